Background: an optimization exercise with open tools, aiming at small area, a short achievable clock period and few clock cycles per item. Do not read the settings as production practice.
At most, simulation tests tie the RTL to the original design; equivalence was not proved.
Order is by start time. A run may have started before the one above it ended, and the first run may already hold edits.
Some runs may be left out. An edit can pass the tests and still lose a function that they never use.
The RTL of runs 3 to 6, 8 and 9 was laid out without a check of its function.
No activity file was given, so power comes from the tool's default toggle rates.

==> flow/design.v <==
`default_nettype none
package mrc_pkg;
    localparam int ELEM_W = 32;
    localparam int DIM_W  = 4;
    localparam logic [DIM_W-1:0] DIM_RESET = 4'd3;
    typedef logic signed [ELEM_W-1:0] t_elem;
    typedef logic [DIM_W-1:0]         t_dim;
    typedef enum logic {
        ST_LOAD,
        ST_READ
    } t_state;
    typedef struct packed {
        logic wr;      
        logic start;   
        logic rd;      
    } t_cmd;
    typedef struct packed {
        logic load_full;   
        logic rd_last;     
        logic slot_free;   
    } t_sts;
endpackage
`default_nettype wire
`default_nettype none
module mrc_ram #(
    parameter int WIDTH = 32,
    parameter int DEPTH = 64,
    localparam int ADDR_W = (DEPTH > 1) ? $clog2(DEPTH) : 1
) (
    input  wire logic                     i_clk,
    input  wire logic                     i_wr_en,
    input  wire logic [ADDR_W-1:0]        i_wr_addr,
    input  wire logic [WIDTH-1:0]         i_wr_data,
    input  wire logic                     i_rd_en,
    input  wire logic [ADDR_W-1:0]        i_rd_addr,
    output logic      [WIDTH-1:0]         o_rd_data
);
    logic [WIDTH-1:0] r_mem [DEPTH];
    always_ff @(posedge i_clk) begin
        if (i_wr_en) begin
            r_mem[i_wr_addr] <= i_wr_data;
        end
        if (i_rd_en) begin
            o_rd_data <= r_mem[i_rd_addr];
        end
    end
endmodule
`default_nettype wire
`default_nettype none
module mrc_ctrl (
    input  wire logic           i_clk,
    input  wire logic           i_rst_n,
    input  wire logic           i_in_valid,
    output logic                o_in_ready,
    input  wire mrc_pkg::t_sts  i_sts,
    output mrc_pkg::t_cmd       o_cmd
);
    mrc_pkg::t_state r_state;
    mrc_pkg::t_state n_state;
    always_ff @(posedge i_clk) begin
        if (!i_rst_n) begin
            r_state <= mrc_pkg::ST_LOAD;
        end else begin
            r_state <= n_state;
        end
    end
    always_comb begin
        n_state    = r_state;
        o_in_ready = 1'b0;
        o_cmd      = '0;
        unique case (r_state)
            mrc_pkg::ST_LOAD: begin
                o_in_ready = 1'b1;
                o_cmd.wr   = i_in_valid;
                if (i_in_valid && i_sts.load_full) begin
                    o_cmd.start = 1'b1;
                    n_state     = mrc_pkg::ST_READ;
                end
            end
            mrc_pkg::ST_READ: begin
                o_cmd.rd = i_sts.slot_free;
                if (i_sts.slot_free && i_sts.rd_last) begin
                    n_state = mrc_pkg::ST_LOAD;
                end
            end
            default: begin
                n_state = mrc_pkg::ST_LOAD;
            end
        endcase
    end
endmodule
`default_nettype wire
`default_nettype none
module mrc_dp #(
    parameter int MAX_DIM = 8
) (
    input  wire logic            i_clk,
    input  wire logic            i_rst_n,
    input  wire logic            i_cfg_wr,
    input  wire mrc_pkg::t_dim   i_cfg_dim,
    input  wire mrc_pkg::t_elem  i_elem,
    input  wire logic            i_out_ready,
    input  wire mrc_pkg::t_cmd   i_cmd,
    output mrc_pkg::t_sts        o_sts,
    output logic                 o_out_valid,
    output mrc_pkg::t_elem       o_out_elem,
    output logic                 o_out_last
);
    localparam int DEPTH     = MAX_DIM * MAX_DIM;
    localparam int AW        = (DEPTH > 1) ? $clog2(DEPTH) : 1;
    localparam int DW        = $clog2(MAX_DIM + 1);
    localparam int CW        = $clog2(DEPTH + 1);
    localparam int RW        = (MAX_DIM > 1) ? $clog2(MAX_DIM) : 1;
    localparam int ELEM_BITS = mrc_pkg::ELEM_W;
    mrc_pkg::t_dim  r_dim;
    logic [CW-1:0]  r_load_cnt;
    logic [RW-1:0]  r_row;
    logic [RW-1:0]  r_col;
    logic [AW-1:0]  r_src;
    logic           r_out_valid;
    logic           r_last;
    logic [DW-1:0]  w_dim;
    logic [RW-1:0]  w_dim_m1;
    logic [CW-1:0]  w_total;
    logic [CW-1:0]  w_base;
    logic [CW-1:0]  w_row_src;
    logic [CW-1:0]  w_col_src;
    logic           w_row_end;
    logic [ELEM_BITS-1:0] w_rd_data;
    always_comb begin
        priority if (r_dim == '0) begin
            w_dim = DW'(1);
        end else if (r_dim > mrc_pkg::DIM_W'(MAX_DIM)) begin
            w_dim = DW'(MAX_DIM);
        end else begin
            w_dim = DW'(r_dim);
        end
    end
    assign w_dim_m1  = RW'(w_dim - DW'(1));
    assign w_total   = CW'(w_dim) * CW'(w_dim);
    assign w_base    = w_total - CW'(w_dim);             
    assign w_row_end = (r_col == w_dim_m1);
    assign w_row_src = w_base + CW'(r_row) + CW'(1);     
    assign w_col_src = CW'(r_src) - CW'(w_dim);          
    always_ff @(posedge i_clk) begin
        if (!i_rst_n) begin
            r_dim       <= mrc_pkg::DIM_RESET;
            r_load_cnt  <= '0;
            r_out_valid <= 1'b0;
        end else begin
            if (i_cfg_wr) begin
                r_dim      <= i_cfg_dim;
                r_load_cnt <= '0;
            end else if (i_cmd.wr) begin
                r_load_cnt <= i_cmd.start ? '0 : r_load_cnt + CW'(1);
            end
            if (i_cmd.rd) begin
                r_out_valid <= 1'b1;
            end else if (i_out_ready) begin
                r_out_valid <= 1'b0;
            end
        end
    end
    always_ff @(posedge i_clk) begin
        if (i_cmd.start) begin
            r_row <= '0;
            r_col <= '0;
            r_src <= w_base[AW-1:0];
        end else if (i_cmd.rd) begin
            if (w_row_end) begin
                r_row <= r_row + RW'(1);
                r_col <= '0;
                r_src <= w_row_src[AW-1:0];
            end else begin
                r_col <= r_col + RW'(1);
                r_src <= w_col_src[AW-1:0];
            end
        end
        if (i_cmd.rd) begin
            r_last <= o_sts.rd_last;
        end
    end
    mrc_ram #(
        .WIDTH (ELEM_BITS),
        .DEPTH (DEPTH)
    ) u_store (
        .i_clk     (i_clk),
        .i_wr_en   (i_cmd.wr),
        .i_wr_addr (r_load_cnt[AW-1:0]),
        .i_wr_data (i_elem),
        .i_rd_en   (i_cmd.rd),
        .i_rd_addr (r_src),
        .o_rd_data (w_rd_data)
    );
    assign o_sts.load_full = (r_load_cnt == w_total - CW'(1));
    assign o_sts.rd_last   = w_row_end && (r_row == w_dim_m1);
    assign o_sts.slot_free = !r_out_valid || i_out_ready;
    assign o_out_valid = r_out_valid;
    assign o_out_elem  = w_rd_data;
    assign o_out_last  = r_last;
endmodule
`default_nettype wire
`default_nettype none
module matrix_rotate_clockwise_core #(
    parameter int MAX_DIM = 8    
) (
    input  wire logic                  i_clk,
    input  wire logic                  i_rst_n,
    input  wire logic                  i_cfg_valid,
    output logic                       o_cfg_ready,
    input  wire logic [3:0]            i_cfg_matrix_dim,
    input  wire logic                  i_elem_valid,
    output logic                       o_elem_ready,
    input  wire logic [31:0]           i_elem_element_in,
    output logic                       o_rot_valid,
    input  wire logic                  i_rot_ready,
    output logic [31:0]                o_rot_element_out,
    output logic                       o_rot_last_of_matrix
);
    mrc_pkg::t_cmd w_cmd;
    mrc_pkg::t_sts w_sts;
    logic          w_in_ready;
    assign o_cfg_ready = 1'b1;
    mrc_ctrl u_ctrl (
        .i_clk      (i_clk),
        .i_rst_n    (i_rst_n),
        .i_in_valid (i_elem_valid),
        .o_in_ready (w_in_ready),
        .i_sts      (w_sts),
        .o_cmd      (w_cmd)
    );
    assign o_elem_ready = w_in_ready;
    mrc_dp #(
        .MAX_DIM (MAX_DIM)
    ) u_dp (
        .i_clk       (i_clk),
        .i_rst_n     (i_rst_n),
        .i_cfg_wr    (i_cfg_valid),
        .i_cfg_dim   (i_cfg_matrix_dim),
        .i_elem      (i_elem_element_in),
        .i_out_ready (i_rot_ready),
        .i_cmd       (w_cmd),
        .o_sts       (w_sts),
        .o_out_valid (o_rot_valid),
        .o_out_elem  (o_rot_element_out),
        .o_out_last  (o_rot_last_of_matrix)
    );
endmodule
`default_nettype wire
==> flow/run.sh <==
#!/bin/bash
# synth_recipe.tcl (not shown) runs the flow's synth.tcl, then flattens the netlist and writes it again
# the make line also repeats each setting of config.mk as NAME=value (left out here)
make -C /OpenROAD-flow-scripts/flow DESIGN_CONFIG=/design/flow/config.mk WORK_HOME=/design/flow/orfs CLKGATE_MAP_FILE= SYNTH_SCRIPT=/design/flow/synth_recipe.tcl finish
==> flow/config.mk <==
export PLATFORM = sky130hd
export DESIGN_NAME = matrix_rotate_clockwise_core
export DESIGN_NICKNAME = matrix_rotate_clockwise_core
export VERILOG_FILES = /design/flow/design.v
export SDC_FILE = /design/flow/constraint.sdc
export NUM_CORES = 4
export LEC_CHECK = 0
export CAP_MARGIN = 20
export CORE_MARGIN = 2
export CORE_UTILIZATION = 40
export PLACE_DENSITY = 0.6
export SLEW_MARGIN = 20
==> flow/constraint.sdc <==
create_clock -name core_clock -period 5.0 [get_ports {i_clk}]
set_input_delay 1.0000 -clock core_clock [delete_from_list [all_inputs] [get_ports {i_clk}]]
set_output_delay 1.0000 -clock core_clock [all_outputs]
set_load 0.01 [all_outputs]
==> flow_summary.toml, run 1 <==
[cts]
cts.reportedPaths.clkPinSlew_ns = 0.06
root_buffer = "clkbuf_16"
clock_sinks = 2106
cts_setup_buffers = 0
cts.path.max_buffers = 3
cts_resized = 0
cts_buffers = 208
cts_hold_buffers = 0
insertion_delay_ns = 0.82
cts_tree = "built"
htree_levels = 4

[power]
p_per_area_nw_per_um2 = 401
p_int_mw = 28.9
leakagePower_nw = 28.4
p_sw_mw = 8.13
swShare_pct = 22.0
seq_power_share_pct = 52.8
p_clk_share_pct = 40.5
p_comb_share_pct = 6.7
ir_drop_mv = 0.411

[critical_path]
path_cells = "o21ba_2 -> nor2_1 -> ha_1 -> fa_1 -> ha_1 -> a21oi_1 -> o21ai_0 -> xnor2_1 -> or3_1 -> and2_0 -> o21ai_0 -> o21ai_1"
cpMaxStageDelayCell = "fa_1"
start_kind = "flop"
end_kind = "flop"
crit_family = "adder cells"
worstPathRequired_ns = 5.55
max_stage_delay_ns = 0.47
setup.worst_path.class = "flop to flop"
cp_max_fo = 7
critPathBufInv = 0
critical_path_arrival_ns = 4.33

[min_path]
hold_class = "flop to flop"

[floorplanning]
coreArea_um2 = 200000
dieArea_um2 = 205000
initial_core_util_pct = 40.3
die_w_um = 453
die_h_um = 453
rows = 164
num_io_pins = 77

[detailed_routing]
firstDrtPassIters = 5
wire_per_inst_um = 30.6
route.detailed.drc = 0
vias = 36500
drt_iter0_markers = 4186
via_per_inst = 5.68
postRouteAntennaNets = 0
routed_wl_um = 197000

[synthesis]
synth_edf_count = 2087
synth_cells = 3322
yosys_warnings = 3
yosysUniqueCellTypes = 49
ys_seq_area_share_pct = 78.2
synthTopCellsByCount = "edfxtp_1, mux4_2, clkbuf_1"
async_flop_share_pct = 0
synth.top_cell.area_share_pct = 77.7
yosys.area.top_type = "edfxtp_1"
ys_top_cells_by_area = "edfxtp_1, mux4_2, a22oi_1"
ys.flop_type = "edfxtp_1"
syn_area_per_cell_um2 = 24.3
ys_seq_elements = 2106
synth_most_common_cell = "edfxtp_1"
syn_area_um2 = 80600

[grt]
grt_usage_pct = 19.3
antenna_found_initial = 24
grt_max_degree = 89
grt_pass1_wl_um = 282000
gr-total-overflow = 0
grt_pass1_vias = 36900

[timing]
fin_crit_sh_pct = 75.6
clock.fmax_ghz = 0.264
grt_setup_unrepaired = "false"
worst_slack_ns = 1.22
whs_ns = 0.502
drv_slew = 0
relSlewSlack_pct = 30.7
setup_violations = 0
fin_skew_ns = 0.0352
tns_ns = 0
hold_viol = 0
layout_min_cycle_time_ns = 3.78
worstMarginPinSlew_ns = 1.04

[place]
gp_congestion = 0.798
dp_slack_ns = 0.848
hpwlAfterDp_um = 116000
portBuffers = 75

[finish]
fillers = 16400
area_delta_synth_final_pct = 14.5
finalNetCount = 3653
drive_above_1_share_pct = 31.2

[job]
max_cap_violations = 0

[status]
status = "finished clean"
## layout make-up
| class | count | area (um^2) | area share, % |
|---|---|---|---|
| clock inverters | 119 | 1100 | 1.19 |
| multi-input cells | 1028 | 17200 | 18.7 |
| inverters | 14 | 52.6 | 0.0569 |
| clock buffers | 264 | 5420 | 5.86 |
| flip-flops and latches | 2106 | 63100 | 68.3 |
| well taps | 2656 | 3320 | 3.60 |
| diodes | 9 | 22.5 | 0.0244 |
| repair buffers | 231 | 2150 | 2.32 |
## logic make-up after synthesis
kind of cell | after synthesis | synth area share [%]
mux | 642 | 17.8
fa+ha+maj | 23 | 0.394
flops | 2106 | 78.2
simple gates | 207 | 1.16
other cells | 2 | 0.00931
buf+inv | 189 | 1.06
compound gates | 121 | 1.03
xor+xnor | 32 | 0.365
## layout by cell type (no fill, tap or decap), drive strengths merged, types with 11 or more instances in the layout
cell	n
a21oi	21
bufinv	14
nand2	65
clkdlybuf4s50	43
a211oi	11
clkinv	92
xnor2	19
edfxtp	2087
inv	22
clkbuf	264
ha	19
xor2	12
dfxtp	19
a22oi	64
nor3	13
nor2	76
buf	188
mux4	633
nor2b	14
## sequential cells by signal, summed over array words and instances, names as in the netlist
register	count
u_dp.u_store.r_mem	2048
u_dp.u_store.o_rd_data	32
u_dp.r_load_cnt	7
u_dp.r_src	6
u_dp.r_dim	4
u_dp.r_col	3
u_dp.r_row	3
u_ctrl.r_state	1
u_dp.r_last	1
u_dp.r_out_valid	1
## layer usage
layer | vias up | track usage (%) | wire, um
li1 | 14900 | - | -
met1 | 20100 | 27.7 | 83000
met4 | 0 | 4.29 | 3920
met2 | 1294 | 31.1 | 97300
met3 | 265 | 3.12 | 12700
met5 | - | 0 | 0
## power groups by stage
| stage | Sequential (mW) | Clock, mW | Combinational, mW |
|---|---|---|---|
| after floorplan | 19.9 | 0 | 1.43 |
| after global placement | 19.9 | 0 | 2.50 |
| after detailed placement | 19.9 | 0 | 2.52 |
| after CTS | 19.5 | 15.3 | 2.52 |
| after global routing | 19.5 | 16.0 | 2.63 |
| final | 19.5 | 15.0 | 2.47 |
## stage by stage
| stage | utilization (%) | total power [mW] | area, um^2 | cells |
|---|---|---|---|---|
| after global placement | 42.9 | 22.4 | 85800 | 6035 |
| after detailed placement | 42.9 | 22.4 | 85800 | 6035 |
| after floorplan | - | 21.3 | 80600 | 3323 |
| after CTS | 46.1 | 37.4 | 92300 | 6418 |
| after global routing | 46.2 | 38.2 | 92300 | 6422 |
| final | 46.2 | 37.0 | 92300 | 6427 |
## final timing paths
| kind | to | slack [ns] | start | cells after the start |
|---|---|---|---|---|
| setup / recovery | u_dp.r_src[5] | 1.22 | u_dp.r_dim[1] | 12 |
| hold / removal | u_dp.r_col[2] | 0.50 | u_dp.r_col[2] | 2 |
| setup reg to reg | u_dp.r_src[5] | 1.22 | u_dp.r_dim[1] | 12 |
| hold reg to reg | u_dp.r_col[2] | 0.50 | u_dp.r_col[2] | 2 |
## tightest hold or removal path, stage by stage (launching register included)
cell and delay (ns):
dfxtp_1 0.32, o21ai_0 0.07, a21oi_1 0.06
Testbench counts, summed over its fixed seeds: cycles 22,392, items 11,148.
==> run 2, diff against run 1 <==
==> flow/design.v (replaced) <==
`default_nettype none
module matrix_rotate_clockwise_core (
    input  wire logic                  i_clk,
    input  wire logic                  i_rst_n,
    input  wire logic                  i_cfg_valid,
    output logic                       o_cfg_ready,
    input  wire logic [3:0]            i_cfg_matrix_dim,
    input  wire logic                  i_elem_valid,
    output logic                       o_elem_ready,
    input  wire logic [31:0]           i_elem_element_in,
    output logic                       o_rot_valid,
    input  wire logic                  i_rot_ready,
    output logic [31:0]                o_rot_element_out,
    output logic                       o_rot_last_of_matrix
);
    logic [2:0]  r_dm1;      
    logic [1:0]  r_ph;       
    logic [5:0]  r_waddr;    
    logic        r_rv;       
    logic [5:0]  r_raddr;    
    logic [6:0]  r_gap;      
    logic        r_ready;
    logic        r_ovalid;
    logic        r_olast;
    logic [31:0] r_odata;
    logic [31:0] r_mem [64];
    function automatic logic [5:0] f_start(input logic [1:0] m, input logic [2:0] dm1);
        case (m)
            2'd0: f_start = {3'd0, 3'd0};
            2'd1: f_start = {dm1, 3'd0};
            2'd2: f_start = {dm1, dm1};
            default: f_start = {3'd0, dm1};
        endcase
    endfunction
    function automatic logic f_is_last(input logic [1:0] m, input logic [2:0] dm1,
                                       input logic [5:0] a);
        case (m)
            2'd0: f_is_last = (a[5:3] == dm1)  && (a[2:0] == dm1);
            2'd1: f_is_last = (a[5:3] == 3'd0) && (a[2:0] == dm1);
            2'd2: f_is_last = (a[5:3] == 3'd0) && (a[2:0] == 3'd0);
            default: f_is_last = (a[5:3] == dm1) && (a[2:0] == 3'd0);
        endcase
    endfunction
    function automatic logic f_is_wrap(input logic [1:0] m, input logic [2:0] dm1,
                                       input logic [5:0] a);
        case (m)
            2'd0: f_is_wrap = (a[2:0] == dm1);
            2'd1: f_is_wrap = (a[5:3] == 3'd0);
            2'd2: f_is_wrap = (a[2:0] == 3'd0);
            default: f_is_wrap = (a[5:3] == dm1);
        endcase
    endfunction
    function automatic logic [5:0] f_step(input logic [1:0] m, input logic [2:0] dm1,
                                          input logic [5:0] a, input logic wrap);
        logic [2:0] row;
        logic [2:0] col;
        row = a[5:3];
        col = a[2:0];
        case (m)
            2'd0: f_step = wrap ? {row + 3'd1, 3'd0} : {row, col + 3'd1};
            2'd1: f_step = wrap ? {dm1, col + 3'd1}  : {row - 3'd1, col};
            2'd2: f_step = wrap ? {row - 3'd1, dm1}  : {row, col - 3'd1};
            default: f_step = wrap ? {3'd0, col - 3'd1} : {row + 3'd1, col};
        endcase
    endfunction
    function automatic logic [2:0] f_clamp(input logic [3:0] raw);
        if (raw == 4'd0)      f_clamp = 3'd0;
        else if (raw > 4'd8)  f_clamp = 3'd7;
        else                  f_clamp = 3'(raw - 4'd1);
    endfunction
    logic w_we;
    logic w_wlast;
    logic w_wwrap;
    logic w_rlast;
    logic w_rwrap;
    logic w_complete;
    logic w_d1;
    logic w_slot_free;
    logic w_re;
    logic [1:0] w_ph_next;
    assign w_we        = i_elem_valid & r_ready;
    assign w_wlast     = f_is_last(r_ph, r_dm1, r_waddr);
    assign w_wwrap     = f_is_wrap(r_ph, r_dm1, r_waddr);
    assign w_rlast     = f_is_last(r_ph, r_dm1, r_raddr);
    assign w_rwrap     = f_is_wrap(r_ph, r_dm1, r_raddr);
    assign w_complete  = w_we & w_wlast;
    assign w_d1        = (r_dm1 == 3'd0);
    assign w_slot_free = !r_ovalid | i_rot_ready;
    assign w_re        = w_slot_free & (r_rv | (w_complete & !w_d1));
    assign w_ph_next   = w_complete ? r_ph + 2'd1 : r_ph;
    always_ff @(posedge i_clk) begin
        if (!i_rst_n) begin
            r_dm1   <= 3'd2;
            r_ph    <= 2'd0;
            r_waddr <= 6'd0;
            r_rv    <= 1'b0;
            r_raddr <= {3'd2, 3'd0};
            r_gap   <= 7'd0;
            r_ready <= 1'b1;
        end else if (i_cfg_valid) begin
            r_dm1   <= f_clamp(i_cfg_matrix_dim);
            r_ph    <= 2'd0;
            r_waddr <= 6'd0;
            r_rv    <= 1'b0;
            r_raddr <= {f_clamp(i_cfg_matrix_dim), 3'd0};
            r_gap   <= 7'd0;
            r_ready <= 1'b1;
        end else begin
            r_ph <= w_ph_next;
            if (w_we) begin
                r_waddr <= w_wlast ? f_start(r_ph + 2'd1, r_dm1)
                                   : f_step(r_ph, r_dm1, r_waddr, w_wwrap);
            end
            if (r_rv) begin
                if (w_re) begin
                    r_raddr <= w_rlast ? f_start(r_ph + 2'd1, r_dm1)
                                       : f_step(r_ph, r_dm1, r_raddr, w_rwrap);
                end
                if (w_re & w_rlast) begin
                    r_rv <= 1'b0;
                end
                r_gap <= r_gap + 7'(w_re) - 7'(w_we);
                if (w_re & w_rlast) begin
                    r_ready <= 1'b1;
                end else if (w_re & !w_we) begin
                    r_ready <= 1'b1;
                end else if (!w_re & w_we) begin
                    r_ready <= (r_gap > 7'd1);
                end else begin
                    r_ready <= (r_gap != 7'd0);
                end
            end else if (w_complete) begin
                r_rv <= 1'b1;
                if (w_re) begin
                    r_raddr <= f_step(r_ph + 2'd1, r_dm1, r_raddr, 1'b0);
                end
                r_gap   <= 7'(w_re);
                r_ready <= w_re;
            end else begin
                r_ready <= 1'b1;
            end
        end
    end
    always_ff @(posedge i_clk) begin
        if (w_we) begin
            r_mem[r_waddr] <= i_elem_element_in;
        end
        if (w_re) begin
            r_odata <= r_mem[r_raddr];
            r_olast <= r_rv & w_rlast;
        end
    end
    always_ff @(posedge i_clk) begin
        if (!i_rst_n) begin
            r_ovalid <= 1'b0;
        end else if (w_re) begin
            r_ovalid <= 1'b1;
        end else if (i_rot_ready) begin
            r_ovalid <= 1'b0;
        end
    end
    assign o_cfg_ready          = 1'b1;
    assign o_elem_ready         = r_ready;
    assign o_rot_valid          = r_ovalid;
    assign o_rot_element_out    = r_odata;
    assign o_rot_last_of_matrix = r_olast;
endmodule
`default_nettype wire
==> flow_summary.toml, run 2 <==
[critical_path]
setup.worst_path.class = "flop to flop"
r2r_cells = 16
reg2reg_setup_slack_ns = 0.98
max_stage_delay_ns = 0.65
end_kind = "flop"
cpMaxStageDelayCell = "dfxtp_1"
critical_path_arrival_ns = 4.68
worstPathRequired_ns = 5.67
rr_endpoint = "r_gap[6]"
path_cells = "xor2_1 -> or3_1 -> or4_4 -> a31oi_4 -> inv_1 -> ha_1 -> inv_1 -> ha_1 -> fa_1 -> nand2b_1 -> a21oi_1 -> o21bai_1 -> a21oi_1 -> o21a_1 -> o21ai_0 -> a21oi_1"
rr_startpoint = "r_waddr[5]"
start_kind = "flop"
crit_end = "r_gap[6]"
cp_common_cell = "a21oi_1"
crit_path_start = "r_waddr[5]"
cp_max_fo = 15

[timing]
tns_ns = 0
relSlewSlack_pct = 29.4
fin_skew_ns = 0.0501
setup_violations = 0
clock.fmax_ghz = 0.249
worstMarginPinSlew_ns = 1.05
drv_slew = 0
grt_setup_unrepaired = "false"
hold_viol = 0
fin_crit_sh_pct = 80.4
layout_min_cycle_time_ns = 4.02
worst_slack_ns = 0.982

[cts]
root_buffer = "clkbuf_16"
insertion_delay_ns = 0.87
cts_hold_buffers = 0
cts_setup_buffers = 0
cts.path.max_buffers = 3
clock_sinks = 2108
htree_levels = 4
cts_tree = "built"
cts_resized = 0
cts.reportedPaths.clkPinSlew_ns = 0.06
cts_buffers = 208

[synthesis]
synth_most_common_cell = "edfxtp_1"
synth.top_cell.area_share_pct = 76.4
yosys.area.top_type = "edfxtp_1"
async_flop_share_pct = 0
syn_area_um2 = 81800
yosysUniqueCellTypes = 67
syn_area_per_cell_um2 = 23.9
synth_comb_area_leader = "multiplexers"
synth_xor_area_share_pct = 0.257
synthSimpleGateAreaFrac_pct = 1.31
yosys_warnings = 1
ys_top_cells_by_area = "edfxtp_1, mux4_2, dfxtp_1"
synthAdderAreaFrac_pct = 0.569
ys_seq_area_share_pct = 77.1
ys_seq_elements = 2108
synthMuxAreaShare_pct = 18.4
synth_cells = 3428
synth_compound_area_share_pct = 1.20
synthTopCellsByCount = "edfxtp_1, mux4_2, nor2_1"
ys.flop_type = "edfxtp_1"
synth_edf_count = 2081

[status]
status = "finished clean"

[grt]
grt_usage_pct = 20.1
grt_pass1_vias = 38700
grt_max_degree = 65
antenna_found_initial = 37
grt_pass1_wl_um = 297000
gr-total-overflow = 0

[finish]
final_cell_mix = "edfxtp_1, mux4_2, clkbuf_16, buf_4"
mostFrequentLayoutCell = "edfxtp_1"
finalNetCount = 3789
drive_above_1_share_pct = 32.2
final_cell_area_um2 = 94300
largest_register = "r_mem"
area_delta_synth_final_pct = 15.3
largest_register_ffs = 2048

[detailed_routing]
wire_per_inst_um = 32.0
vias = 38600
drt_iter0_markers = 5349
route.detailed.drc = 0
routed_wl_um = 211000
via_per_inst = 5.87
firstDrtPassIters = 7
postRouteAntennaNets = 0

[min_path]
hold_class = "flop to flop"

[floorplanning]
dieArea_um2 = 208000
die_h_um = 456
coreArea_um2 = 203000
rows = 165
die_w_um = 456
initial_core_util_pct = 40.3
num_io_pins = 77

[job]
max_cap_violations = 0

[place]
dp_slack_ns = 0.460
placed_area_um2 = 87600
portBuffers = 75
hpwlAfterDp_um = 122000
gp_congestion = 0.800

[power]
fin_total_pwr_mw = 35.8
leakagePower_nw = 28.1
p_per_area_nw_per_um2 = 379
ir_drop_mv = 0.374
## run 2: changes by cell type after synthesis, moves of 14 or more
cell	previous run	this run
nor2_1	76	95
nand3_1	5	19
a22oi_1	64	2
buf_2	54	70
ha_1	19	34
inv_1	12	31
mux4_2	633	667
nand2_1	65	46
## run 2: final cells by class
class	instances	area (um^2)
Inverter	35	141
Timing Repair Buffer	262	2800
Fill cell	16500	108000
Antenna cell	4	10.0
Tap cell	2672	3340
Clock inverter	131	1210
Clock buffer	263	5490
Multi-Input combinational cell	1098	18300
Sequential cell	2108	63000
## run 2: worst min path at each step
| stage | from | endpoint | slack, ns | depth (start not counted) |
|---|---|---|---|---|
| 6_report | r_gap[5] | r_gap[5] | 0.47 | 2 |
| 3_5_place_dp | r_gap[5] | r_gap[5] | 0.46 | 2 |
| 4_1_cts | r_gap[5] | r_gap[5] | 0.47 | 2 |
| 3_3_place_gp | r_gap[5] | r_gap[5] | 0.47 | 2 |
| 5_1_grt | r_gap[5] | r_gap[5] | 0.50 | 2 |
| 2_1_floorplan | r_gap[5] | r_gap[5] | 0.44 | 2 |
## run 2: routing by layer
| metal | vias to the layer above | GRT usage [%] | part of all wire, % |
|---|---|---|---|
| met2 | 1678 | 31.2 | 47 |
| met3 | 250 | 4.10 | 8.6 |
| met1 | 21200 | 29.6 | 43 |
| met4 | 4 | 4.25 | 1.8 |
| met5 | - | 0 | 0.013 |
| li1 | 15400 | - | - |
## run 2: metrics by stage
| stage | std cells | util, % | hold WS (ns) |
|---|---|---|---|
| after floorplan | 3428 | - | 0.444 |
| after global placement | 6175 | 43.2 | 0.468 |
| after detailed placement | 6175 | 43.2 | 0.462 |
| after CTS | 6569 | 46.5 | 0.471 |
| after global routing | 6570 | 46.5 | 0.498 |
| final | 6573 | 46.5 | 0.473 |
## run 2: cell families after synthesis
group,after synthesis
compound gates,134
xor+xnor,24
fa+ha+maj,37
buf+inv,222
flops,2108
mux,672
other cells,1
simple gates,230
## run 2: report_power, final
group          switching (mW)  internal, mW
sequential             0.0353          19.5
clock                    6.69          8.63
combinational           0.678         0.274
## run 2: worst max-delay path, delay by kind of cell, from the launching register on
family | cells | cell delay [ns]
compound gates | 7 | 0.94
xor+xnor | 1 | 0.18
fa+ha+maj | 3 | 0.88
buf+inv | 2 | 0.12
flops | 1 | 0.65
simple gates | 3 | 1.07
Testbench counts for the RTL of run 2, summed over its fixed seeds: cycles 13,066, items 11,148.
==> run 3, diff against run 2 <==
==> flow/design.v (replaced) <==
`default_nettype none
module matrix_rotate_clockwise_core (
    input  wire logic                  i_clk,
    input  wire logic                  i_rst_n,
    input  wire logic                  i_cfg_valid,
    output logic                       o_cfg_ready,
    input  wire logic [3:0]            i_cfg_matrix_dim,
    input  wire logic                  i_elem_valid,
    output logic                       o_elem_ready,
    input  wire logic [31:0]           i_elem_element_in,
    output logic                       o_rot_valid,
    input  wire logic                  i_rot_ready,
    output logic [31:0]                o_rot_element_out,
    output logic                       o_rot_last_of_matrix
);
    logic [2:0]  r_dm1;      
    logic        r_d1;       
    logic [1:0]  r_ph;       
    logic [5:0]  r_waddr;
    logic [2:0]  r_wrow;
    logic [2:0]  r_wcol;
    logic        r_wwrap;    
    logic        r_wlast;    
    logic        r_rv;       
    logic [5:0]  r_raddr;
    logic [2:0]  r_rrow;
    logic [2:0]  r_rcol;
    logic        r_rwrap;
    logic        r_rlast;
    logic [6:0]  r_gap;      
    logic        r_ready;
    logic        r_ovalid;
    logic        r_olast;
    logic [31:0] r_odata;
    logic [31:0] r_mem [64];
    function automatic logic [5:0] f_start(input logic [1:0] m, input logic [2:0] dm1);
        case (m)
            2'd0: f_start = {3'd0, 3'd0};
            2'd1: f_start = {dm1, 3'd0};
            2'd2: f_start = {dm1, dm1};
            default: f_start = {3'd0, dm1};
        endcase
    endfunction
    function automatic logic [5:0] f_step(input logic [1:0] m, input logic [2:0] dm1,
                                          input logic [5:0] a, input logic wrap);
        logic [2:0] row;
        logic [2:0] col;
        row = a[5:3];
        col = a[2:0];
        case (m)
            2'd0: f_step = wrap ? {row + 3'd1, 3'd0} : {row, col + 3'd1};
            2'd1: f_step = wrap ? {dm1, col + 3'd1}  : {row - 3'd1, col};
            2'd2: f_step = wrap ? {row - 3'd1, dm1}  : {row, col - 3'd1};
            default: f_step = wrap ? {3'd0, col - 3'd1} : {row + 3'd1, col};
        endcase
    endfunction
    function automatic logic [2:0] f_clamp(input logic [3:0] raw);
        if (raw == 4'd0)      f_clamp = 3'd0;
        else if (raw > 4'd8)  f_clamp = 3'd7;
        else                  f_clamp = 3'(raw - 4'd1);
    endfunction
    logic [1:0] c_ph1;
    logic [5:0] c_waddr;
    logic [2:0] c_wrow;
    logic [2:0] c_wcol;
    logic       c_wwrap;
    logic       c_wlast;
    logic [5:0] c_raddr;
    logic [2:0] c_rrow;
    logic [2:0] c_rcol;
    logic       c_rwrap;
    logic       c_rlast;
    logic [6:0] c_gap_inc;
    logic [6:0] c_gap_dec;
    logic       c_gap_ge1;
    logic       c_gap_ge2;
    logic [2:0] c_cfg_dm1;
    always_comb begin
        c_ph1   = r_ph + 2'd1;
        c_waddr = r_wlast ? f_start(c_ph1, r_dm1) : f_step(r_ph, r_dm1, r_waddr, r_wwrap);
        c_wcol  = r_wwrap ? 3'd0 : r_wcol + 3'd1;
        c_wrow  = r_wlast ? 3'd0 : (r_wwrap ? r_wrow + 3'd1 : r_wrow);
        c_wwrap = (c_wcol == r_dm1);
        c_wlast = c_wwrap && (c_wrow == r_dm1);
        c_raddr = r_rlast ? f_start(c_ph1, r_dm1)
                          : f_step(r_rv ? r_ph : c_ph1, r_dm1, r_raddr, r_rwrap);
        c_rcol  = r_rwrap ? 3'd0 : r_rcol + 3'd1;
        c_rrow  = r_rlast ? 3'd0 : (r_rwrap ? r_rrow + 3'd1 : r_rrow);
        c_rwrap = (c_rcol == r_dm1);
        c_rlast = c_rwrap && (c_rrow == r_dm1);
        c_gap_inc = r_gap + 7'd1;
        c_gap_dec = r_gap - 7'd1;
        c_gap_ge1 = (r_gap != 7'd0);
        c_gap_ge2 = (r_gap[6:1] != 6'd0);
        c_cfg_dm1 = f_clamp(i_cfg_matrix_dim);
    end
    logic w_we;
    logic w_complete;
    logic w_re;
    assign w_we       = i_elem_valid & r_ready;
    assign w_complete = w_we & r_wlast;
    assign w_re       = (!r_ovalid | i_rot_ready) & (r_rv | (w_complete & !r_d1));
    always_ff @(posedge i_clk) begin
        if (!i_rst_n || i_cfg_valid) begin
            r_dm1   <= i_rst_n ? c_cfg_dm1 : 3'd2;
            r_d1    <= i_rst_n ? (c_cfg_dm1 == 3'd0) : 1'b0;
            r_ph    <= 2'd0;
            r_waddr <= 6'd0;
            r_wrow  <= 3'd0;
            r_wcol  <= 3'd0;
            r_wwrap <= i_rst_n ? (c_cfg_dm1 == 3'd0) : 1'b0;
            r_wlast <= i_rst_n ? (c_cfg_dm1 == 3'd0) : 1'b0;
            r_rv    <= 1'b0;
            r_raddr <= {(i_rst_n ? c_cfg_dm1 : 3'd2), 3'd0};
            r_rrow  <= 3'd0;
            r_rcol  <= 3'd0;
            r_rwrap <= i_rst_n ? (c_cfg_dm1 == 3'd0) : 1'b0;
            r_rlast <= i_rst_n ? (c_cfg_dm1 == 3'd0) : 1'b0;
            r_gap   <= 7'd0;
            r_ready <= 1'b1;
        end else begin
            if (w_complete) begin
                r_ph <= c_ph1;
            end
            if (w_we) begin
                r_waddr <= c_waddr;
                r_wrow  <= c_wrow;
                r_wcol  <= c_wcol;
                r_wwrap <= c_wwrap;
                r_wlast <= c_wlast;
            end
            if (w_re) begin
                r_raddr <= c_raddr;
                r_rrow  <= c_rrow;
                r_rcol  <= c_rcol;
                r_rwrap <= c_rwrap;
                r_rlast <= c_rlast;
            end
            if (r_rv) begin
                if (w_re & r_rlast) begin
                    r_rv <= 1'b0;
                end
                if (w_re & !w_we) begin
                    r_gap   <= c_gap_inc;
                    r_ready <= 1'b1;
                end else if (!w_re & w_we) begin
                    r_gap   <= c_gap_dec;
                    r_ready <= c_gap_ge2;
                end else begin
                    r_ready <= c_gap_ge1 | (w_re & r_rlast);
                end
            end else begin
                r_rv    <= w_complete;
                r_gap   <= {6'd0, w_re};
                r_ready <= !w_complete | w_re;
            end
        end
    end
    logic [63:0] w_rsel;
    logic [31:0] w_rdata;
    always_comb begin
        w_rsel  = 64'd1 << r_raddr;
        w_rdata = '0;
        for (int i = 0; i < 64; i++) begin
            w_rdata = w_rdata | (r_mem[i] & {32{w_rsel[i]}});
        end
    end
    always_ff @(posedge i_clk) begin
        if (w_we) begin
            r_mem[r_waddr] <= i_elem_element_in;
        end
        if (w_re) begin
            r_odata <= w_rdata;
            r_olast <= r_rv & r_rlast;
        end
    end
    always_ff @(posedge i_clk) begin
        if (!i_rst_n) begin
            r_ovalid <= 1'b0;
        end else if (w_re) begin
            r_ovalid <= 1'b1;
        end else if (i_rot_ready) begin
            r_ovalid <= 1'b0;
        end
    end
    assign o_cfg_ready          = 1'b1;
    assign o_elem_ready         = r_ready;
    assign o_rot_valid          = r_ovalid;
    assign o_rot_element_out    = r_odata;
    assign o_rot_last_of_matrix = r_olast;
endmodule
`default_nettype wire
--- a/flow/config.mk
+++ b/flow/config.mk
@@ -10,3 +10,4 @@
 export CORE_UTILIZATION = 40
 export PLACE_DENSITY = 0.6
+export SETUP_SLACK_MARGIN = 3.0
 export SLEW_MARGIN = 20
==> flow_summary.toml, run 3 <==
[status]
status = "finished clean"

[cts]
root_buffer = "clkbuf_16"
cts.reportedPaths.clkPinSlew_ns = 0.06
cts_hold_buffers = 0
insertion_delay_ns = 0.89
cts_tree = "built"
cts_buffers = 200
cts.path.max_buffers = 3
clock_sinks = 2125
htree_levels = 4

[critical_path]
worstPathRequired_ns = 5.61
r2r_cells = 10
critical_path_arrival_ns = 3.77
cp_max_fo = 23
start_kind = "flop"
end_kind = "flop"
setup.worst_path.class = "flop to flop"

[synthesis]
syn_area_per_cell_um2 = 17.6
yosysUniqueCellTypes = 71
synth_edf_count = 2092
ys_top_cells_by_area = "edfxtp_1, a22oi_1, mux2i_1"
async_flop_share_pct = 0
syn_area_um2 = 79200
ys_seq_area_share_pct = 80.2
yosys.area.top_type = "edfxtp_1"
ys.flop_type = "edfxtp_1"
synth_cells = 4509
yosys_warnings = 1
ys_seq_elements = 2125
synth_most_common_cell = "edfxtp_1"
synthTopCellsByCount = "edfxtp_1, a22oi_1, nand2_1"
synth.top_cell.area_share_pct = 79.3

[place]
gp_congestion = 0.897
portBuffers = 75
hpwlAfterDp_um = 168000
dp_slack_ns = 1.07

[finish]
mostFrequentLayoutCell = "edfxtp_1"
largest_register = "r_mem"
drive_above_1_share_pct = 27.8
area_delta_synth_final_pct = 24.3
fillers = 15900
largest_register_ffs = 2048
finalNetCount = 5211
final_cell_mix = "edfxtp_1, a22oi_1, buf_4, clkbuf_16, nand2_1"

[detailed_routing]
via_per_inst = 6.42
route.detailed.drc = 0
drt_iter0_markers = 9005
postRouteAntennaNets = 0
wire_per_inst_um = 37.1
routed_wl_um = 296000
vias = 51100
firstDrtPassIters = 8

[timing]
layout_min_cycle_time_ns = 3.16
worst_slack_ns = 1.84
relSlewSlack_pct = 37.5
fin_skew_ns = 0.0573
clock.fmax_ghz = 0.316
tns_ns = 0
setup_violations = 0
grt_setup_unrepaired = "true"
fin_crit_sh_pct = 63.2
drv_slew = 0
worstMarginPinSlew_ns = 0.931
hold_viol = 0

[floorplanning]
coreArea_um2 = 197000
rows = 163
num_io_pins = 77
dieArea_um2 = 202000
initial_core_util_pct = 40.2
die_w_um = 449
die_h_um = 449

[min_path]
hold_depth = 2
hold_class = "flop to flop"

[grt]
grt_pass1_wl_um = 392000
grt_usage_pct = 28.1
antenna_found_initial = 14
grt_max_degree = 65
grt_pass1_vias = 47400
gr-total-overflow = 0

[power]
p_int_mw = 28.8
ir_drop_mv = 0.324
p_comb_share_pct = 5.8
p_sw_mw = 8.20
leakagePower_nw = 31.8
seq_power_share_pct = 53.3
p_clk_share_pct = 40.9
p_per_area_nw_per_um2 = 375
swShare_pct = 22.2

[job]
max_cap_violations = 0
run 3: final timing paths:
| kind | end | startpoint | slack (ns) |
|---|---|---|---|
| worst min register to register | r_rrow[2] | r_rrow[2] | 0.47 |
| worst max-delay path | r_odata[2] | r_raddr[3] | 1.84 |
| worst max register to register | r_odata[2] | r_raddr[3] | 1.84 |
| worst min-delay path | r_rrow[2] | r_rrow[2] | 0.47 |
run 3: routing by layer:
layer	part of all wire, %	vias up	GRT usage (%)
met3	14	828	8.06
met1	36	26100	36.9
li1	-	19900	-
met5	0.013	-	0
met4	6.2	6	14.3
met2	44	4168	42.6
run 3: cell families after synthesis:
group | count (synthesis) | synth area share (%)
compound gates | 1112 | 10.6
flops | 2125 | 80.2
simple gates | 783 | 4.95
buf+inv | 281 | 1.52
fa+ha+maj | 32 | 0.515
mux | 141 | 1.82
other cells | 1 | 0.00474
xor+xnor | 34 | 0.376
run 3: timing repair:
item / CTS / global route
setup buffers: 254 / 88
gates resized for setup: 637 / 193
endpoints found under the setup margin: 2179 / 632
cloned: 29 / 9
pin swaps: 137 / 127
run 3: worst max-delay path: stages, from the launching register on:
cell	delay [ns]
edfxtp_1	0.41
buf_6	0.14
buf_16	0.12
buf_4	0.15
nor2_4	0.08
buf_8	0.19
a22oi_2	0.23
o22ai_4	0.15
a221o_1	0.34
or4_4	0.54
or4_1	0.53
run 3: metrics by stage:
step           total power [mW]  util [%]  hold WS [ns]  instance area [um^2]  instances
2_1_floorplan              20.8         -         0.448                 81100       4509
3_3_place_gp               21.6      43.3         0.456                 85200       7195
3_5_place_dp               21.6      43.3         0.466                 85300       7196
4_1_cts                    36.8      49.0         0.474                 96500       7850
5_1_grt                    37.7      50.0         0.498                 98400       7949
6_report                   37.0      50.0         0.472                 98500       7955
run 3: power by group through the flow:
| stage | Clock, mW | Sequential, mW | Combinational (mW) |
|---|---|---|---|
| final | 15.1 | 19.7 | 2.14 |
| after floorplan | 0 | 20.1 | 0.766 |
| after global placement | 0 | 20.1 | 1.49 |
| after detailed placement | 0 | 20.1 | 1.52 |
| after global routing | 15.8 | 19.7 | 2.17 |
| after CTS | 15.1 | 19.7 | 1.94 |
run 3: cell type report:
class                           count  area (um^2)  share of cell area, %
Clock inverter                    122         1210                   1.23
Timing Repair Buffer              666         7100                   7.21
Inverter                           28          141                  0.144
Sequential cell                  2125        63500                   64.5
Multi-Input combinational cell   2117        17900                   18.2
Antenna cell                        8         20.0                 0.0203
Tap cell                         2640         3300                   3.36
Clock buffer                      249         5210                   5.29
==> run 4, diff against run 3 <==
--- a/flow/config.mk
+++ b/flow/config.mk
@@ -10,4 +10,3 @@
 export CORE_UTILIZATION = 40
 export PLACE_DENSITY = 0.6
-export SETUP_SLACK_MARGIN = 3.0
 export SLEW_MARGIN = 20
==> flow_summary.toml, run 4 <==
[critical_path]
cp_max_fo = 11
start_kind = "flop"
setup.worst_path.class = "flop to flop"
critical_path_arrival_ns = 4.52
end_kind = "flop"
worstPathRequired_ns = 5.59

[power]
p_per_area_nw_per_um2 = 398
p_comb_share_pct = 4.3
swShare_pct = 21.7
p_clk_share_pct = 41.6
seq_power_share_pct = 54.2
ir_drop_mv = 0.345
p_sw_mw = 7.89
leakagePower_nw = 28.8
p_int_mw = 28.5

[synthesis]
synth.top_cell.area_share_pct = 79.3
synthTopCellsByCount = "edfxtp_1, a22oi_1, nand2_1"
yosys_warnings = 1
synth_most_common_cell = "edfxtp_1"
ys_seq_area_share_pct = 80.2
synth_cells = 4509
synth_edf_count = 2092
syn_area_per_cell_um2 = 17.6
syn_area_um2 = 79200
async_flop_share_pct = 0
ys.flop_type = "edfxtp_1"
yosys.area.top_type = "edfxtp_1"
yosysUniqueCellTypes = 71
ys_seq_elements = 2125
ys_top_cells_by_area = "edfxtp_1, a22oi_1, mux2i_1"

[timing]
relSlewSlack_pct = 17.3
worst_slack_ns = 1.07
fin_skew_ns = 0.0560
layout_min_cycle_time_ns = 3.93
grt_setup_unrepaired = "false"
tns_ns = 0
drv_slew = 0
clock.fmax_ghz = 0.254
fin_crit_sh_pct = 78.6
worstMarginPinSlew_ns = 1.24
setup_violations = 0
hold_viol = 0

[floorplanning]
rows = 163
num_io_pins = 77
die_w_um = 449
dieArea_um2 = 202000
coreArea_um2 = 197000
initial_core_util_pct = 40.2
die_h_um = 449

[detailed_routing]
vias = 47500
via_per_inst = 6.27
drt_iter0_markers = 7796
route.detailed.drc = 0
postRouteAntennaNets = 0
wire_per_inst_um = 35.3
routed_wl_um = 268000
firstDrtPassIters = 6

[cts]
cts_setup_buffers = 0
cts_resized = 0
cts_buffers = 208
htree_levels = 4
cts.reportedPaths.clkPinSlew_ns = 0.06
cts_tree = "built"
root_buffer = "clkbuf_16"
insertion_delay_ns = 0.87
cts.path.max_buffers = 3
clock_sinks = 2125
cts_hold_buffers = 0

[grt]
antenna_found_initial = 8
grt_pass1_vias = 44700
grt_max_degree = 68
grt_usage_pct = 26.0
grt_pass1_wl_um = 366000
gr-total-overflow = 0

[place]
hpwlAfterDp_um = 170000
portBuffers = 75
dp_slack_ns = 0.811
dp.cells = 7208
gp_congestion = 0.897

[min_path]
hold_class = "flop to flop"

[finish]
final_cell_mix = "edfxtp_1, a22oi_1, clkbuf_16, nand2_1, buf_4"
finalNetCount = 4851
drive_above_1_share_pct = 13.8
largest_register_ffs = 2048
stdcell_count = 7588
mostFrequentLayoutCell = "edfxtp_1"
largest_register = "r_mem"
area_delta_synth_final_pct = 15.6

[status]
status = "finished clean"

[job]
max_cap_violations = 0
run 4: cell counts after synthesis:
No cell type changed its count.
run 4: layout make-up:
type                            count  area [um^2]
Multi-Input combinational cell   2103        15300
Sequential cell                  2125        63500
Antenna cell                        6         15.0
Fill cell                       16700       106000
Clock inverter                     95          938
Clock buffer                      279         5550
Timing Repair Buffer              312         2850
Tap cell                         2640         3300
Inverter                           28          105
run 4: worst paths after layout:
path	startpoint	end	slack (ns)	cells past startpoint
worst max register to register	r_raddr[2]	r_odata[9]	1.07	8
worst min register to register	r_rrow[2]	r_rrow[2]	0.47	2
worst min-delay path	r_rrow[2]	r_rrow[2]	0.47	2
worst max-delay path	r_raddr[2]	r_odata[9]	1.07	8
run 4: power by group through the flow:
stage | combinational, mW | clock (mW) | sequential, mW
5_1_grt | 1.61 | 15.9 | 19.7
2_1_floorplan | 0.677 | 0 | 20.1
4_1_cts | 1.52 | 15.2 | 19.7
6_report | 1.55 | 15.1 | 19.7
3_3_place_gp | 1.50 | 0 | 20.1
3_5_place_dp | 1.52 | 0 | 20.1
run 4: kinds of logic after synthesis:
logic type	after synthesis	synth area share, %
mux	141	1.82
buf+inv	281	1.52
compound gates	1112	10.6
other cells	1	0.00474
simple gates	783	4.95
xor+xnor	34	0.376
flops	2125	80.2
fa+ha+maj	32	0.515
run 4: per-stage QoR:
| step | power (mW) | util, % | cell area (um^2) | hold slack (ns) |
|---|---|---|---|---|
| floorplan | 20.7 | - | 79200 | 0.448 |
| global placement | 21.6 | 43.1 | 85000 | 0.455 |
| detailed placement | 21.6 | 43.1 | 85000 | 0.463 |
| CTS | 36.5 | 46.4 | 91500 | 0.439 |
| global route | 37.2 | 46.4 | 91500 | 0.480 |
| finish | 36.4 | 46.4 | 91500 | 0.470 |
run 4: metal layers:
metal | GRT usage [%] | part of all wire [%] | vias to the layer above
met3 | 4.86 | 11 | 520
met2 | 40.7 | 46 | 3224
li1 | - | - | 19200
met1 | 35.0 | 38 | 24600
met4 | 12.9 | 5.5 | 2
met5 | 0 | 0.0052 | -
run 4: worst max-delay path, cell delays in order, from the launching register on:
cell and delay, ns:
dfxtp_1 0.66, buf_4 0.35, nand2b_1 0.54, nor2_4 0.33, buf_4 0.34, a22oi_1 0.23
nand3_1 0.20, or4_1 0.54, or4_1 0.48
==> run 5, diff against run 4 <==
--- a/flow/design.v
+++ b/flow/design.v
@@ -1,2 +1,29 @@
+`default_nettype none
+module mrc_rd_aoi (
+    input  wire logic [31:0] i_a,
+    input  wire logic        i_sa,
+    input  wire logic [31:0] i_b,
+    input  wire logic        i_sb,
+    output logic      [31:0] o_y
+);
+    assign o_y = ~((i_a & {32{i_sa}}) | (i_b & {32{i_sb}}));
+endmodule
+module mrc_rd_nand4 (
+    input  wire logic [31:0] i_x0,
+    input  wire logic [31:0] i_x1,
+    input  wire logic [31:0] i_x2,
+    input  wire logic [31:0] i_x3,
+    output logic      [31:0] o_y
+);
+    assign o_y = ~(i_x0 & i_x1 & i_x2 & i_x3);
+endmodule
+module mrc_rd_nor2 (
+    input  wire logic [31:0] i_x0,
+    input  wire logic [31:0] i_x1,
+    output logic      [31:0] o_y
+);
+    assign o_y = ~(i_x0 | i_x1);
+endmodule
+`default_nettype wire
 `default_nettype none
 module matrix_rotate_clockwise_core (
@@ -24,4 +51,5 @@
     logic        r_rv;       
     logic [5:0]  r_raddr;
+    logic [63:0] r_rsel;     
     logic [2:0]  r_rrow;
     logic [2:0]  r_rcol;
@@ -113,4 +141,5 @@
             r_rv    <= 1'b0;
             r_raddr <= {(i_rst_n ? c_cfg_dm1 : 3'd2), 3'd0};
+            r_rsel  <= 64'd1 << {(i_rst_n ? c_cfg_dm1 : 3'd2), 3'd0};
             r_rrow  <= 3'd0;
             r_rcol  <= 3'd0;
@@ -132,4 +161,5 @@
             if (w_re) begin
                 r_raddr <= c_raddr;
+                r_rsel  <= 64'd1 << c_raddr;
                 r_rrow  <= c_rrow;
                 r_rcol  <= c_rcol;
@@ -157,13 +187,40 @@
         end
     end
-    logic [63:0] w_rsel;
+    logic [31:0] w_rd_l1 [32];
+    logic [31:0] w_rd_l2 [8];
+    logic [31:0] w_rd_l3 [4];
     logic [31:0] w_rdata;
-    always_comb begin
-        w_rsel  = 64'd1 << r_raddr;
-        w_rdata = '0;
-        for (int i = 0; i < 64; i++) begin
-            w_rdata = w_rdata | (r_mem[i] & {32{w_rsel[i]}});
-        end
-    end
+    for (genvar g = 0; g < 32; g++) begin : g_rd_l1
+        mrc_rd_aoi u_aoi (
+            .i_a  (r_mem[2*g]),
+            .i_sa (r_rsel[2*g]),
+            .i_b  (r_mem[2*g+1]),
+            .i_sb (r_rsel[2*g+1]),
+            .o_y  (w_rd_l1[g])
+        );
+    end
+    for (genvar g = 0; g < 8; g++) begin : g_rd_l2
+        mrc_rd_nand4 u_nand (
+            .i_x0 (w_rd_l1[4*g]),
+            .i_x1 (w_rd_l1[4*g+1]),
+            .i_x2 (w_rd_l1[4*g+2]),
+            .i_x3 (w_rd_l1[4*g+3]),
+            .o_y  (w_rd_l2[g])
+        );
+    end
+    for (genvar g = 0; g < 4; g++) begin : g_rd_l3
+        mrc_rd_nor2 u_nor (
+            .i_x0 (w_rd_l2[2*g]),
+            .i_x1 (w_rd_l2[2*g+1]),
+            .o_y  (w_rd_l3[g])
+        );
+    end
+    mrc_rd_nand4 u_rd_l4 (
+        .i_x0 (w_rd_l3[0]),
+        .i_x1 (w_rd_l3[1]),
+        .i_x2 (w_rd_l3[2]),
+        .i_x3 (w_rd_l3[3]),
+        .o_y  (w_rdata)
+    );
     always_ff @(posedge i_clk) begin
         if (w_we) begin
--- a/flow/config.mk
+++ b/flow/config.mk
@@ -8,5 +8,7 @@
 export CAP_MARGIN = 20
 export CORE_MARGIN = 2
-export CORE_UTILIZATION = 40
-export PLACE_DENSITY = 0.6
+export CORE_UTILIZATION = 55
+export PLACE_DENSITY = 0.7
 export SLEW_MARGIN = 20
+export SYNTH_HIERARCHICAL = 1
+export SYNTH_MINIMUM_KEEP_SIZE = 0
==> flow_summary.toml, run 5 <==
[status]
status = "finished clean"

[critical_path]
start_kind = "flop"
crit_end = "r_rsel[0]"
reg2reg_setup_slack_ns = 0.89
path_depth = 8
cp_max_fo = 18
cpMaxStageDelayCell = "a31oi_1"
crit_family = "compound AO/OA/AOI/OAI gates"
end_kind = "flop"
cp_common_cell = "inv_1"
critPathBufInv = 2
worstPathRequired_ns = 5.55
max_stage_delay_ns = 0.76
rr_endpoint = "r_rsel[0]"
crit_path_start = "r_ph[0]"
critical_path_arrival_ns = 4.65
r2r_cells = 8
path_cells = "inv_1 -> ha_1 -> nor3b_1 -> o21ai_0 -> a31oi_1 -> inv_1 -> nand4b_1 -> nor2_1"
rr_startpoint = "r_ph[0]"
setup.worst_path.class = "flop to flop"

[finish]
largest_register = "r_mem"
final_cell_mix = "edfxtp_1, a22oi_1, nand4_1, clkbuf_16, nor2_1"
final_cell_area_um2 = 90100
finalNetCount = 4745
mostFrequentLayoutCell = "edfxtp_1"
largest_register_ffs = 2048
drive_above_1_share_pct = 11.9
area_delta_synth_final_pct = 11.7

[power]
p_int_mw = 29.0
p_comb_share_pct = 5.7
p_sw_mw = 8.19
p_clk_share_pct = 39.6
ir_drop_mv = 0.376
seq_power_share_pct = 54.7
p_per_area_nw_per_um2 = 412
fin_total_pwr_mw = 37.1
leakagePower_nw = 27.7
swShare_pct = 22.0

[synthesis]
ys_top_cells_by_area = "edfxtp_1, a22oi_1, nand4_1"
syn_area_per_cell_um2 = 18.2
synthAdderAreaFrac_pct = 0.499
async_flop_share_pct = 0
syn_area_um2 = 80700
yosys.area.top_type = "edfxtp_1"
synth_cells = 4444
synth_most_common_cell = "edfxtp_1"
synth_comb_area_leader = "compound AO/OA/AOI/OAI gates"
synth.top_cell.area_share_pct = 80.2
synth_edf_count = 2156
synthTopCellsByCount = "edfxtp_1, a22oi_1, nand4_1"
ys.flop_type = "edfxtp_1"
yosysUniqueCellTypes = 83
ys_seq_area_share_pct = 81.0
synth_xor_area_share_pct = 0.315
synth_compound_area_share_pct = 10.8
synthMuxAreaShare_pct = 0.132
synthSimpleGateAreaFrac_pct = 4.88
ys_seq_elements = 2189
yosys_warnings = 10

[floorplanning]
coreArea_um2 = 146000
die_w_um = 387
die_h_um = 387
num_io_pins = 77
initial_core_util_pct = 55.4
rows = 140
dieArea_um2 = 150000

[timing]
fin_skew_ns = 0.0333
grt_setup_unrepaired = "false"
fin_crit_sh_pct = 82.1
hold_viol = 0
setup_violations = 0
relSlewSlack_pct = 26.1
layout_min_cycle_time_ns = 4.11
tns_ns = 0
clock.fmax_ghz = 0.243
worstMarginPinSlew_ns = 1.11
drv_slew = 0
whs_ns = 0.469

[detailed_routing]
via_per_inst = 6.72
postRouteAntennaNets = 0
wire_per_inst_um = 31.8
drt_iter0_markers = 6222
routed_wl_um = 215000
vias = 45400
firstDrtPassIters = 6
route.detailed.drc = 0

[cts]
htree_levels = 4
cts_setup_buffers = 0
cts_buffers = 206
insertion_delay_ns = 0.83
cts_hold_buffers = 0
cts.path.max_buffers = 3
cts.reportedPaths.clkPinSlew_ns = 0.06
root_buffer = "clkbuf_16"
cts_tree = "built"
cts_resized = 0
clock_sinks = 2189

[place]
placed_area_um2 = 83800
gp_congestion = 0.889
hpwlAfterDp_um = 126000
portBuffers = 75

[grt]
gr-total-overflow = 0
antenna_found_initial = 8
grt_usage_pct = 28.2
grt_pass1_vias = 42800
grt_max_degree = 65
grt_pass1_wl_um = 304000

[min_path]
hold_class = "flop to flop"

[job]
max_cap_violations = 0
-- run 5: changes by cell type after synthesis, sizes merged, moves of 95 or more --
cell and delta:
buf +95, nand4 +191, clkbuf -108, mux2i -110, nand2 -149, a22oi +344
-- run 5: worst reg2reg max path: stages (launching register included) --
cell,delay [ns]
dfxtp_1,0.74
inv_1,0.27
ha_1,0.51
nor3b_1,0.52
o21ai_0,0.17
a31oi_1,0.76
inv_1,0.43
nand4b_1,0.35
nor2_1,0.06
-- run 5: area by class of cell --
type / instances / area, um^2
Sequential cell: 2189 / 65400
Fill cell: 10200 / 55600
Multi-Input combinational cell: 1989 / 13900
Clock buffer: 267 / 5470
Tap cell: 1917 / 2400
Timing Repair Buffer: 262 / 2020
Clock inverter: 102 / 825
Inverter: 26 / 97.6
Antenna cell: 8 / 20.0
-- run 5: per-layer routing --
metal	routed length (um)	share of wire [%]	global-route usage, %
met5	81	0.038	0
met4	7750	3.6	10.0
met3	24900	12	6.29
met2	99800	46	43.6
met1	82100	38	39.9
-- run 5: logic make-up (layout without fill, tap and decap cells) --
family,after synthesis,in the layout
AOI/OAI and AO/OA,1166,1166
xor gates and xnor gates,29,29
adders and majority gates,32,32
buffers and inverters,266,657
DFF,2189,2189
muxes,10,10
other,1,9
and+or+nand+nor,751,751
-- run 5: stage by stage --
step | setup WS, ns | util [%] | std cells
final | 0.893 | 61.8 | 6760
after CTS | 1.00 | 61.8 | 6752
after global placement | 0.719 | 57.5 | 6383
after global routing | 0.606 | 61.8 | 6752
after detailed placement | 0.758 | 57.5 | 6383
after floorplan | 0.396 | - | 4444
-- run 5: worst min-delay path by stage --
stage / startpoint / end / slack, ns / depth (start not counted)
finish: r_wrow[2] / r_wrow[2] / 0.47 / 2
global placement: r_rcol[1] / r_rcol[1] / 0.45 / 2
CTS: r_rcol[1] / r_rcol[1] / 0.47 / 2
global route: r_rcol[1] / r_rcol[1] / 0.51 / 2
detailed placement: r_rcol[1] / r_rcol[1] / 0.46 / 2
floorplan: r_rcol[1] / r_rcol[1] / 0.44 / 2
-- run 5: power groups by stage --
stage | logic (mW) | registers [mW] | clock network [mW]
after floorplan | 1.06 | 20.7 | 0
after global placement | 2.05 | 20.7 | 0
after detailed placement | 2.09 | 20.7 | 0
after CTS | 2.09 | 20.3 | 14.8
after global routing | 2.22 | 20.3 | 15.5
final | 2.14 | 20.3 | 14.7
-- run 5: modules after synthesis (local to each module, per instance) --
module | area [um^2] | cells inside | flops+latches | times used
matrix_rotate_clockwise_core | 69200 | 2812 | 2189 | 1
mrc_rd_aoi | 289 | 38 | 0 | 32
mrc_rd_nand4 | 200 | 32 | 0 | 9
mrc_rd_nor2 | 120 | 32 | 0 | 4
==> run 6, diff against run 5 <==
--- a/flow/design.v
+++ b/flow/design.v
@@ -42,7 +42,9 @@
 );
     logic [2:0]  r_dm1;      
+    logic [7:0]  r_dm1_oh;   
     logic        r_d1;       
     logic [1:0]  r_ph;       
-    logic [5:0]  r_waddr;
+    logic [7:0]  r_wro;
+    logic [7:0]  r_wco;
     logic [2:0]  r_wrow;
     logic [2:0]  r_wcol;
@@ -50,6 +52,6 @@
     logic        r_wlast;    
     logic        r_rv;       
-    logic [5:0]  r_raddr;
-    logic [63:0] r_rsel;     
+    logic [7:0]  r_rro;
+    logic [7:0]  r_rco;
     logic [2:0]  r_rrow;
     logic [2:0]  r_rcol;
@@ -62,23 +64,29 @@
     logic [31:0] r_odata;
     logic [31:0] r_mem [64];
-    function automatic logic [5:0] f_start(input logic [1:0] m, input logic [2:0] dm1);
+    localparam logic [7:0] OH0 = 8'd1;
+    function automatic logic [15:0] f_start(input logic [1:0] m, input logic [7:0] dm1);
         case (m)
-            2'd0: f_start = {3'd0, 3'd0};
-            2'd1: f_start = {dm1, 3'd0};
+            2'd0: f_start = {OH0, OH0};
+            2'd1: f_start = {dm1, OH0};
             2'd2: f_start = {dm1, dm1};
-            default: f_start = {3'd0, dm1};
+            default: f_start = {OH0, dm1};
         endcase
     endfunction
-    function automatic logic [5:0] f_step(input logic [1:0] m, input logic [2:0] dm1,
-                                          input logic [5:0] a, input logic wrap);
-        logic [2:0] row;
-        logic [2:0] col;
-        row = a[5:3];
-        col = a[2:0];
+    function automatic logic [15:0] f_step(input logic [1:0] m, input logic [7:0] dm1,
+                                           input logic [7:0] row, input logic [7:0] col,
+                                           input logic wrap);
+        logic [7:0] row_up;
+        logic [7:0] row_dn;
+        logic [7:0] col_up;
+        logic [7:0] col_dn;
+        row_up = {row[6:0], 1'b0};
+        row_dn = {1'b0, row[7:1]};
+        col_up = {col[6:0], 1'b0};
+        col_dn = {1'b0, col[7:1]};
         case (m)
-            2'd0: f_step = wrap ? {row + 3'd1, 3'd0} : {row, col + 3'd1};
-            2'd1: f_step = wrap ? {dm1, col + 3'd1}  : {row - 3'd1, col};
-            2'd2: f_step = wrap ? {row - 3'd1, dm1}  : {row, col - 3'd1};
-            default: f_step = wrap ? {3'd0, col - 3'd1} : {row + 3'd1, col};
+            2'd0: f_step = wrap ? {row_up, OH0} : {row, col_up};
+            2'd1: f_step = wrap ? {dm1, col_up} : {row_dn, col};
+            2'd2: f_step = wrap ? {row_dn, dm1} : {row, col_dn};
+            default: f_step = wrap ? {OH0, col_dn} : {row_up, col};
         endcase
     endfunction
@@ -88,29 +96,31 @@
         else                  f_clamp = 3'(raw - 4'd1);
     endfunction
-    logic [1:0] c_ph1;
-    logic [5:0] c_waddr;
-    logic [2:0] c_wrow;
-    logic [2:0] c_wcol;
-    logic       c_wwrap;
-    logic       c_wlast;
-    logic [5:0] c_raddr;
-    logic [2:0] c_rrow;
-    logic [2:0] c_rcol;
-    logic       c_rwrap;
-    logic       c_rlast;
-    logic [6:0] c_gap_inc;
-    logic [6:0] c_gap_dec;
-    logic       c_gap_ge1;
-    logic       c_gap_ge2;
-    logic [2:0] c_cfg_dm1;
+    logic [1:0]  c_ph1;
+    logic [15:0] c_waddr;
+    logic [2:0]  c_wrow;
+    logic [2:0]  c_wcol;
+    logic        c_wwrap;
+    logic        c_wlast;
+    logic [15:0] c_raddr;
+    logic [2:0]  c_rrow;
+    logic [2:0]  c_rcol;
+    logic        c_rwrap;
+    logic        c_rlast;
+    logic [6:0]  c_gap_inc;
+    logic [6:0]  c_gap_dec;
+    logic        c_gap_ge1;
+    logic        c_gap_ge2;
+    logic [2:0]  c_cfg_dm1;
+    logic [2:0]  c_new_dm1;
     always_comb begin
         c_ph1   = r_ph + 2'd1;
-        c_waddr = r_wlast ? f_start(c_ph1, r_dm1) : f_step(r_ph, r_dm1, r_waddr, r_wwrap);
+        c_waddr = r_wlast ? f_start(c_ph1, r_dm1_oh)
+                          : f_step(r_ph, r_dm1_oh, r_wro, r_wco, r_wwrap);
         c_wcol  = r_wwrap ? 3'd0 : r_wcol + 3'd1;
         c_wrow  = r_wlast ? 3'd0 : (r_wwrap ? r_wrow + 3'd1 : r_wrow);
         c_wwrap = (c_wcol == r_dm1);
         c_wlast = c_wwrap && (c_wrow == r_dm1);
-        c_raddr = r_rlast ? f_start(c_ph1, r_dm1)
-                          : f_step(r_rv ? r_ph : c_ph1, r_dm1, r_raddr, r_rwrap);
+        c_raddr = r_rlast ? f_start(c_ph1, r_dm1_oh)
+                          : f_step(r_rv ? r_ph : c_ph1, r_dm1_oh, r_rro, r_rco, r_rwrap);
         c_rcol  = r_rwrap ? 3'd0 : r_rcol + 3'd1;
         c_rrow  = r_rlast ? 3'd0 : (r_rwrap ? r_rrow + 3'd1 : r_rrow);
@@ -122,4 +132,5 @@
         c_gap_ge2 = (r_gap[6:1] != 6'd0);
         c_cfg_dm1 = f_clamp(i_cfg_matrix_dim);
+        c_new_dm1 = i_rst_n ? c_cfg_dm1 : 3'd2;
     end
     logic w_we;
@@ -131,21 +142,23 @@
     always_ff @(posedge i_clk) begin
         if (!i_rst_n || i_cfg_valid) begin
-            r_dm1   <= i_rst_n ? c_cfg_dm1 : 3'd2;
-            r_d1    <= i_rst_n ? (c_cfg_dm1 == 3'd0) : 1'b0;
-            r_ph    <= 2'd0;
-            r_waddr <= 6'd0;
-            r_wrow  <= 3'd0;
-            r_wcol  <= 3'd0;
-            r_wwrap <= i_rst_n ? (c_cfg_dm1 == 3'd0) : 1'b0;
-            r_wlast <= i_rst_n ? (c_cfg_dm1 == 3'd0) : 1'b0;
-            r_rv    <= 1'b0;
-            r_raddr <= {(i_rst_n ? c_cfg_dm1 : 3'd2), 3'd0};
-            r_rsel  <= 64'd1 << {(i_rst_n ? c_cfg_dm1 : 3'd2), 3'd0};
-            r_rrow  <= 3'd0;
-            r_rcol  <= 3'd0;
-            r_rwrap <= i_rst_n ? (c_cfg_dm1 == 3'd0) : 1'b0;
-            r_rlast <= i_rst_n ? (c_cfg_dm1 == 3'd0) : 1'b0;
-            r_gap   <= 7'd0;
-            r_ready <= 1'b1;
+            r_dm1    <= c_new_dm1;
+            r_dm1_oh <= 8'd1 << c_new_dm1;
+            r_d1     <= (c_new_dm1 == 3'd0);
+            r_ph     <= 2'd0;
+            r_wro    <= OH0;
+            r_wco    <= OH0;
+            r_wrow   <= 3'd0;
+            r_wcol   <= 3'd0;
+            r_wwrap  <= (c_new_dm1 == 3'd0);
+            r_wlast  <= (c_new_dm1 == 3'd0);
+            r_rv     <= 1'b0;
+            r_rro    <= 8'd1 << c_new_dm1;
+            r_rco    <= OH0;
+            r_rrow   <= 3'd0;
+            r_rcol   <= 3'd0;
+            r_rwrap  <= (c_new_dm1 == 3'd0);
+            r_rlast  <= (c_new_dm1 == 3'd0);
+            r_gap    <= 7'd0;
+            r_ready  <= 1'b1;
         end else begin
             if (w_complete) begin
@@ -153,5 +166,5 @@
             end
             if (w_we) begin
-                r_waddr <= c_waddr;
+                {r_wro, r_wco} <= c_waddr;
                 r_wrow  <= c_wrow;
                 r_wcol  <= c_wcol;
@@ -160,6 +173,5 @@
             end
             if (w_re) begin
-                r_raddr <= c_raddr;
-                r_rsel  <= 64'd1 << c_raddr;
+                {r_rro, r_rco} <= c_raddr;
                 r_rrow  <= c_rrow;
                 r_rcol  <= c_rcol;
@@ -187,6 +199,13 @@
         end
     end
+    for (genvar i = 0; i < 64; i++) begin : g_word
+        always_ff @(posedge i_clk) begin
+            if (w_we & r_wro[i / 8] & r_wco[i % 8]) begin
+                r_mem[i] <= i_elem_element_in;
+            end
+        end
+    end
     logic [31:0] w_rd_l1 [32];
-    logic [31:0] w_rd_l2 [8];
+    logic [31:0] w_rd_row [8];
     logic [31:0] w_rd_l3 [4];
     logic [31:0] w_rdata;
@@ -194,11 +213,11 @@
         mrc_rd_aoi u_aoi (
             .i_a  (r_mem[2*g]),
-            .i_sa (r_rsel[2*g]),
+            .i_sa (r_rco[(2*g) % 8]),
             .i_b  (r_mem[2*g+1]),
-            .i_sb (r_rsel[2*g+1]),
+            .i_sb (r_rco[(2*g+1) % 8]),
             .o_y  (w_rd_l1[g])
         );
     end
-    for (genvar g = 0; g < 8; g++) begin : g_rd_l2
+    for (genvar g = 0; g < 8; g++) begin : g_rd_row
         mrc_rd_nand4 u_nand (
             .i_x0 (w_rd_l1[4*g]),
@@ -206,11 +225,13 @@
             .i_x2 (w_rd_l1[4*g+2]),
             .i_x3 (w_rd_l1[4*g+3]),
-            .o_y  (w_rd_l2[g])
+            .o_y  (w_rd_row[g])
         );
     end
     for (genvar g = 0; g < 4; g++) begin : g_rd_l3
-        mrc_rd_nor2 u_nor (
-            .i_x0 (w_rd_l2[2*g]),
-            .i_x1 (w_rd_l2[2*g+1]),
+        mrc_rd_aoi u_aoi (
+            .i_a  (w_rd_row[2*g]),
+            .i_sa (r_rro[2*g]),
+            .i_b  (w_rd_row[2*g+1]),
+            .i_sb (r_rro[2*g+1]),
             .o_y  (w_rd_l3[g])
         );
@@ -224,7 +245,4 @@
     );
     always_ff @(posedge i_clk) begin
-        if (w_we) begin
-            r_mem[r_waddr] <= i_elem_element_in;
-        end
         if (w_re) begin
             r_odata <= w_rdata;
--- a/flow/config.mk
+++ b/flow/config.mk
@@ -9,6 +9,10 @@
 export CORE_MARGIN = 2
 export CORE_UTILIZATION = 55
+export CTS_CLUSTER_DIAMETER = 100
+export CTS_CLUSTER_SIZE = 30
 export PLACE_DENSITY = 0.7
+export SETUP_SLACK_MARGIN = 2.3
 export SLEW_MARGIN = 20
 export SYNTH_HIERARCHICAL = 1
 export SYNTH_MINIMUM_KEEP_SIZE = 0
+export TNS_END_PERCENT = 5
==> flow_summary.toml, run 6 <==
[timing]
drv_slew = 0
layout_min_cycle_time_ns = 2.99
fin_skew_ns = 0.0508
worstMarginPinSlew_ns = 1.06
clock.fmax_ghz = 0.335
tns_ns = 0
relSlewSlack_pct = 29.1
setup_violations = 0
hold_viol = 0
grt_setup_unrepaired = "true"
fin_crit_sh_pct = 59.7

[floorplanning]
rows = 140
initial_core_util_pct = 55.3
coreArea_um2 = 145000
num_io_pins = 77
die_h_um = 386
dieArea_um2 = 149000
die_w_um = 386

[synthesis]
syn_area_per_cell_um2 = 18.1
synthSimpleGateAreaFrac_pct = 4.00
ys_seq_area_share_pct = 79.7
ys_seq_elements = 2152
yosys_warnings = 12
synth_edf_count = 2104
synthAdderAreaFrac_pct = 0.305
syn_area_um2 = 80400
synth_cells = 4453
synthMuxAreaShare_pct = 0.446
synth.top_cell.area_share_pct = 78.5
synth_compound_area_share_pct = 12.6
synthTopCellsByCount = "edfxtp_1, a22oi_1, nand4_1"
synth_most_common_cell = "edfxtp_1"
synth_comb_area_leader = "compound AO/OA/AOI/OAI gates"
synth_xor_area_share_pct = 0.258
ys_top_cells_by_area = "edfxtp_1, a22oi_1, nand4_1"
yosysUniqueCellTypes = 74
ys.flop_type = "edfxtp_1"
async_flop_share_pct = 0
yosys.area.top_type = "edfxtp_1"

[detailed_routing]
firstDrtPassIters = 6
route.detailed.drc = 0
wire_per_inst_um = 32.6
via_per_inst = 7.06
drt_iter0_markers = 6582
postRouteAntennaNets = 0
routed_wl_um = 208000
vias = 44900

[place]
portBuffers = 75
gp_congestion = 0.841
placed_area_um2 = 82300
hpwlAfterDp_um = 117000

[finish]
area_delta_synth_final_pct = 5.75
fin_util_pct = 58.5
final_cell_area_um2 = 85100
largest_register_ffs = 2048
drive_above_1_share_pct = 7.75
largest_register = "r_mem"
final_cell_mix = "edfxtp_1, a22oi_1, nand4_1, clkbuf_16, buf_4"
seq_area_um2 = 64200
fillers = 10500
mostFrequentLayoutCell = "edfxtp_1"
finalNetCount = 4475
multiInputGateArea_um2 = 14500

[power]
p_sw_mw = 6.29
p_per_area_nw_per_um2 = 350
p_int_mw = 23.5
p_clk_share_pct = 28.4
p_comb_share_pct = 4.3
leakagePower_nw = 24.8
swShare_pct = 21.1
fin_total_pwr_mw = 29.7
ir_drop_mv = 0.211
seq_power_share_pct = 67.3

[job]
max_cap_violations = 0

[cts]
root_buffer = "clkbuf_16"
cts_tree = "built"
clock_sinks = 2152
cts_buffers = 84
cts.path.max_buffers = 3
insertion_delay_ns = 0.74
cts.reportedPaths.clkPinSlew_ns = 0.11
htree_levels = 3

[critical_path]
critical_path_arrival_ns = 3.41
crit_family = "compound AO/OA/AOI/OAI gates"
worstPathRequired_ns = 5.42
r2r_cells = 5
start_kind = "flop"
cpMaxStageDelayCell = "a22oi_1"
critPathBufInv = 1
max_stage_delay_ns = 0.89
path_depth = 5
setup.worst_path.class = "flop to flop"
path_cells = "buf_4 -> a22oi_1 -> nand4_1 -> a22oi_1 -> nand4_1"
cp_max_fo = 60
end_kind = "flop"

[grt]
grt_pass1_wl_um = 298000
grt_pass1_vias = 42000
grt_max_degree = 119
gr-total-overflow = 0
grt_usage_pct = 27.2
antenna_found_initial = 3

[min_path]
hold_depth = 2
hold_class = "flop to flop"

[status]
status = "finished clean"
run 6: changes by cell type after synthesis, moves of 29 or more:
cell / delta
and3_1: +67
clkbuf_1: +29
nor2_1: -210
a22oi_1: +135
nor3_1: -34
edfxtp_1: -52
run 6: per-module statistics from Yosys (local to each module, per instance):
module	cells	flops+latches	cell area, um^2
mrc_rd_aoi	38	0	289
mrc_rd_nand4	32	0	200
matrix_rotate_clockwise_core	2797	2152	68200
run 6: worst reg2reg max path: stages, from the launching register on:
cell and delay, ns:
dfxtp_4 0.61, buf_4 0.45, a22oi_1 0.22, nand4_1 0.22, a22oi_1 0.89, nand4_1 0.28
run 6: layer usage:
layer / part of all wire, % / wire length (um) / GRT usage [%] / vias to the layer above
met5: 0 / 0 / 0 / -
met4: 3.8 / 7870 / 9.71 / 0
met3: 11 / 22200 / 4.55 / 276
met2: 46 / 96100 / 42.0 / 2754
met1: 39 / 81400 / 39.6 / 23200
li1: - / - / - / 18600
run 6: layout make-up:
cell class	instances	area share [%]
multi-input combinational	1992	17.1
antenna	1	0.00294
tap	1917	2.82
clock buffer	100	2.62
timing repair buffer	168	1.74
sequential	2152	75.5
inverter	17	0.0883
clock inverter	11	0.199
run 6: repair_timing:
item | 4_1_cts | 5_1_grt
gates resized for setup | 16 | 61
setup endpoints to repair | 1734 | 2045
setup buffers | 4 | 2
pin swaps | 2 | 3
hold buffers | 0 | 0
run 6: logic make-up (layout without fill, tap and decap cells):
logic type,count (synthesis),after routing
flip-flops,2152,2152
AO/OA/AOI/OAI,1363,1363
AND/OR/NAND/NOR,555,555
buffers and inverters,309,296
multiplexers,32,32
XOR/XNOR,22,22
adder cells (fa/ha/maj),19,19
other,1,2
run 6: per-stage QoR:
stage / hold slack (ns) / cells / setup slack [ns]
after floorplan: 0.436 / 4453 / 1.57
after global placement: 0.445 / 6240 / 1.12
after detailed placement: 0.459 / 6240 / 1.09
after CTS: 0.473 / 6355 / 1.99
after global routing: 0.503 / 6357 / 2.14
final: 0.470 / 6358 / 2.01
run 6: power by group through the flow:
stage / Combinational (mW) / Sequential (mW) / Clock [mW]
final: 1.27 / 20.0 / 8.45
after global routing: 1.32 / 20.0 / 9.11
after detailed placement: 1.23 / 20.4 / 0
after floorplan: 0.537 / 20.4 / 0
after CTS: 1.24 / 20.0 / 8.53
after global placement: 1.21 / 20.4 / 0
run 6: path summary, 6_finish.rpt:
kind | from | endpoint | slack (ns)
worst max register to register | r_rco[6] | r_odata[2] | 2.01
worst min register to register | r_wcol[1] | r_wcol[1] | 0.47
worst max-delay path | r_rco[6] | r_odata[2] | 2.01
worst min-delay path | r_wcol[1] | r_wcol[1] | 0.47
==> run 7, diff against run 6 <==
--- a/flow/design.v
+++ b/flow/design.v
@@ -24,4 +24,14 @@
 );
     assign o_y = ~(i_x0 | i_x1);
+endmodule
+`default_nettype wire
+`default_nettype none
+module mrc_hold (
+    input  wire logic        i_load,
+    input  wire logic [32:0] i_new,
+    input  wire logic [32:0] i_old,
+    output logic      [32:0] o_d
+);
+    assign o_d = i_load ? i_new : i_old;
 endmodule
 `default_nettype wire
@@ -244,9 +254,13 @@
         .o_y  (w_rdata)
     );
+    logic [32:0] w_out_d;
+    mrc_hold u_out_hold (
+        .i_load (w_re),
+        .i_new  ({r_rv & r_rlast, w_rdata}),
+        .i_old  ({r_olast, r_odata}),
+        .o_d    (w_out_d)
+    );
     always_ff @(posedge i_clk) begin
-        if (w_re) begin
-            r_odata <= w_rdata;
-            r_olast <= r_rv & r_rlast;
-        end
+        {r_olast, r_odata} <= w_out_d;
     end
     always_ff @(posedge i_clk) begin
==> flow_summary.toml, run 7 <==
[cts]
cts.path.max_buffers = 3
insertion_delay_ns = 0.74
htree_levels = 3
cts.reportedPaths.clkPinSlew_ns = 0.11
cts_tree = "built"
root_buffer = "clkbuf_16"
cts_buffers = 84
cts_hold_buffers = 0
clock_sinks = 2152

[floorplanning]
rows = 140
initial_core_util_pct = 55.4
coreArea_um2 = 146000
dieArea_um2 = 150000
die_w_um = 387
die_h_um = 387
num_io_pins = 77

[critical_path]
cp_max_fo = 2
path_depth = 1
path_cells = "clkdlybuf4s50_1"
worstPathRequired_ns = 4.00
cpMaxStageDelayCell = "clkdlybuf4s50_1"
end_kind = "output port"
max_stage_delay_ns = 0.61
setup.worst_path.class = "flop to output port"
start_kind = "flop"
critPathBufInv = 1
critical_path_arrival_ns = 1.91
crit_family = "buffers and inverters"
r2r_cells = 8

[place]
portBuffers = 75
gp_congestion = 0.925
hpwlAfterDp_um = 131000

[finish]
area_delta_synth_final_pct = 7.15
fillers = 10400
mostFrequentLayoutCell = "edfxtp_1"
largest_register = "r_mem"
final_cell_mix = "edfxtp_1, a22oi_1, nand4_1, buf_4, clkbuf_16"
largest_register_ffs = 2048
finalNetCount = 4594
drive_above_1_share_pct = 11.3

[grt]
grt_pass1_wl_um = 316000
grt_usage_pct = 29.6
gr-total-overflow = 0
antenna_found_initial = 32
grt_max_degree = 99
grt_pass1_vias = 42500

[timing]
whs_ns = 0.469
clock.fmax_ghz = 0.343
fin_skew_ns = 0.0630
setup_violations = 0
grt_setup_unrepaired = "true"
hold_viol = 0
layout_min_cycle_time_ns = 2.91
relSlewSlack_pct = 8.49
worstMarginPinSlew_ns = 1.37
fin_crit_sh_pct = 58.3
drv_slew = 0
tns_ns = 0

[synthesis]
syn_area_um2 = 80700
ys_seq_elements = 2152
synth_cells = 4484
synth_edf_count = 2071
yosysUniqueCellTypes = 79
yosys.area.top_type = "edfxtp_1"
syn_area_per_cell_um2 = 18.0
ys_top_cells_by_area = "edfxtp_1, a22oi_1, nand4_1"
async_flop_share_pct = 0
ys.flop_type = "edfxtp_1"
synth_most_common_cell = "edfxtp_1"
yosys_warnings = 12
ys_seq_area_share_pct = 79.1
synth.top_cell.area_share_pct = 77.1
synthTopCellsByCount = "edfxtp_1, a22oi_1, nand4_1"

[power]
p_per_area_nw_per_um2 = 356
ir_drop_mv = 0.242
swShare_pct = 22.3
leakagePower_nw = 26.0
p_int_mw = 23.9
p_sw_mw = 6.87
seq_power_share_pct = 66.3
p_clk_share_pct = 27.8
p_comb_share_pct = 5.9

[detailed_routing]
wire_per_inst_um = 35.2
firstDrtPassIters = 10
postRouteAntennaNets = 0
drt_iter0_markers = 7879
vias = 46200
routed_wl_um = 229000
route.detailed.drc = 0
via_per_inst = 7.10

[status]
status = "finished clean"

[job]
max_cap_violations = 0

[min_path]
hold_depth = 2
hold_class = "flop to flop"
==> run 7: per-layer routing <==
| layer | track usage [%] | vias up | routed length, um |
|---|---|---|---|
| met5 | 0 | - | 108 |
| met3 | 7.30 | 387 | 31300 |
| li1 | - | 18900 | - |
| met1 | 41.6 | 23800 | 83400 |
| met4 | 12.2 | 16 | 10100 |
| met2 | 44.7 | 3033 | 104000 |
==> run 7: final cells by class <==
class                   count  area [um^2]  area share, %
multi-input cells        2015        14900           17.2
flip-flops and latches   2152        63900           74.0
diodes                     14         35.0         0.0405
clock buffers             117         2290           2.65
inverters                  24          103          0.119
clock inverters             9          126          0.146
repair buffers            257         2640           3.05
well taps                1917         2400           2.78
==> run 7: worst paths after layout <==
| check | from | endpoint | slack (ns) |
|---|---|---|---|
| setup / recovery | r_odata[18] | o_rot_element_out[18] | 2.09 |
| hold / removal | r_wcol[1] | r_wcol[1] | 0.47 |
| setup reg to reg | r_rco[6] | r_odata[0] | 2.18 |
| hold reg to reg | r_wcol[1] | r_wcol[1] | 0.47 |
==> run 7: timing repair <==
action	in CTS	in global routing
pin swaps	17	20
setup buffers	30	28
setup endpoints to repair	1379	1324
gates resized for setup	42	101
gates cloned	2	2
==> run 7: cell families (layout without fill, tap and decap cells) <==
logic type	count (synthesis)	after routing	synth area share, %
other cells	1	15	0.00465
buf+inv	317	407	2.79
fa+ha+maj	21	21	0.330
mux	67	67	1.09
simple gates	536	536	3.81
xor+xnor	22	22	0.258
compound gates	1368	1368	12.6
flops	2152	2152	79.1
==> run 7: modules after synthesis (local to each module, per instance) <==
module / cell area, um^2 / flops+latches / cells inside
matrix_rotate_clockwise_core: 67900 / 2152 / 2791
mrc_hold: 556 / 0 / 37
mrc_rd_aoi: 289 / 0 / 38
mrc_rd_nand4: 200 / 0 / 32
==> run 7: stage by stage <==
step	instance area [um^2]	setup WS (ns)	util, %	total power [mW]	std cells
after detailed placement	82700	1.26	56.8	22.5	6303
after CTS	85800	2.09	58.9	30.7	6461
after global routing	86400	2.16	59.3	31.4	6495
after global placement	82700	1.15	56.8	22.4	6303
after floorplan	80700	2.07	-	21.3	4484
final	86400	2.09	59.4	30.8	6505
==> run 7: worst register-to-register path, cell delays in order, from the launching register on <==
cell	delay (ns)
dfxtp_4	0.38
buf_12	0.18
buf_12	0.20
buf_4	0.25
a22oi_1	0.19
nand4_1	0.37
a22oi_1	0.47
nand4_1	0.31
mux2_2	0.36
==> run 7: power by group through the flow <==
stage | clock network [mW] | logic (mW) | registers (mW)
2_1_floorplan | 0 | 0.723 | 20.5
3_3_place_gp | 0 | 1.71 | 20.7
3_5_place_dp | 0 | 1.74 | 20.7
4_1_cts | 8.55 | 1.78 | 20.3
5_1_grt | 9.13 | 1.87 | 20.4
6_report | 8.55 | 1.81 | 20.4
Testbench counts for the RTL of run 7, summed over its fixed seeds: cycles 13,066, items 11,148.
==> run 8, diff against run 7 <==
--- a/flow/design.v
+++ b/flow/design.v
@@ -64,4 +64,5 @@
     logic [7:0]  r_rro;
     logic [7:0]  r_rco;
+    logic [63:0] r_rsel;     
     logic [2:0]  r_rrow;
     logic [2:0]  r_rcol;
@@ -165,4 +166,5 @@
             r_rro    <= 8'd1 << c_new_dm1;
             r_rco    <= OH0;
+            r_rsel   <= 64'd1 << {c_new_dm1, 3'd0};
             r_rrow   <= 3'd0;
             r_rcol   <= 3'd0;
@@ -184,4 +186,7 @@
             if (w_re) begin
                 {r_rro, r_rco} <= c_raddr;
+                for (int i = 0; i < 64; i++) begin
+                    r_rsel[i] <= c_raddr[8 + i / 8] & c_raddr[i % 8];
+                end
                 r_rrow  <= c_rrow;
                 r_rcol  <= c_rcol;
@@ -217,5 +222,5 @@
     end
     logic [31:0] w_rd_l1 [32];
-    logic [31:0] w_rd_row [8];
+    logic [31:0] w_rd_l2 [8];
     logic [31:0] w_rd_l3 [4];
     logic [31:0] w_rdata;
@@ -223,11 +228,11 @@
         mrc_rd_aoi u_aoi (
             .i_a  (r_mem[2*g]),
-            .i_sa (r_rco[(2*g) % 8]),
+            .i_sa (r_rsel[2*g]),
             .i_b  (r_mem[2*g+1]),
-            .i_sb (r_rco[(2*g+1) % 8]),
+            .i_sb (r_rsel[2*g+1]),
             .o_y  (w_rd_l1[g])
         );
     end
-    for (genvar g = 0; g < 8; g++) begin : g_rd_row
+    for (genvar g = 0; g < 8; g++) begin : g_rd_l2
         mrc_rd_nand4 u_nand (
             .i_x0 (w_rd_l1[4*g]),
@@ -235,13 +240,11 @@
             .i_x2 (w_rd_l1[4*g+2]),
             .i_x3 (w_rd_l1[4*g+3]),
-            .o_y  (w_rd_row[g])
+            .o_y  (w_rd_l2[g])
         );
     end
     for (genvar g = 0; g < 4; g++) begin : g_rd_l3
-        mrc_rd_aoi u_aoi (
-            .i_a  (w_rd_row[2*g]),
-            .i_sa (r_rro[2*g]),
-            .i_b  (w_rd_row[2*g+1]),
-            .i_sb (r_rro[2*g+1]),
+        mrc_rd_nor2 u_nor (
+            .i_x0 (w_rd_l2[2*g]),
+            .i_x1 (w_rd_l2[2*g+1]),
             .o_y  (w_rd_l3[g])
         );
==> flow/flow/run.sh (new file) <==
#!/bin/bash
# Standard layout (standard.sh, unchanged synthesis) with one change:
# port buffers are plain sky130_fd_sc_hd__buf_4 cells instead of the delay
# buffer buffer_ports picks by default. Every port still gets a buffer.
set -euo pipefail
bash standard.sh synth > synth.log 2>&1
bash standard.sh "BUFFER_PORTS_ARGS=-buffer_cell sky130_fd_sc_hd__buf_4" finish > layout.log 2>&1
==> flow/standard.sh (new file) <==
#!/bin/bash
# synth_recipe.tcl (not shown) runs the flow's synth.tcl, then flattens the netlist and writes it again
# the make line also repeats each setting of config.mk as NAME=value (left out here)
make -C /OpenROAD-flow-scripts/flow DESIGN_CONFIG=/design/flow/config.mk WORK_HOME=/design/flow/orfs CLKGATE_MAP_FILE= SYNTH_SCRIPT=/design/flow/synth_recipe.tcl "${@:-finish}"
--- a/flow/config.mk
+++ b/flow/config.mk
@@ -12,5 +12,5 @@
 export CTS_CLUSTER_SIZE = 30
 export PLACE_DENSITY = 0.7
-export SETUP_SLACK_MARGIN = 2.3
+export SETUP_SLACK_MARGIN = 2.5
 export SLEW_MARGIN = 20
 export SYNTH_HIERARCHICAL = 1
removed: flow/run.sh
==> flow_summary.toml, run 8 <==
[status]
status = "finished clean"

[power]
p_per_area_nw_per_um2 = 364
p_sw_mw = 7.25
leakagePower_nw = 26.6
ir_drop_mv = 0.263
p_clk_share_pct = 27.5
seq_power_share_pct = 64.8
p_comb_share_pct = 7.7
p_int_mw = 24.6
swShare_pct = 22.8

[job]
max_cap_violations = 0

[cts]
htree_levels = 3
root_buffer = "clkbuf_16"
cts.path.max_buffers = 3
cts_buffers = 86
clock_sinks = 2216
cts.reportedPaths.clkPinSlew_ns = 0.11
cts_tree = "built"
insertion_delay_ns = 0.74

[grt]
gr-total-overflow = 0
grt_pass1_wl_um = 297000
antenna_found_initial = 14
grt_pass1_vias = 42300
grt_usage_pct = 27.1
grt_max_degree = 75

[floorplanning]
rows = 142
coreArea_um2 = 149000
initial_core_util_pct = 55.2
die_h_um = 391
dieArea_um2 = 153000
die_w_um = 391
num_io_pins = 77

[finish]
multiInputGateArea_um2 = 15000
fin_util_pct = 58.6
fillers = 10800
final_cell_area_um2 = 87400
largest_register_ffs = 2048
finalNetCount = 4686
mostFrequentLayoutCell = "edfxtp_1"
area_delta_synth_final_pct = 6.07
largest_register = "r_mem"
seq_area_um2 = 65700
drive_above_1_share_pct = 10.4
final_cell_mix = "edfxtp_1, a22oi_1, nand4_1, nor2_1, buf_4"

[timing]
fin_skew_ns = 0.0408
tns_ns = 0
hold_viol = 0
relSlewSlack_pct = 16.0
whs_ns = 0.476
setup_violations = 0
clock.fmax_ghz = 0.374
drv_slew = 0
fin_crit_sh_pct = 53.5
grt_setup_unrepaired = "true"
layout_min_cycle_time_ns = 2.67
worstMarginPinSlew_ns = 1.26

[detailed_routing]
routed_wl_um = 210000
drt_iter0_markers = 6375
vias = 45200
route.detailed.drc = 0
postRouteAntennaNets = 0
via_per_inst = 6.82
wire_per_inst_um = 31.8
firstDrtPassIters = 6

[synthesis]
ys_seq_area_share_pct = 79.8
ys.flop_type = "edfxtp_1"
yosys.area.top_type = "edfxtp_1"
yosys_warnings = 12
ys_top_cells_by_area = "edfxtp_1, a22oi_1, nand4_1"
synthTopCellsByCount = "edfxtp_1, a22oi_1, nand4_1"
syn_area_per_cell_um2 = 17.8
synth_most_common_cell = "edfxtp_1"
syn_area_um2 = 82400
ys_seq_elements = 2216
synth_cells = 4621
synth.top_cell.area_share_pct = 77.8
synth_edf_count = 2135
async_flop_share_pct = 0
yosysUniqueCellTypes = 81

[critical_path]
start_kind = "flop"
worstPathRequired_ns = 5.63
cp_max_fo = 32
end_kind = "flop"
setup.worst_path.class = "flop to flop"
critical_path_arrival_ns = 3.30

[place]
hpwlAfterDp_um = 122000
placed_area_um2 = 84200
gp_congestion = 0.880
portBuffers = 75

[min_path]
hold_class = "flop to flop"
## run 8: logic make-up (layout without fill, tap and decap cells)
family                   Yosys count  count (layout)  synth area share, %
flip-flops                      2216            2216                 79.8
AO/OA/AOI/OAI                   1255            1255                 11.4
AND/OR/NAND/NOR                  744             744                 4.76
buffers and inverters            296             338                 2.49
multiplexers                      69              69                 1.06
XOR/XNOR                          21              21                0.232
adder cells (fa/ha/maj)           19              19                0.298
other                              1              12              0.00455
## run 8: cell type report
type,count,share of cell area [%]
antenna,11,0.0315
clock buffer,116,2.74
clock inverter,9,0.155
inverter,19,0.106
multi-input combinational,2109,17.2
sequential,2216,75.2
tap,1944,2.78
timing repair buffer,194,1.79
## run 8: timing repair
action / in CTS / in global routing
resized for setup: 50 / 40
pin swaps: 10 / 6
setup buffers: 31 / 8
hold endpoints to repair: 0 / 0
hold buffers: 0 / 0
endpoints found under the setup margin: 1688 / 1647
## run 8: critical path, cell delays in order, from the launching register on
cell,delay [ns]
edfxtp_1,0.40
buf_4,0.26
a22oi_1,0.27
nand4_1,0.21
nor2_1,0.53
nand4_1,0.44
mux2_4,0.38
## run 8: metrics by stage
| stage | worst slack [ns] | total power, mW | cells |
|---|---|---|---|
| floorplan | 1.93 | 22.2 | 4621 |
| global placement | 1.30 | 23.3 | 6443 |
| detailed placement | 1.31 | 23.4 | 6443 |
| CTS | 2.30 | 31.8 | 6599 |
| global route | 2.33 | 32.6 | 6611 |
| finish | 2.33 | 31.8 | 6618 |
## run 8: path summary, 6_finish.rpt
path | startpoint | to | slack [ns] | cells past startpoint
hold / removal | r_wcol[1] | r_wcol[1] | 0.48 | 2
setup reg to reg | r_rsel[22] | r_odata[12] | 2.33 | 6
hold reg to reg | r_wcol[1] | r_wcol[1] | 0.48 | 2
setup / recovery | r_rsel[22] | r_odata[12] | 2.33 | 6
## run 8: layer usage
metal	GRT usage, %	up-vias	share of wire (%)
met5	0	-	0.041
met4	12.0	12	5.0
met3	5.68	442	10
met2	42.9	2414	47
met1	36.7	23200	38
li1	-	19100	-
## run 8: modules after synthesis, one instance, submodules excluded
module	cells inside	flops+latches	copies in the design	cell area [um^2]
mrc_rd_nand4	32	0	9	200
mrc_rd_aoi	38	0	32	289
matrix_rotate_clockwise_core	2952	2216	1	70300
mrc_rd_nor2	32	0	4	120
mrc_hold	37	0	1	556
## run 8: power by group through the flow
stage | Combinational (mW) | Clock, mW | Sequential [mW]
3_5_place_dp | 2.31 | 0 | 21.0
4_1_cts | 2.38 | 8.83 | 20.6
2_1_floorplan | 1.24 | 0 | 21.0
5_1_grt | 2.56 | 9.40 | 20.6
3_3_place_gp | 2.26 | 0 | 21.0
6_report | 2.45 | 8.76 | 20.6
==> run 9, diff against run 8 <==
--- a/flow/config.mk
+++ b/flow/config.mk
@@ -8,8 +8,8 @@
 export CAP_MARGIN = 20
 export CORE_MARGIN = 2
-export CORE_UTILIZATION = 55
+export CORE_UTILIZATION = 65
 export CTS_CLUSTER_DIAMETER = 100
 export CTS_CLUSTER_SIZE = 30
-export PLACE_DENSITY = 0.7
+export PLACE_DENSITY = 0.78
 export SETUP_SLACK_MARGIN = 2.5
 export SLEW_MARGIN = 20
==> flow_summary.toml, run 9 <==
[timing]
relSlewSlack_pct = 15.6
grt_setup_unrepaired = "true"
hold_viol = 0
drv_slew = 0
setup_violations = 0
fin_skew_ns = 0.0237
tns_ns = 0
worstMarginPinSlew_ns = 1.26
clock.fmax_ghz = 0.366
layout_min_cycle_time_ns = 2.73
whs_ns = 0.476
fin_crit_sh_pct = 54.6

[synthesis]
yosysUniqueCellTypes = 81
synth.top_cell.area_share_pct = 77.8
yosys.area.top_type = "edfxtp_1"
async_flop_share_pct = 0
synth_most_common_cell = "edfxtp_1"
yosys_warnings = 12
ys_seq_elements = 2216
ys.flop_type = "edfxtp_1"
ys_top_cells_by_area = "edfxtp_1, a22oi_1, nand4_1"
synth_edf_count = 2135
synth_cells = 4621
syn_area_per_cell_um2 = 17.8
syn_area_um2 = 82400
ys_seq_area_share_pct = 79.8
synthTopCellsByCount = "edfxtp_1, a22oi_1, nand4_1"

[critical_path]
max_stage_delay_ns = 0.55
end_kind = "flop"
crit_path_start = "r_rsel[0]"
rr_startpoint = "r_rsel[0]"
path_cells = "buf_4 -> a22oi_1 -> nand4_1 -> nor2_1 -> nand4_1 -> mux2_4"
cp_max_fo = 32
reg2reg_setup_slack_ns = 2.27
rr_endpoint = "r_odata[29]"
critical_path_arrival_ns = 3.34
setup.worst_path.class = "flop to flop"
critPathBufInv = 1
worstPathRequired_ns = 5.61
start_kind = "flop"
r2r_cells = 6
cpMaxStageDelayCell = "nor2_1"
crit_family = "simple AND/OR/NAND/NOR gates"
cp_common_cell = "nand4_1"

[grt]
grt_pass1_vias = 43000
grt_usage_pct = 31.7
grt_max_degree = 75
gr-total-overflow = 0
grt_pass1_wl_um = 297000
antenna_found_initial = 17

[detailed_routing]
firstDrtPassIters = 8
drt_iter0_markers = 7782
via_per_inst = 7.25
routed_wl_um = 210000
vias = 46000
postRouteAntennaNets = 0
wire_per_inst_um = 33.0
route.detailed.drc = 0

[place]
portBuffers = 75
placed_area_um2 = 83700
hpwlAfterDp_um = 118000
gp_congestion = 0.930

[min_path]
min_to = "r_wcol[1]"
hold_class = "flop to flop"
hold_depth = 2
hp-start = "r_wcol[1]"

[finish]
mostFrequentLayoutCell = "edfxtp_1"
drive_above_1_share_pct = 10.4
final_cell_mix = "edfxtp_1, a22oi_1, nand4_1, nor2_1, buf_4"
fillers = 7683
largest_register = "r_mem"
largest_register_ffs = 2048
final_cell_area_um2 = 87100
finalNetCount = 4695
area_delta_synth_final_pct = 5.65

[power]
p_per_area_nw_per_um2 = 363
leakagePower_nw = 26.7
ir_drop_mv = 0.260

[floorplanning]
die_h_um = 360
coreArea_um2 = 126000
rows = 130
die_w_um = 360
num_io_pins = 77
initial_core_util_pct = 65.5
dieArea_um2 = 130000

[cts]
root_buffer = "clkbuf_16"
clock_sinks = 2216
cts_buffers = 84
cts.path.max_buffers = 3
cts_hold_buffers = 0
htree_levels = 3
cts_tree = "built"
cts.reportedPaths.clkPinSlew_ns = 0.11
insertion_delay_ns = 0.74

[status]
status = "finished clean"

[job]
max_cap_violations = 0
[run 9: cell counts after synthesis]
Identical to the previous run, type by type.
[run 9: worst max path at each step]
| stage | to | cells after the start |
|---|---|---|
| floorplan | r_gap[6] | 12 |
| global placement | r_rsel[22] | 7 |
| detailed placement | r_rsel[30] | 7 |
| CTS | r_odata[0] | 6 |
| global route | r_gap[6] | 10 |
| finish | r_odata[29] | 6 |
[run 9: cell type report]
type	instances	area [um^2]	share of cell area (%)
Antenna cell	6	15.0	0.0172
Clock buffer	135	2360	2.71
Clock inverter	7	93.8	0.108
Inverter	19	96.3	0.111
Multi-Input combinational cell	2109	15000	17.2
Sequential cell	2216	65700	75.5
Tap cell	1650	2060	2.37
Timing Repair Buffer	205	1690	1.94
[run 9: metal layers]
layer	global-route usage [%]	up-vias	routed length (um)	part of all wire (%)
met5	0	-	77	0.037
met4	12.8	12	9320	4.4
met3	6.42	372	28100	13
met2	48.1	3094	95900	46
met1	46.1	23500	76300	36
li1	-	19100	-	-
[run 9: modules after synthesis, one instance, submodules excluded]
module | flip-flops and latches | cell area [um^2]
mrc_rd_nand4 | 0 | 200
mrc_rd_aoi | 0 | 289
mrc_rd_nor2 | 0 | 120
mrc_hold | 0 | 556
matrix_rotate_clockwise_core | 2216 | 70300
[run 9: metrics by stage]
step / total power [mW] / worst slack [ns] / util [%] / std cells
final: 31.6 / 2.27 / 69.2 / 6347
after global routing: 32.3 / 2.30 / 69.2 / 6342
after detailed placement: 23.3 / 1.21 / 66.6 / 6142
after floorplan: 22.2 / 1.93 / - / 4621
after global placement: 23.3 / 1.31 / 66.6 / 6142
after CTS: 31.6 / 2.38 / 69.0 / 6327
[run 9: power breakdown]
part	total [mW]	internal, mW	switching (mW)	leakage, nW
Sequential	20.6	20.5	0.136	20.1
Combinational	2.46	0.645	1.81	5.42
Clock	8.57	3.33	5.24	1.17
[run 9: repair_timing]
action | CTS | global route
hold endpoints to repair | 0 | 0
pin swaps | 10 | 11
cloned | 2 | 0
resized for setup | 42 | 35
setup endpoints to repair | 1463 | 1437
setup buffers | 41 | 14
[run 9: cell families (layout without fill, tap and decap cells)]
group | after synthesis | count (layout) | synth area share [%]
DFF | 2216 | 2216 | 79.8
and+or+nand+nor | 744 | 744 | 4.76
adders and majority gates | 19 | 19 | 0.298
xor gates and xnor gates | 21 | 21 | 0.232
AOI/OAI and AO/OA | 1255 | 1255 | 11.4
other | 1 | 7 | 0.00455
muxes | 69 | 69 | 1.06
buffers and inverters | 296 | 366 | 2.49
[run 9: tightest hold or removal path: stages (launching register included)]
cell and delay, ns:
dfxtp_1 0.33, nand2_1 0.05, a21oi_1 0.05
==> run 10, diff against run 9 <==
--- a/flow/design.v
+++ b/flow/design.v
@@ -64,5 +64,4 @@
     logic [7:0]  r_rro;
     logic [7:0]  r_rco;
-    logic [63:0] r_rsel;     
     logic [2:0]  r_rrow;
     logic [2:0]  r_rcol;
@@ -166,5 +165,4 @@
             r_rro    <= 8'd1 << c_new_dm1;
             r_rco    <= OH0;
-            r_rsel   <= 64'd1 << {c_new_dm1, 3'd0};
             r_rrow   <= 3'd0;
             r_rcol   <= 3'd0;
@@ -186,7 +184,4 @@
             if (w_re) begin
                 {r_rro, r_rco} <= c_raddr;
-                for (int i = 0; i < 64; i++) begin
-                    r_rsel[i] <= c_raddr[8 + i / 8] & c_raddr[i % 8];
-                end
                 r_rrow  <= c_rrow;
                 r_rcol  <= c_rcol;
@@ -222,5 +217,5 @@
     end
     logic [31:0] w_rd_l1 [32];
-    logic [31:0] w_rd_l2 [8];
+    logic [31:0] w_rd_row [8];
     logic [31:0] w_rd_l3 [4];
     logic [31:0] w_rdata;
@@ -228,11 +223,11 @@
         mrc_rd_aoi u_aoi (
             .i_a  (r_mem[2*g]),
-            .i_sa (r_rsel[2*g]),
+            .i_sa (r_rco[(2*g) % 8]),
             .i_b  (r_mem[2*g+1]),
-            .i_sb (r_rsel[2*g+1]),
+            .i_sb (r_rco[(2*g+1) % 8]),
             .o_y  (w_rd_l1[g])
         );
     end
-    for (genvar g = 0; g < 8; g++) begin : g_rd_l2
+    for (genvar g = 0; g < 8; g++) begin : g_rd_row
         mrc_rd_nand4 u_nand (
             .i_x0 (w_rd_l1[4*g]),
@@ -240,11 +235,13 @@
             .i_x2 (w_rd_l1[4*g+2]),
             .i_x3 (w_rd_l1[4*g+3]),
-            .o_y  (w_rd_l2[g])
+            .o_y  (w_rd_row[g])
         );
     end
     for (genvar g = 0; g < 4; g++) begin : g_rd_l3
-        mrc_rd_nor2 u_nor (
-            .i_x0 (w_rd_l2[2*g]),
-            .i_x1 (w_rd_l2[2*g+1]),
+        mrc_rd_aoi u_aoi (
+            .i_a  (w_rd_row[2*g]),
+            .i_sa (r_rro[2*g]),
+            .i_b  (w_rd_row[2*g+1]),
+            .i_sb (r_rro[2*g+1]),
             .o_y  (w_rd_l3[g])
         );
--- a/flow/config.mk
+++ b/flow/config.mk
@@ -8,8 +8,8 @@
 export CAP_MARGIN = 20
 export CORE_MARGIN = 2
-export CORE_UTILIZATION = 65
+export CORE_UTILIZATION = 55
 export CTS_CLUSTER_DIAMETER = 100
 export CTS_CLUSTER_SIZE = 30
-export PLACE_DENSITY = 0.78
+export PLACE_DENSITY = 0.7
 export SETUP_SLACK_MARGIN = 2.5
 export SLEW_MARGIN = 20
==> flow_summary.toml, run 10 <==
[min_path]
hold_depth = 2
min_to = "r_wcol[1]"
hold_class = "flop to flop"
hp-start = "r_wcol[1]"

[place]
portBuffers = 75
gp_congestion = 0.825
dp.cells = 6269
placed_area_um2 = 82400
hpwlAfterDp_um = 114000
dp_slack_ns = 1.54

[floorplanning]
initial_core_util_pct = 55.4
dieArea_um2 = 150000
die_w_um = 387
num_io_pins = 77
die_h_um = 387
coreArea_um2 = 146000
rows = 140

[critical_path]
cp_common_cell = "nand4_1"
crit_family = "compound AO/OA/AOI/OAI gates"
cp_max_fo = 31
worstPathRequired_ns = 5.60
max_stage_delay_ns = 0.56
start_kind = "flop"
end_kind = "flop"
r2r_cells = 6
critical_path_arrival_ns = 3.24
crit_path_start = "r_rco[1]"
rr_startpoint = "r_rco[1]"
reg2reg_setup_slack_ns = 2.37
cpMaxStageDelayCell = "dfxtp_4"
rr_endpoint = "r_odata[22]"
setup.worst_path.class = "flop to flop"
critPathBufInv = 1
path_cells = "buf_4 -> a22oi_1 -> nand4_1 -> a22oi_2 -> nand4_1 -> mux2_4"
path_depth = 6

[cts]
cts.reportedPaths.clkPinSlew_ns = 0.11
insertion_delay_ns = 0.75
clock_sinks = 2152
cts_hold_buffers = 0
cts.path.max_buffers = 3
root_buffer = "clkbuf_16"
cts_buffers = 82
htree_levels = 3
cts_tree = "built"

[synthesis]
syn_area_per_cell_um2 = 18.0
ys_top_cells_by_area = "edfxtp_1, a22oi_1, nand4_1"
synth_compound_area_share_pct = 12.6
ys.flop_type = "edfxtp_1"
synthMuxAreaShare_pct = 1.09
synthSimpleGateAreaFrac_pct = 3.81
syn_area_um2 = 80700
yosys_warnings = 12
async_flop_share_pct = 0
synth_comb_area_leader = "compound AO/OA/AOI/OAI gates"
synth_edf_count = 2071
yosys.area.top_type = "edfxtp_1"
synth_most_common_cell = "edfxtp_1"
ys_seq_elements = 2152
synth_cells = 4484
yosysUniqueCellTypes = 79
synthTopCellsByCount = "edfxtp_1, a22oi_1, nand4_1"
synth.top_cell.area_share_pct = 77.1
synth_xor_area_share_pct = 0.258
ys_seq_area_share_pct = 79.1
synthAdderAreaFrac_pct = 0.330

[power]
swShare_pct = 21.6
p_sw_mw = 6.58
p_int_mw = 23.9
ir_drop_mv = 0.318
p_comb_share_pct = 5.7
seq_power_share_pct = 66.3
fin_total_pwr_mw = 30.5
leakagePower_nw = 25.6
p_clk_share_pct = 28.0
p_per_area_nw_per_um2 = 354

[timing]
worstMarginPinSlew_ns = 1.21
worst_slack_ns = 2.37
drv_slew = 0
fin_skew_ns = 0.0485
grt_setup_unrepaired = "true"
relSlewSlack_pct = 19.2
fin_crit_sh_pct = 52.7
whs_ns = 0.478
tns_ns = 0
hold_viol = 0
setup_violations = 0
layout_min_cycle_time_ns = 2.63
clock.fmax_ghz = 0.380

[detailed_routing]
drt_iter0_markers = 6611
via_per_inst = 7.16
wire_per_inst_um = 34.6
route.detailed.drc = 0
wl_met1_um = 82300
routed_wl_um = 223000
wl_met2_um = 105000
postRouteAntennaNets = 0
met3_length_um = 25600
routed.top_layer = "met5"
vias = 46200
firstDrtPassIters = 10

[finish]
insertedDiodeCount = 0
final_cell_area_um2 = 86000
drive_above_1_share_pct = 11.3
area_delta_synth_final_pct = 6.57
mostFrequentLayoutCell = "edfxtp_1"
fin_util_pct = 59.0
finalNetCount = 4536
final_cell_mix = "edfxtp_1, a22oi_1, nand4_1, buf_4, clkbuf_16"
largest_register = "r_mem"
largest_register_ffs = 2048
stdcell_count = 6448

[grt]
grt_pass1_vias = 44400
gr-total-overflow = 0
grt_max_degree = 122
grt_pass1_wl_um = 312000
antenna_found_initial = 6
grt_usage_pct = 28.8

[status]
status = "finished clean"

[job]
max_cap_violations = 0
run 10: changes by cell type in the layout (fill, tap and decap cells not counted), sizes merged, moves of 7 or more:
cell / previous run / this run
a31oi: 14 / 6
buf: 204 / 193
a2bb2oi: 1 / 9
nand3: 9 / 18
a221o: 9 / 2
nand2: 69 / 62
a22oi: 1030 / 1158
nor2: 231 / 48
edfxtp: 2135 / 2071
mux2i: 24 / 16
nand2b: 16 / 8
o21ai: 48 / 35
run 10: area by class of cell:
class / count / area [um^2]
clock buffers: 130 / 2320
multi-input cells: 2017 / 15100
repair buffers: 199 / 2040
flip-flops and latches: 2152 / 63900
inverters: 24 / 97.6
well taps: 1917 / 2400
clock inverters: 9 / 134
fillers: 10400 / 59600
run 10: power groups by stage:
| stage | Sequential [mW] | Clock, mW | Combinational, mW |
|---|---|---|---|
| final | 20.2 | 8.53 | 1.74 |
| after global routing | 20.2 | 9.11 | 1.79 |
| after CTS | 20.2 | 8.57 | 1.69 |
| after detailed placement | 20.6 | 0 | 1.63 |
| after global placement | 20.6 | 0 | 1.59 |
| after floorplan | 20.5 | 0 | 0.725 |
run 10: routing by layer:
layer  global-route usage (%)  up-vias
li1                         -    18800
met5                        0        -
met2                     45.3     3161
met3                     5.53      445
met4                     12.6        8
met1                     39.5    23700
run 10: logic make-up after synthesis:
group                    count (synthesis)
XOR/XNOR                                22
AO/OA/AOI/OAI                         1368
other                                    1
flip-flops                            2152
adder cells (fa/ha/maj)                 21
buffers and inverters                  317
multiplexers                            67
AND/OR/NAND/NOR                        536
run 10: modules after synthesis (local to each module, per instance):
module	area, um^2	copies in the design	cells inside	flops+latches
mrc_rd_nand4	200	9	32	0
mrc_hold	556	1	37	0
matrix_rotate_clockwise_core	67900	1	2791	2152
mrc_rd_aoi	289	36	38	0
run 10: worst reg2reg max path, cell delays in order (launching register included):
cell,delay (ns)
dfxtp_4,0.56
buf_4,0.39
a22oi_1,0.25
nand4_1,0.22
a22oi_2,0.40
nand4_1,0.33
mux2_4,0.35
run 10: worst max-delay path by stage:
stage / to / slack [ns]
6_report: r_odata[22] / 2.37
5_1_grt: r_gap[6] / 2.40
4_1_cts: r_odata[15] / 2.41
3_5_place_dp: r_gap[6] / 1.54
3_3_place_gp: r_gap[6] / 1.55
2_1_floorplan: r_gap[6] / 2.07
run 10: timing repair:
item | in CTS | in global routing
setup endpoints to repair | 576 | 112
endpoints found under the hold margin | 0 | 0
setup buffers | 25 | 6
gates resized for setup | 69 | 20
pin swaps | 10 | 8
cloned | 6 | 2
Testbench counts for the RTL of run 10, summed over its fixed seeds: cycles 13,066, items 11,148.
==> run 11, diff against run 10 <==
--- a/flow/config.mk
+++ b/flow/config.mk
@@ -12,5 +12,5 @@
 export CTS_CLUSTER_SIZE = 30
 export PLACE_DENSITY = 0.7
-export SETUP_SLACK_MARGIN = 2.5
+export SETUP_SLACK_MARGIN = 2.8
 export SLEW_MARGIN = 20
 export SYNTH_HIERARCHICAL = 1
==> flow_summary.toml, run 11 <==
[status]
status = "finished clean"

[finish]
fillers = 10100
stdcell_count = 6535
multiInputGateArea_um2 = 15700
largest_register_ffs = 2048
final_cell_mix = "edfxtp_1, a22oi_1, nand4_1, buf_4, a22oi_2"
largest_register = "r_mem"
mostFrequentLayoutCell = "edfxtp_1"
final_cell_area_um2 = 88500
area_delta_synth_final_pct = 9.75
drive_above_1_share_pct = 15.2
finalNetCount = 4625
seq_area_um2 = 63900

[timing]
worstMarginPinSlew_ns = 1.18
drv_slew = 0
fin_crit_sh_pct = 51.4
fin_skew_ns = 0.0488
grt_setup_unrepaired = "true"
worst_slack_ns = 2.43
relSlewSlack_pct = 21.1
hold_viol = 0
setup_violations = 0
layout_min_cycle_time_ns = 2.57
tns_ns = 0
clock.fmax_ghz = 0.389

[cts]
clock_sinks = 2152
cts.reportedPaths.clkPinSlew_ns = 0.11
cts_tree = "built"
cts.path.max_buffers = 3
cts_hold_buffers = 0
insertion_delay_ns = 0.76
cts_buffers = 82
htree_levels = 3
root_buffer = "clkbuf_16"

[critical_path]
start_kind = "flop"
setup.worst_path.class = "flop to flop"
worstPathRequired_ns = 5.34
cp_max_fo = 32
critical_path_arrival_ns = 2.91
rr_startpoint = "r_ready"
cpMaxStageDelayCell = "and3_2"
end_kind = "flop"
reg2reg_setup_slack_ns = 2.43
r2r_cells = 2
path_cells = "and2_2 -> and3_2"
rr_endpoint = "r_mem[43][26]"
max_stage_delay_ns = 1.06

[synthesis]
ys.flop_type = "edfxtp_1"
synth_cells = 4484
syn_area_per_cell_um2 = 18.0
ys_seq_area_share_pct = 79.1
ys_seq_elements = 2152
synth_edf_count = 2071
yosysUniqueCellTypes = 79
synth_most_common_cell = "edfxtp_1"
yosys_warnings = 12
syn_area_um2 = 80700
synth.top_cell.area_share_pct = 77.1
synthTopCellsByCount = "edfxtp_1, a22oi_1, nand4_1"
yosys.area.top_type = "edfxtp_1"
async_flop_share_pct = 0
ys_top_cells_by_area = "edfxtp_1, a22oi_1, nand4_1"

[place]
dp_slack_ns = 1.48
portBuffers = 75
placed_area_um2 = 82500
gp_congestion = 0.840
hpwlAfterDp_um = 114000
dp.cells = 6260

[power]
p_comb_share_pct = 6.1
leakagePower_nw = 26.5
swShare_pct = 21.9
ir_drop_mv = 0.263
p_per_area_nw_per_um2 = 345
p_int_mw = 23.9
p_clk_share_pct = 27.7
fin_total_pwr_mw = 30.6
seq_power_share_pct = 66.3
p_sw_mw = 6.70

[floorplanning]
die_w_um = 387
rows = 140
initial_core_util_pct = 55.4
num_io_pins = 77
die_h_um = 387
dieArea_um2 = 150000
coreArea_um2 = 146000

[grt]
grt_pass1_wl_um = 333000
gr-total-overflow = 0
grt_pass1_vias = 45200
grt_max_degree = 80
grt_usage_pct = 31.1
antenna_found_initial = 2

[min_path]
hold_depth = 2
hold_class = "flop to flop"
hp-start = "r_wcol[1]"
min_to = "r_wcol[1]"

[detailed_routing]
drt_iter0_markers = 8213
via_per_inst = 7.31
postRouteAntennaNets = 0
wire_per_inst_um = 36.4
routed_wl_um = 238000
vias = 47800
route.detailed.drc = 0
firstDrtPassIters = 9

[job]
max_cap_violations = 0
run 11: cell type report:
class                   instances  area share, %
repair buffers                287           4.60
diodes                          3        0.00848
well taps                    1917           2.71
flip-flops and latches       2152           72.2
clock inverters                 8          0.133
multi-input cells            2018           17.7
clock buffers                 126           2.55
inverters                      24          0.119
run 11: how the worst max path moves through the flow:
stage / slack (ns) / cells after the start / endpoint / startpoint
2_1_floorplan: 2.07 / 12 / r_gap[6] / i_elem_valid
3_3_place_gp: 1.48 / 12 / r_gap[6] / i_elem_valid
4_1_cts: 2.51 / 12 / r_gap[6] / r_wlast
6_report: 2.43 / 2 / r_mem[43][26] / r_ready
5_1_grt: 2.35 / 12 / r_gap[6] / r_wlast
3_5_place_dp: 1.48 / 12 / r_gap[6] / i_elem_valid
run 11: power groups by stage:
| stage | Clock (mW) | Sequential, mW | Combinational (mW) |
|---|---|---|---|
| finish | 8.46 | 20.2 | 1.85 |
| global route | 9.03 | 20.3 | 1.91 |
| CTS | 8.48 | 20.2 | 1.78 |
| detailed placement | 0 | 20.6 | 1.61 |
| global placement | 0 | 20.6 | 1.57 |
| floorplan | 0 | 20.5 | 0.726 |
run 11: routing by layer:
metal  GRT usage (%)  vias to the layer above  wire (um)
li1                -                    19000          -
met5               0                        -          0
met3            7.12                      523      30600
met2            47.6                     3805     109000
met4            14.8                        0      13000
met1            42.5                    24400      84900
run 11: through the flow:
| stage | utilization, % | hold slack, ns |
|---|---|---|
| global placement | 56.6 | 0.449 |
| detailed placement | 56.6 | 0.453 |
| global route | 60.8 | 0.487 |
| finish | 60.8 | 0.472 |
| CTS | 60.6 | 0.469 |
| floorplan | - | 0.440 |
run 11: critical path: cells and delay by family, from the launching register on:
kind | cells | cell delay (ns)
AND/OR/NAND/NOR | 2 | 1.69
flip-flops | 1 | 0.47
run 11: what timing repair did:
action	in CTS	in global routing
setup buffers	84	11
endpoints found under the setup margin	1870	1251
hold endpoints to repair	0	0
gates cloned	41	2
gates resized for setup	267	30
pin swaps	120	13
run 11: kinds of logic (layout without fill, tap and decap cells):
group                    Yosys count  count (layout)  synth area share (%)
AO/OA/AOI/OAI                   1368            1368                  12.6
XOR/XNOR                          22              22                 0.258
adder cells (fa/ha/maj)           21              21                 0.330
buffers and inverters            317             445                  2.79
flip-flops                      2152            2152                  79.1
multiplexers                      67              67                  1.09
other                              1               4               0.00465
AND/OR/NAND/NOR                  536             539                  3.81
run 11: modules after synthesis (local to each module, per instance):
module                        copies in the design  cells  flops+latches  area [um^2]
matrix_rotate_clockwise_core                     1   2791           2152        67900
mrc_hold                                         1     37              0          556
mrc_rd_aoi                                      36     38              0          289
mrc_rd_nand4                                     9     32              0          200

## re-timing with driven ports
In the flow no input, the clock included, has a driving cell. The finished layouts below were timed again as built, in two steps.
Step 1 assumes that a clkbuf_16 drives the clock port and a buf_2 every other input.
Step 2 moves the port delays by t, midway between the first and last clock arrival at a register: inputs arrive t later, outputs are due t later. That takes back most of the time a late clock gives input paths.
Slacks: no drivers / after step 1 / after step 2; pairs: no drivers / after step 1.
run | t (ns) | setup slack, ns | worst data-port slew with drivers (ns)
run 1 | 0.901 | 1.219 / 1.219 / 0.755 | 0.22
run 2 | 0.931 | 0.982 / 0.982 / 0.431 | 0.15
run 3 | 0.951 | 1.840 / 1.840 / 1.509 | 0.12
run 4 | 0.933 | 1.069 / 1.069 / 0.802 | 0.15
run 5 | 0.905 | 0.893 / 0.893 / 0.746 | 0.05
run 6 | 0.810 | 2.013 / 2.013 / 1.465 | 0.08
run 7 | 0.802 | 2.085 / 1.997 / 1.451 | 0.07
run 8 | 0.806 | 2.326 / 2.326 / 1.704 | 0.12
run 9 | 0.805 | 2.268 / 2.268 / 1.658 | 0.07
run 10 | 0.811 | 2.367 / 2.367 / 1.818 | 0.14
run 11 | 0.823 | 2.431 / 2.431 / 1.753 | 0.10
After both steps setup and hold are still met in every run listed. The setup slack of run 11, which loses most, moves by 0.000 ns with the drivers and by -0.678 ns with both steps.
